This design comes from an exercise in tuning for small area and a short achievable clock period on the open sky130 flow, not from production work.
RTL that was checked went through simulation tests only; none was proved equivalent to the original.
Runs are listed by start time; runs that overlapped did not see each other's results, and the first one shown may already differ from the original design.
Some runs may be left out. An edit can pass the tests and still lose a function that they never use.
For runs 2 and 3, only the layout was checked, not whether the RTL still works.
Power figures rest on the tool's default switching activity, not on a simulated workload.

`config.mk`:
```
export PLATFORM = sky130hd
export DESIGN_NAME = tile_map_scroller
export DESIGN_NICKNAME = tile_map_scroller
export VERILOG_FILES = /design/flow/design.v
export SDC_FILE = /design/flow/constraint.sdc
export NUM_CORES = 4
export LEC_CHECK = 0
export CAP_MARGIN = 20
export CORE_MARGIN = 2
export CORE_UTILIZATION = 40
export SLEW_MARGIN = 20
```
`constraint.sdc`:
```
create_clock -name core_clock -period 8.0 [get_ports {pixel_clk_in}]
set_input_delay 1.6000 -clock core_clock [delete_from_list [all_inputs] [get_ports {pixel_clk_in}]]
set_output_delay 1.6000 -clock core_clock [all_outputs]
set_load 0.01 [all_outputs]
```
`design.v`:
```
module tile_map_scroller #(
    parameter int MAP_COLS  = 64,
    parameter int MAP_ROWS  = 8,
    parameter int ORIGIN_Y  = 0,
    parameter int ACTIVE_W  = 1280,
    parameter int NUM_TILES = 37
) (
    input  logic                                  pixel_clk_in,
    input  logic                                  rst_in,
    input  logic [10:0]                           hcount_in,
    input  logic [9:0]                            vcount_in,
    input  logic                                  new_frame_in,
    input  logic                                  pause_in,
    input  logic [4:0]                            speed_in,
    input  logic                                  map_we_in,
    input  logic [$clog2(MAP_COLS*MAP_ROWS)-1:0]  map_waddr_in,
    input  logic [5:0]                            map_wdata_in,
    output logic [10:0]                           hcount_out,
    output logic [9:0]                            vcount_out,
    output logic [5:0]                            unique_image_index,
    output logic                                  in_sprite,
    output logic [11:0]                           offset_out,
    output logic                                  map_ready_out
);
    localparam int          DEPTH  = MAP_COLS * MAP_ROWS;
    localparam int          AW     = $clog2(DEPTH);
    localparam int          CW     = $clog2(MAP_COLS);
    localparam logic [11:0] W_MASK = 12'(MAP_COLS * 16 - 1);
    localparam logic [5:0]  EMPTY  = 6'h3F;
    typedef enum logic {CLEAR = 1'b0, RUN = 1'b1} state_t;
    state_t          state_q, state_d;
    logic [AW-1:0]   clr_addr_q, clr_addr_d;
    logic [11:0]     scroll_q, scroll_d;
    logic            mem_we;
    logic [AW-1:0]   mem_waddr;
    logic [5:0]      mem_wdata;
    logic [5:0]      map_q [DEPTH];
    logic [10:0]     vrel;
    logic            band;
    logic [11:0]     world_x;
    logic [6+CW:0]   rd_full;
    logic [AW-1:0]   rd_addr;
    logic [5:0]      code;
    logic            code_ok;
    logic            lookup_unused;
    logic [10:0]     hcount_q;
    logic [9:0]      vcount_q;
    logic [5:0]      index_q;
    logic            in_sprite_q;
    always_ff @(posedge pixel_clk_in) begin
        if (rst_in) begin
            state_q    <= CLEAR;
            clr_addr_q <= '0;
        end else begin
            state_q    <= state_d;
            clr_addr_q <= clr_addr_d;
        end
    end
    always_comb begin
        state_d = state_q;
        if (state_q == CLEAR && clr_addr_q == AW'(DEPTH - 1)) begin
            state_d = RUN;
        end
    end
    always_comb begin
        clr_addr_d = clr_addr_q;
        mem_we     = 1'b0;
        mem_waddr  = map_waddr_in;
        mem_wdata  = map_wdata_in;
        case (state_q)
            CLEAR: begin
                mem_we     = 1'b1;
                mem_waddr  = clr_addr_q;
                mem_wdata  = EMPTY;
                clr_addr_d = clr_addr_q + 1'b1;
            end
            RUN: begin
                mem_we = map_we_in && ({1'b0, map_waddr_in} < (AW+1)'(DEPTH));
            end
            default: ;
        endcase
    end
    always_ff @(posedge pixel_clk_in) begin
        if (mem_we && !rst_in) begin
            map_q[mem_waddr] <= mem_wdata;
        end
    end
    always_comb begin
        scroll_d = scroll_q;
        if (state_q == RUN && new_frame_in && !pause_in) begin
            scroll_d = (scroll_q + {{7{speed_in[4]}}, speed_in}) & W_MASK;
        end
    end
    always_ff @(posedge pixel_clk_in) begin
        if (rst_in) begin
            scroll_q <= '0;
        end else begin
            scroll_q <= scroll_d;
        end
    end
    always_comb begin
        vrel    = {1'b0, vcount_in} - 11'(ORIGIN_Y);
        band    = (vrel < 11'(MAP_ROWS * 16)) && (hcount_in < 11'(ACTIVE_W));
        world_x = ({1'b0, hcount_in} + scroll_q) & W_MASK;
        rd_full = {vrel[10:4], world_x[CW+3:4]};
        rd_addr = band ? rd_full[AW-1:0] : '0;
        code    = map_q[rd_addr];
        code_ok = band && (code < 6'(NUM_TILES));
    end
    assign lookup_unused = ^{vrel, world_x, rd_full};
    always_ff @(posedge pixel_clk_in) begin
        if (rst_in) begin
            hcount_q    <= '0;
            vcount_q    <= '0;
            index_q     <= '0;
            in_sprite_q <= 1'b0;
        end else begin
            hcount_q    <= hcount_in;
            vcount_q    <= vcount_in;
            index_q     <= (state_q == RUN && code_ok) ? code : 6'd0;
            in_sprite_q <= (state_q == RUN) && code_ok;
        end
    end
    assign hcount_out         = hcount_q;
    assign vcount_out         = vcount_q;
    assign unique_image_index = index_q;
    assign in_sprite          = in_sprite_q;
    assign offset_out         = scroll_q;
    assign map_ready_out      = (state_q == RUN);
endmodule
```
`run.sh`:
```
#!/bin/bash
# synth_recipe.tcl (not shown) runs the flow's synth.tcl, then flattens the netlist and writes it again
# the make line also repeats each setting of config.mk as NAME=value (left out here)
make -C /OpenROAD-flow-scripts/flow DESIGN_CONFIG=/design/flow/config.mk WORK_HOME=/design/flow/orfs CLKGATE_MAP_FILE= SYNTH_SCRIPT=/design/flow/synth_recipe.tcl finish
```
==> results of run 1 <==
==> cells in the final DEF, fill, tap and decap left out, types with 29 or more instances in the layout <==
cell type           n
edfxtp_1         3072
nand2_1          2096
nand3_1          1075
nor2_1            565
mux2i_1           563
clkbuf_16         328
a21oi_1           325
buf_4             254
a211oi_1          234
and4_1            108
clkdlybuf4s50_1    83
buf_12             78
clkbuf_1           73
clkinv_1           70
o22ai_1            65
a31oi_1            64
o211ai_1           58
a311oi_1           58
clkinv_2           55
nor4_1             54
dfxtp_1            47
nand4_1            34
and3_1             34
a22oi_1            30
inv_1              29
==> registers in the layout, indices dropped and copies added (netlist names) <==
signal       cells
in_sprite_q      1
vcount_q        10
state_q          1
map_q         3072
index_q          6
hcount_q        11
clr_addr_q       9
scroll_q        10
==> Yosys cell counts, drive strengths merged, types with 5 or more instances <==
cell type	instances
edfxtp	3072
nand2	2117
nand3	1078
nor2	567
mux2i	564
buf	459
a21oi	326
a211oi	237
clkbuf	217
and4	108
a31oi	65
o22ai	65
a311oi	58
o211ai	58
nor4	56
dfxtp	48
and3	34
nand4	34
a22oi	30
nor3	30
inv	29
o21ai	27
nor2b	24
ha	19
a32oi	12
xnor2	12
nand2b	11
a2111oi	10
o221ai	10
o31a	10
a311o	9
a221oi	8
and2	8
a211o	7
o32ai	7
o41ai	7
a21o	6
or3	6
xor2	6
mux2	5
o21bai	5
==> path summary, 6_finish.rpt <==
path / end / depth (start not counted) / slack, ns
setup / recovery: index_q[5] / 17 / 0.86
hold / removal: scroll_q[2] / 2 / 0.52
setup reg to reg: index_q[5] / 16 / 1.68
hold reg to reg: scroll_q[2] / 2 / 0.52
==> kinds of logic after synthesis <==
kind of cell,after synthesis,synth area share
AND/OR/NAND/NOR,4094,0.140
buffers and inverters,705,0.0298
adder cells (fa/ha/maj),20,0.00202
multiplexers,569,0.0447
flip-flops,3120,0.730
other,1,0.0000294
XOR/XNOR,18,0.00124
AO/OA/AOI/OAI,986,0.0519
==> worst max-delay path, cell delays in order <==
cell             delay, ns
clkdlybuf4s50_1       0.43
ha_1                  0.44
a211oi_1              0.36
nand4b_1              0.21
buf_4                 0.23
a32oi_1               0.34
o211ai_1              0.30
buf_4                 0.27
nand3_4               0.48
buf_12                0.34
o22ai_1               0.10
a2111oi_0             0.74
a211oi_1              0.32
nor4_1                1.00
a211oi_1              0.32
a21oi_1               0.28
nor4b_2               0.07
==> through the flow <==
step                instance area (sq um)  total power [mW]  instances  utilization
floorplan                          128000              18.5       9514            -
global placement                   134000              18.8      13400        0.421
detailed placement                 134000              18.8      13400        0.421
CTS                                144000              33.3      14000        0.453
global route                       144000              33.9      14000        0.453
finish                             144000              33.2      14000        0.453
==> cell type report <==
type / count / area [sq um]
Tap cell: 4180 / 5230
Clock inverter: 175 / 1560
Antenna cell: 11 / 27.5
Multi-Input combinational cell: 5689 / 31000
Clock buffer: 403 / 8510
Inverter: 29 / 109
Fill cell: 27800 / 174000
Sequential cell: 3120 / 93200
Timing Repair Buffer: 420 / 4350
==> power breakdown <==
part | switching (mW) | internal [mW]
combinational | 0.587 | 0.242
clock | 6.35 | 8.31
sequential | 0.00403 | 17.7
total | 6.94 | 26.2
==> layer usage <==
| metal | vias up | GRT usage | share of wire |
|---|---|---|---|
| met4 | 22 | 0.0903 | 0.041 |
| li1 | 35600 | - | - |
| met3 | 793 | 0.0530 | 0.11 |
| met1 | 41800 | 0.336 | 0.40 |
| met5 | - | 0 | 0.00036 |
| met2 | 4688 | 0.367 | 0.45 |
==> summary.txt, run 1 <==
* Post-synth top flop: edfxtp_1
* Initial Utilization at 0.402
* Synth area leader: edfxtp_1
* Synth warn at 1
* Tmin final at 7.14 ns
* Worst vdd ir at 0.197 mV
* Period utilization at 0.892
* Post-synth EDFFs at 3072
* Pin count of the biggest net entering global routing at 193
* RD Place Congestion at 0.890
* Sequential fraction of the synthesis area at 0.730
* Root cell of the clock tree: clkbuf_16
* P_leak at 49.6 nW
* Max_cap viols at 0
* Synth Register Bits at 3120
* Status: timing/DRC/antenna clean
* Wirelength per Cell at 28.5 um
* Nets at 9651
* Pre-CTS setup slack at 0.120 ns
* Port Buf Inserts at 84
* GRT Total Usage at 0.240
* Synthesized cell area at 128000 sq um
* Final Skew at 0.0379 ns
* Clock Sinks at 3120
* # DRC at 0
* Area grow syn2layout at 12.8%
* Number of cell rows at 207
* Hold-fix buffers at CTS at 0
* CP max FO at 19
* Final hold vios at 0
* Clk buf depth at 4
* DRT iter0 DRCs at 11400
* Post-synth ARST share at 0
* CP Launch Point: hcount_in[4]
* Proportion of layout cells with a drive suffix above 1 at 0.0859
* RSZ-0062 raised after global routing: no
* Post_cts resized at 0
* Drt first pass iters at 6
* Post-Synthesis Cells at 9513
* Top-area cell type share of the netlist area at 0.723
* TNS Setup at 0 ns
* Tightest Hold Check Type: reg2reg
* Core box area at 318000 sq um
* Top cells by area, synth: edfxtp_1, nand2_1, mux2i_1
* Worst-margin pin slew at 1.24 ns
* Postcts setup bufs at 0
* Synth cell types at 85
* Number of global-route vias before repair at 79200
* Die H at 569 um
* CP Data Arrival Time at 7.89 ns
* First-pass GRT wire length at 572000 um
* Total CTS buffers at 325
* Die width at 569 um
* Final hold slack at 0.515 ns
* Clock transition at path regs at 0.06 ns
* Final Routed Wirelength at 400000 um
* WS Path Type: in2reg
* Clock latency (worst-skew pair) at 0.89 ns
* CTS HTree Levels at 5
* Worst setup SP type: input port
* Reg2reg start: scroll_q[4]
* Vias at 82900
* Post-route ant nets at 0
* Slew Limit Fails at 0
* Final worst setup slack at 0.862 ns
* Final HPWL DP at 236000 um
* Power density cells at 230 nW/um^2
* TritonCTS clock tree: done
* Max frequency at 0.140 GHz
* Mean Syn Cell Area at 13.4 sq um
* Drt via density at 5.91
* Initial antenna violation count at 36
* Min-delay src: scroll_q[2]
* Num ports at 87
* Final setup viols at 0
* Die Area at 324000 sq um
* Slew margin rel. at 0.172
* CP endpoint kind: register
* Critical Path RT at 8.75 ns
* Total gr overflow at 0
==> run 2, diff against run 1 <==
==> design.v (replaced) <==
module tile_map_scroller (
    input  logic        pixel_clk_in,
    input  logic        rst_in,
    input  logic [10:0] hcount_in,
    input  logic [9:0]  vcount_in,
    input  logic        new_frame_in,
    input  logic        pause_in,
    input  logic [4:0]  speed_in,
    input  logic        map_we_in,
    input  logic [8:0]  map_waddr_in,
    input  logic [5:0]  map_wdata_in,
    output logic [10:0] hcount_out,
    output logic [9:0]  vcount_out,
    output logic [5:0]  unique_image_index,
    output logic        in_sprite,
    output logic [11:0] offset_out,
    output logic        map_ready_out
);
    localparam logic [5:0] EMPTY = 6'd48;
    logic        ready_q;
    logic [8:0]  clr_q;
    logic [9:0]  scroll_q;
    logic [5:0]  map_q [512];
    logic [10:0] hcount_q;
    logic [9:0]  vcount_q;
    logic [5:0]  index_q;
    logic        in_sprite_q;
    always_ff @(posedge pixel_clk_in) begin
        if (rst_in) begin
            ready_q <= 1'b0;
            clr_q   <= '0;
        end else if (!ready_q) begin
            clr_q <= clr_q + 1'b1;
            if (&clr_q) ready_q <= 1'b1;
        end
    end
    logic       sweep;
    logic [5:0] wr_data;
    logic [7:0] grp_we;
    always_comb begin
        sweep   = !ready_q;
        wr_data = sweep ? EMPTY : (map_wdata_in > 6'd36) ? EMPTY : map_wdata_in;
        for (int g = 0; g < 8; g++)
            grp_we[g] = map_we_in && (map_waddr_in[5:3] == 3'(g));
    end
    always_ff @(posedge pixel_clk_in) begin
        if (rst_in) begin
            scroll_q <= '0;
        end else if (ready_q && new_frame_in && !pause_in) begin
            scroll_q <= scroll_q + {{5{speed_in[4]}}, speed_in};
        end
    end
    logic [9:0] world_x;
    logic [7:0] hi_sel;
    logic [5:0] by_grp [8];
    logic [5:0] code;
    logic       br;
    always_comb begin
        world_x = hcount_in[9:0] + scroll_q;
        br = !rst_in && ready_q && (vcount_in[9:7] == 3'd0) && (hcount_in < 11'd1280);
        for (int i = 0; i < 8; i++) hi_sel[i] = br && (world_x[9:7] == 3'(i));
    end
    for (genvar g = 0; g < 8; g++) begin : g_grp
        logic [383:0] d;
        for (genvar r = 0; r < 8; r++) begin : g_r
            for (genvar l = 0; l < 8; l++) begin : g_l
                assign d[(l*8 + r)*6 +: 6] = map_q[r*64 + g*8 + l];
            end
        end
        logic [63:0] en;
        tms_group u_grp (
            .row   (vcount_in[6:4]),
            .col   (world_x[6:4]),
            .d     (d),
            .q     (by_grp[g]),
            .sweep (sweep),
            .we    (grp_we[g]),
            .waddr ({map_waddr_in[8:6], map_waddr_in[2:0]}),
            .en    (en)
        );
        for (genvar r = 0; r < 8; r++) begin : g_wr
            for (genvar l = 0; l < 8; l++) begin : g_wl
                always_ff @(posedge pixel_clk_in) begin
                    if (en[r*8 + l]) map_q[r*64 + g*8 + l] <= wr_data;
                end
            end
        end
    end
    tms_sel8 u_hi (
        .sel (hi_sel),
        .d   ({by_grp[7], by_grp[6], by_grp[5], by_grp[4],
               by_grp[3], by_grp[2], by_grp[1], by_grp[0]}),
        .q   (code)
    );
    always_ff @(posedge pixel_clk_in) begin
        if (rst_in) begin
            hcount_q <= '0;
            vcount_q <= '0;
        end else begin
            hcount_q <= hcount_in;
            vcount_q <= vcount_in;
        end
    end
    always_ff @(posedge pixel_clk_in) begin
        index_q     <= {code[5] & ~code[4], code[4] & ~code[5], code[3:0]};
        in_sprite_q <= ~(code[5] & code[4]) & br;
    end
    assign hcount_out         = hcount_q;
    assign vcount_out         = vcount_q;
    assign unique_image_index = index_q;
    assign in_sprite          = in_sprite_q;
    assign offset_out         = {2'b00, scroll_q};
    assign map_ready_out      = ready_q;
endmodule
module tms_sel8 (
    input  logic [7:0]  sel,
    input  logic [47:0] d,
    output logic [5:0]  q
);
    always_comb begin
        q = '0;
        for (int i = 0; i < 8; i++) q = q | ({6{sel[i]}} & d[i*6 +: 6]);
    end
endmodule
module tms_group (
    input  logic [2:0]   row,
    input  logic [2:0]   col,
    input  logic [383:0] d,
    output logic [5:0]   q,
    input  logic         sweep,
    input  logic         we,
    input  logic [5:0]   waddr,
    output logic [63:0]  en
);
    logic [7:0] w_row_n, w_col_n;
    always_comb begin
        for (int i = 0; i < 8; i++) begin
            w_row_n[i] = !(sweep || (waddr[5:3] == 3'(i)));
            w_col_n[i] = !(sweep || (we && (waddr[2:0] == 3'(i))));
        end
    end
    for (genvar r = 0; r < 8; r++) begin : g_wr
        for (genvar l = 0; l < 8; l++) begin : g_wl
            tms_nor2 u_en (.a(w_row_n[r]), .b(w_col_n[l]), .y(en[r*8 + l]));
        end
    end
    logic [7:0]  row_sel, col_sel;
    logic [47:0] by_col;
    always_comb begin
        for (int i = 0; i < 8; i++) begin
            row_sel[i] = (row == 3'(i));
            col_sel[i] = (col == 3'(i));
        end
    end
    for (genvar l = 0; l < 8; l++) begin : g_col
        tms_sel8 u_row (.sel(row_sel), .d(d[l*48 +: 48]), .q(by_col[l*6 +: 6]));
    end
    tms_sel8 u_col (.sel(col_sel), .d(by_col), .q(q));
endmodule
module tms_nor2 (
    input  logic a,
    input  logic b,
    output logic y
);
    assign y = !(a || b);
endmodule
--- a/config.mk
+++ b/config.mk
@@ -7,5 +7,10 @@
 export LEC_CHECK = 0
 export CAP_MARGIN = 20
 export CORE_MARGIN = 2
-export CORE_UTILIZATION = 40
+export CORE_UTILIZATION = 60
+export CTS_CLUSTER_DIAMETER = 100
+export CTS_CLUSTER_SIZE = 30
+export SETUP_SLACK_MARGIN = 4
 export SLEW_MARGIN = 20
+export SYNTH_HIERARCHICAL = 1
+export TNS_END_PERCENT = 10
==> run 2 against run 1 <==
Against the previous run: power shrank 22%; critical path type unchanged; highest routed layer unchanged; cell count is 34% lower; first-iteration DRC count fell by 31%; non-clock buffer count down 169; register-to-register slack better by 2.7 ns; sequential share of layout area is 9.9 points higher; cell area shrank 13%; clock-buffer cell count is 241 lower; still clean on timing, DRC and antenna.
==> summary.txt, run 2 <==
* Final hold slack at 0.530 ns (+0.0141 ns)
* Internal power at 20.7 mW (-21%)
* Power density cells at 208 nW/um^2 (-9.8%)
* Drt via density at 7.04 (+19%)
* Commonest cells after routing, fill and taps aside: edfxtp_1, a22oi_1, nor2_1, nand4_1, buf_4
* TritonCTS clock tree: done
* Clock share of power at 0.285 (-0.157)
* Worst setup SP type: input port
* Biggest regs: map_q (3072), hcount_q (11)
* Wirelength per Cell at 32.0 um (+12%)
* Vias at 65600 (-21%)
* # DRC at 0 (unchanged)
* Critical Path RT at 8.73 ns (-0.02 ns)
* Combinational Power Share at 0.034 (+0.009)
* Net switching power at 5.25 mW (-24%)
* CP max FO at 6 (-13)
* P_leak at 42.3 nW (-15%)
* Post-synth top cells: edfxtp_1, a22oi_1, nor2_1
* Sequential fraction of the synthesis area at 0.811 (+0.0812)
* CP endpoint kind: register
* Period utilization at 0.508 (-0.384)
* Post-synth ARST share at 0 (unchanged)
* Synth area leader: edfxtp_1
* Pin count of the biggest net entering global routing at 181 (-6.2%)
* Nets at 6809 (-29%)
* First-pass GRT wire length at 433000 um (-24%)
* TNS Setup at 0 ns (unchanged)
* DRT iter0 DRCs at 7871 (-31%)
* Post-route ant nets at 0 (unchanged)
* Synthesized cell area at 115000 sq um (-10%)
* Slew margin rel. at 0.251 (+0.0789)
* Initial Utilization at 0.604 (+0.202)
* Number of cell rows at 160 (-23%)
* Tightest Hold Check Type: reg2reg
* Die width at 442 um (-22%)
* Tmin final at 4.06 ns (-3.08 ns)
* Clock latency (worst-skew pair) at 0.84 ns (-0.05 ns)
* Pre-CTS setup slack at 1.90 ns (+1.78 ns)
* Top-count cell post-synth: edfxtp_1
* Drt first pass iters at 5 (-1)
* Synth cell types at 57 (-33%)
* Port Buf Inserts at 84 (unchanged)
* Root cell of the clock tree: clkbuf_16
* Total gr overflow at 0 (unchanged)
* Max frequency at 0.246 GHz (+76%)
* Final Skew at 0.0278 ns (-0.0101 ns)
* Die Area at 195000 sq um (-40%)
* Worst vdd ir at 0.275 mV (+40%)
* Core box area at 190000 sq um (-40%)
* Max_cap viols at 0 (unchanged)
* Die H at 442 um (-22%)
* Commonest non-fill, non-tap cell in the layout: edfxtp_1
* CTS HTree Levels at 3 (-2)
* RD Place Congestion at 0.916 (+2.9%)
* Post-synth EDFFs at 3072 (unchanged)
* Final Routed Wirelength at 298000 um (-25%)
* Synth Register Bits at 3120 (unchanged)
* Final setup viols at 0 (unchanged)
* Max reg flops at 3072 (unchanged)
* Total CTS buffers at 115 (-65%)
* Most flop-heavy register: map_q
* Clock transition at path regs at 0.12 ns (+0.06 ns)
* Top cells by area, synth: edfxtp_1, a22oi_1, nand4_1
* Final hold vios at 0 (unchanged)
* Clock Sinks at 3120 (unchanged)
* Num ports at 87 (unchanged)
* Post-Synthesis Cells at 6393 (-33%)
* Fillers at 13200 (-53%)
* RSZ-0062 raised after global routing: yes
* CP Data Arrival Time at 4.80 ns (-3.09 ns)
* GRT Total Usage at 0.304 (+0.0634)
* Switching part of the total at 0.202 (-0.00689)
* Synth warn at 12 (+11)
* Worst-margin pin slew at 1.12 ns (-0.118 ns)
* Clk buf depth at 3 (-1)
* Mean Syn Cell Area at 18.0 sq um (+34%)
* Final HPWL DP at 180000 um (-24%)
* Sequential Power Share at 0.681 (+0.148)
* Post-synth top flop: edfxtp_1
* Number of global-route vias before repair at 62800 (-21%)
* Slew Limit Fails at 0 (unchanged)
* Area grow syn2layout at 8.65%
* Initial antenna violation count at 6 (-83%)
* Final worst setup slack at 3.94 ns (+3.08 ns)
* Proportion of layout cells with a drive suffix above 1 at 0.0809 (-0.00505)
* WS Path Type: in2reg
* Status: timing/DRC/antenna clean
* Top-area cell type share of the netlist area at 0.803 (+0.0803)
==> run 2: changes by cell type after synthesis, sizes merged, moves of 108 or more <==
cell / change
buf: -444
nand3: -1064
clkbuf: -213
a22oi: +1722
nand4: +408
and4: -108
nand2: -2092
a211oi: -233
a21oi: -284
mux2i: -562
==> run 2: cell families after synthesis <==
kind of cell | share of synthesized area
AOI/OAI and AO/OA | 0.125
buffers and inverters | 0.00192
xor gates and xnor gates | 0.00130
muxes | 0.000272
and+or+nand+nor | 0.0581
adders and majority gates | 0.00224
other | 0.0000326
DFF | 0.811
==> run 2: layout make-up <==
class | instances | area, sq um | area share
Sequential cell | 3120 | 93200 | 0.747
Multi-Input combinational cell | 3226 | 22600 | 0.181
Tap cell | 2511 | 3140 | 0.0252
Clock buffer | 162 | 3100 | 0.0248
Timing Repair Buffer | 251 | 2530 | 0.0202
Clock inverter | 14 | 155 | 0.00124
Inverter | 29 | 114 | 0.000912
Antenna cell | 2 | 5.00 | 0.0000401
==> run 2: stage by stage <==
step                      utilization  cell area (sq um)  instances  total power [mW]
after floorplan                     -             115000       6394              18.4
after global placement          0.634             121000       9103              18.8
after detailed placement        0.634             121000       9104              18.8
after CTS                       0.654             124000       9299              26.0
after global routing            0.656             125000       9313              26.6
final                           0.656             125000       9315              25.9
==> run 2: per-module statistics from Yosys (local to each module, per instance) <==
module             area, sq um  copies in the design  cells  flops+latches
tile_map_scroller        94800                     1   3363           3120
tms_sel8                   218                    73     30              0
tms_nor2                  3.75                   512      1              0
tms_group                  282                     8     41              0
==> run 2: final timing paths <==
| kind | start | endpoint | slack, ns | cells past startpoint |
|---|---|---|---|---|
| min | clr_q[4] | clr_q[4] | 0.53 | 2 |
| max reg2reg | scroll_q[1] | index_q[5] | 4.34 | 13 |
| min reg2reg | clr_q[4] | clr_q[4] | 0.53 | 2 |
| max | hcount_in[1] | index_q[5] | 3.94 | 14 |
==> run 2: layer usage <==
metal	global-route usage	part of all wire	vias to the layer above	wire length, um
met2	0.467	0.46	3166	138000
met1	0.457	0.41	33900	123000
li1	-	-	28100	-
met5	0	0.00014	-	42
met4	0.0992	0.038	6	11300
met3	0.0425	0.085	457	25400
==> run 2: power groups by stage <==
stage | clock network (mW) | registers, mW | logic, mW
after floorplan | 0 | 18.0 | 0.396
after global placement | 0 | 18.0 | 0.800
after detailed placement | 0 | 18.0 | 0.811
after CTS | 7.51 | 17.7 | 0.841
after global routing | 8.00 | 17.7 | 0.917
final | 7.40 | 17.7 | 0.874
==> run 2: timing repair <==
action                                  CTS  global route
pin swaps                                24            38
resized for setup                        76            80
endpoints found under the setup margin    7           162
hold endpoints to repair                  0             0
cloned                                    2             2
setup buffers                            17            12
hold buffers                              0             0
==> run 2: critical path, cell delays in order <==
cell       delay [ns]
buf_6            0.10
ha_4             0.27
nand3_4          0.09
buf_6            0.14
a2111oi_4        0.44
nor3b_4          0.09
buf_12           0.18
clkbuf_16        0.19
and3b_1          0.26
a22oi_2          0.18
nand4_1          0.28
a22oi_2          0.49
nand4_1          0.26
nor2b_1          0.20
==> run 3, diff against run 2 <==
--- a/design.v
+++ b/design.v
@@ -35,11 +35,9 @@
         end
     end
     logic       sweep;
-    logic [5:0] wr_data;
     logic [7:0] grp_we;
     always_comb begin
         sweep   = !ready_q;
-        wr_data = sweep ? EMPTY : (map_wdata_in > 6'd36) ? EMPTY : map_wdata_in;
         for (int g = 0; g < 8; g++)
             grp_we[g] = map_we_in && (map_waddr_in[5:3] == 3'(g));
     end
@@ -55,8 +53,10 @@
     logic [5:0] by_grp [8];
     logic [5:0] code;
     logic       br;
+    logic       c4;
     always_comb begin
         world_x = hcount_in[9:0] + scroll_q;
+        c4      = 5'(hcount_in[3:0]) + 5'(scroll_q[3:0]) > 5'd15;
         br = !rst_in && ready_q && (vcount_in[9:7] == 3'd0) && (hcount_in < 11'd1280);
         for (int i = 0; i < 8; i++) hi_sel[i] = br && (world_x[9:7] == 3'(i));
     end
@@ -68,15 +68,20 @@
             end
         end
         logic [63:0] en;
+        logic [5:0]  wr_data;
         tms_group u_grp (
             .row   (vcount_in[6:4]),
-            .col   (world_x[6:4]),
+            .hcol  (hcount_in[6:4]),
+            .scol  (scroll_q[6:4]),
+            .c4    (c4),
             .d     (d),
             .q     (by_grp[g]),
             .sweep (sweep),
             .we    (grp_we[g]),
             .waddr ({map_waddr_in[8:6], map_waddr_in[2:0]}),
-            .en    (en)
+            .wdata (map_wdata_in),
+            .en    (en),
+            .wr_data (wr_data)
         );
         for (genvar r = 0; r < 8; r++) begin : g_wr
             for (genvar l = 0; l < 8; l++) begin : g_wl
@@ -124,16 +129,37 @@
 endmodule
 module tms_group (
     input  logic [2:0]   row,
-    input  logic [2:0]   col,
+    input  logic [2:0]   hcol,
+    input  logic [2:0]   scol,
+    input  logic         c4,
     input  logic [383:0] d,
     output logic [5:0]   q,
     input  logic         sweep,
     input  logic         we,
     input  logic [5:0]   waddr,
-    output logic [63:0]  en
-);
+    input  logic [5:0]   wdata,
+    output logic [63:0]  en,
+    output logic [5:0]   wr_data
+);
+    logic [2:0]  col;
+    logic [7:0]  col_sel;
+    logic [47:0] by_col, by_col_next;
+    logic [5:0]  q0, q1;
+    always_comb begin
+        col = hcol + scol;
+        for (int i = 0; i < 8; i++) col_sel[i] = (col == 3'(i));
+    end
+    for (genvar p = 0; p < 4; p++) begin : g_pair
+        tms_pair u_pair (.row(row), .row_n(~row), .d(d[p*96 +: 96]),
+                         .q(by_col[p*12 +: 12]));
+    end
+    assign by_col_next = {by_col[5:0], by_col[47:6]};
+    tms_sel8 u_col0 (.sel(col_sel), .d(by_col), .q(q0));
+    tms_sel8 u_col1 (.sel(col_sel), .d(by_col_next), .q(q1));
+    assign q = c4 ? q1 : q0;
     logic [7:0] w_row_n, w_col_n;
     always_comb begin
+        wr_data = sweep ? 6'd48 : (wdata > 6'd36) ? 6'd48 : wdata;
         for (int i = 0; i < 8; i++) begin
             w_row_n[i] = !(sweep || (waddr[5:3] == 3'(i)));
             w_col_n[i] = !(sweep || (we && (waddr[2:0] == 3'(i))));
@@ -144,18 +170,6 @@
             tms_nor2 u_en (.a(w_row_n[r]), .b(w_col_n[l]), .y(en[r*8 + l]));
         end
     end
-    logic [7:0]  row_sel, col_sel;
-    logic [47:0] by_col;
-    always_comb begin
-        for (int i = 0; i < 8; i++) begin
-            row_sel[i] = (row == 3'(i));
-            col_sel[i] = (col == 3'(i));
-        end
-    end
-    for (genvar l = 0; l < 8; l++) begin : g_col
-        tms_sel8 u_row (.sel(row_sel), .d(d[l*48 +: 48]), .q(by_col[l*6 +: 6]));
-    end
-    tms_sel8 u_col (.sel(col_sel), .d(by_col), .q(q));
 endmodule
 module tms_nor2 (
     input  logic a,
@@ -164,3 +178,27 @@
 );
     assign y = !(a || b);
 endmodule
+module tms_pair (
+    input  logic [2:0]  row,
+    input  logic [2:0]  row_n,
+    input  logic [95:0] d,
+    output logic [11:0] q
+);
+    logic [7:0] row_sel;
+    for (genvar i = 0; i < 8; i++) begin : g_dec
+        tms_and3 u_dec (.a(i & 1 ? row[0] : row_n[0]),
+                        .b(i & 2 ? row[1] : row_n[1]),
+                        .c(i & 4 ? row[2] : row_n[2]),
+                        .y(row_sel[i]));
+    end
+    tms_sel8 u_row0 (.sel(row_sel), .d(d[47:0]),  .q(q[5:0]));
+    tms_sel8 u_row1 (.sel(row_sel), .d(d[95:48]), .q(q[11:6]));
+endmodule
+module tms_and3 (
+    input  logic a,
+    input  logic b,
+    input  logic c,
+    output logic y
+);
+    assign y = a && b && c;
+endmodule
--- a/config.mk
+++ b/config.mk
@@ -8,9 +8,9 @@
 export CAP_MARGIN = 20
 export CORE_MARGIN = 2
 export CORE_UTILIZATION = 60
-export CTS_CLUSTER_DIAMETER = 100
-export CTS_CLUSTER_SIZE = 30
-export SETUP_SLACK_MARGIN = 4
+export CTS_CLUSTER_DIAMETER = 90
+export CTS_CLUSTER_SIZE = 28
+export SETUP_SLACK_MARGIN = 5
 export SLEW_MARGIN = 20
 export SYNTH_HIERARCHICAL = 1
-export TNS_END_PERCENT = 10
+export TNS_END_PERCENT = 0
==> run 3 against run 2 <==
Against the previous run: sequential power hardly changed; die area is 3.8% higher; register-to-register slack better by 0.03 ns; routed wire length is 13% higher; global-route usage is 2.3 points higher; sequential share of layout area is 5.1 points lower; clock-buffer cell count is 4 higher; cell count is 9.5% higher; via count is 12% higher; worst setup slack better by 0.20 ns; synthesized area is 3.8% higher; highest routed layer unchanged.
==> summary.txt, run 3 <==
* Nets at 7580 (+11%)
* Die Area at 202000 sq um (+3.8%)
* Slew margin rel. at 0.138 (-0.113)
* Slew Limit Fails at 0 (unchanged)
* Proportion of layout cells with a drive suffix above 1 at 0.184 (+0.103)
* DRT iter0 DRCs at 10100 (+29%)
* Most flop-heavy register: map_q
* Drt via density at 7.20 (+2.2%)
* Max reg flops at 3072 (unchanged)
* Top-area cell type share of the netlist area at 0.774 (-0.0296)
* CP max FO at 29 (+23)
* Hold depth at 2 (unchanged)
* Synthesized cell area at 119000 sq um (+3.8%)
* Worst-margin pin slew at 1.29 ns (+0.165 ns)
* Clk buf depth at 3 (unchanged)
* Synth area leader: edfxtp_1
* Fillers at 13300 (+1.1%)
* Num ports at 87 (unchanged)
* WS Path Type: in2reg
* Worst vdd ir at 0.239 mV (-13%)
* Initial antenna violation count at 10 (+4)
* GRT Total Usage at 0.327 (+0.0235)
* Commonest non-fill, non-tap cell in the layout: edfxtp_1
* Clock latency (worst-skew pair) at 0.82 ns (-0.02 ns)
* Final Routed Wirelength at 338000 um (+13%)
* R2R setup slack at 4.37 ns (+0.03 ns)
* Commonest cells after routing, fill and taps aside: edfxtp_1, a22oi_1, nand4_1, nor2_1, nor2_2
* Post-Synthesis Cells at 7022 (+9.8%)
* Area grow syn2layout at 12.4%
* Worst R2R Path Depth at 11 (-2)
* Power density cells at 203 nW/um^2 (-2.2%)
* Worst r2r dst: index_q[4]
* P_leak at 45.8 nW (+8.1%)
* Max frequency at 0.259 GHz (+5.3%)
* Synth Register Bits at 3120 (unchanged)
* Number of global-route vias before repair at 69700 (+11%)
* RD Place Congestion at 0.903 (-1.5%)
* CTS HTree Levels at 4 (+1)
* Die H at 450 um (+1.9%)
* Min-delay src: clr_q[8]
* Final setup viols at 0 (unchanged)
* Reg area at 93200 sq um (about the same)
* Crit path max-delay cell type: a31oi_2
* Top cells by area, synth: edfxtp_1, a22oi_1, nand4_1
* Number of cell rows at 163 (+1.9%)
* Port Buf Inserts at 84 (unchanged)
* Clock transition at path regs at 0.10 ns (-0.02 ns)
* Worst setup SP type: input port
* Area of the multi-input gates at 29400 sq um (+30%)
* TritonCTS clock tree: done
* CP endpoint kind: register
* Drt first pass iters at 10 (+5)
* Vias at 73400 (+12%)
* Final HPWL DP at 205000 um (+14%)
* Clock Sinks at 3120 (unchanged)
* Post-route ant nets at 0 (unchanged)
* Die width at 450 um (+1.9%)
* Final hold vios at 0 (unchanged)
* Biggest regs: map_q (3072), hcount_q (11)
* Core box area at 197000 sq um (+3.8%)
* Post-synth ARST share at 0 (unchanged)
* Post-synth top flop: edfxtp_1
* # DRC at 0 (unchanged)
* Max_cap viols at 0 (unchanged)
* CP peak stage delay at 0.90 ns (+0.41 ns)
* Final hold slack at 0.527 ns (-0.00299 ns)
* Reg2reg start: scroll_q[4]
* Synth cell types at 54 (-5.3%)
* RSZ-0062 raised after global routing: yes
* Total gr overflow at 0 (unchanged)
* First-pass GRT wire length at 485000 um (+12%)
* Sequential fraction of the synthesis area at 0.782 (-0.0299)
* Post-synth top cells: edfxtp_1, a22oi_1, nor2_1
* Synth warn at 12 (unchanged)
* Mean Syn Cell Area at 17.0 sq um (-5.5%)
* CP cell instances: buf_2 -> buf_4 -> inv_1 -> a31oi_2 -> nor2_1
* TNS Setup at 0 ns (unchanged)
* Root cell of the clock tree: clkbuf_16
* Top-count cell post-synth: edfxtp_1
* Period utilization at 0.482 (-0.0255)
* Post-synth EDFFs at 3072 (unchanged)
* Hold Path Sink: clr_q[8]
* Final Skew at 0.0197 ns (-0.00806 ns)
* Initial Utilization at 0.604 (about the same)
* Total CTS buffers at 136 (+18%)
* Critical Path RT at 8.46 ns (-0.27 ns)
* Tmin final at 3.86 ns (-0.204 ns)
* Wirelength per Cell at 33.1 um (+3.4%)
* Pin count of the biggest net entering global routing at 117 (-35%)
* CP Data Arrival Time at 4.32 ns (-0.48 ns)
* Status: timing/DRC/antenna clean
* Tightest Hold Check Type: reg2reg
## run 3: changes by cell type after synthesis, moves of 31 or more
cell     change
a22oi_1    +192
and3_1     +242
mux2_2      +47
and3b_1     -31
nor3b_1     -35
inv_1       +34
nand4_1     +46
nor2_1      +42
## run 3: cell type report
cell class	count	share of cell area
Multi-Input combinational cell	3808	0.219
Antenna cell	4	0.0000747
Sequential cell	3120	0.696
Timing Repair Buffer	367	0.0275
Clock inverter	29	0.00268
Clock buffer	166	0.0280
Inverter	63	0.00244
Tap cell	2640	0.0246
## run 3: what timing repair did
item | in CTS | in global routing
gates resized for setup | 672 | 284
endpoints found under the setup margin | 5384 | 5561
hold buffers | 0 | 0
gates cloned | 13 | 4
setup buffers | 137 | 39
pin swaps | 103 | 91
## run 3: layer usage
layer,wire (um),vias to the layer above,global-route usage
met2,156000,4154,0.504
met5,33,-,0
met4,11000,4,0.0958
met3,34300,518,0.0525
li1,-,31000,-
met1,136000,37800,0.489
## run 3: per-stage QoR
step           utilization  power [mW]  worst slack, ns  std cells  instance area, sq um
3_3_place_gp         0.632        19.0             2.19       9805                125000
4_1_cts              0.671        27.2             4.33      10200                133000
3_5_place_dp         0.632        19.0             2.19       9805                125000
6_report             0.679        27.2             4.14      10200                134000
5_1_grt              0.679        27.9             4.20      10200                134000
2_1_floorplan            -        18.5             4.30       7023                120000
## run 3: cells by family after synthesis
family | after synthesis | share of synthesized area
adders and majority gates | 38 | 0.00462
xor gates and xnor gates | 32 | 0.00428
buffers and inverters | 98 | 0.00342
AOI/OAI and AO/OA | 2145 | 0.133
and+or+nand+nor | 1537 | 0.0678
muxes | 51 | 0.00483
other | 1 | 0.0000314
DFF | 3120 | 0.782
## run 3: worst max path at each step
stage	slack, ns	cells after the start	endpoint	startpoint
finish	4.14	5	map_q[217][1]	map_waddr_in[8]
global placement	2.19	11	index_q[5]	vcount_in[4]
global route	4.20	12	in_sprite_q	hcount_in[4]
CTS	4.33	12	index_q[4]	hcount_in[4]
detailed placement	2.19	11	index_q[5]	vcount_in[4]
floorplan	4.30	10	in_sprite_q	hcount_in[0]
## run 3: modules after synthesis, one instance, submodules excluded, a selection
| module | times used | flip-flops and latches | cells |
|---|---|---|---|
| tile_map_scroller | 1 | 3120 | 3336 |
| tms_group | 8 | 0 | 61 |
| tms_sel8 | 81 | 0 | 30 |
| tms_and3 | 256 | 0 | 1 |
| tms_nor2 | 512 | 0 | 1 |
## run 3: report_power, final
part | switching (mW) | total [mW] | internal [mW] | leakage, nW
clock network | 4.78 | 8.31 | 3.53 | 1.99
registers | 0.00225 | 17.7 | 17.6 | 33.8
logic | 0.839 | 1.26 | 0.417 | 9.96
total | 5.62 | 27.2 | 21.6 | 45.8
## run 3: worst max-delay path, delay by kind of cell
| family | cells | cell delay [ns] |
|---|---|---|
| simple gates | 1 | 0.40 |
| compound gates | 1 | 0.90 |
| buf+inv | 3 | 1.32 |
==> run 4, diff against run 3 <==
--- a/design.v
+++ b/design.v
@@ -16,7 +16,6 @@
     output logic [11:0] offset_out,
     output logic        map_ready_out
 );
-    localparam logic [5:0] EMPTY = 6'd48;
     logic        ready_q;
     logic [8:0]  clr_q;
     logic [9:0]  scroll_q;
@@ -142,21 +141,18 @@
     output logic [5:0]   wr_data
 );
     logic [2:0]  col;
-    logic [7:0]  col_sel;
-    logic [47:0] by_col, by_col_next;
-    logic [5:0]  q0, q1;
+    logic [7:0]  col_dec, col_sel;
+    logic [47:0] by_col;
     always_comb begin
         col = hcol + scol;
-        for (int i = 0; i < 8; i++) col_sel[i] = (col == 3'(i));
-    end
+        for (int i = 0; i < 8; i++) col_dec[i] = (col == 3'(i));
+    end
+    tms_rot1 u_rot (.s(c4), .a(col_dec), .y(col_sel));
     for (genvar p = 0; p < 4; p++) begin : g_pair
         tms_pair u_pair (.row(row), .row_n(~row), .d(d[p*96 +: 96]),
                          .q(by_col[p*12 +: 12]));
     end
-    assign by_col_next = {by_col[5:0], by_col[47:6]};
-    tms_sel8 u_col0 (.sel(col_sel), .d(by_col), .q(q0));
-    tms_sel8 u_col1 (.sel(col_sel), .d(by_col_next), .q(q1));
-    assign q = c4 ? q1 : q0;
+    tms_sel8 u_col (.sel(col_sel), .d(by_col), .q(q));
     logic [7:0] w_row_n, w_col_n;
     always_comb begin
         wr_data = sweep ? 6'd48 : (wdata > 6'd36) ? 6'd48 : wdata;
@@ -202,3 +198,10 @@
 );
     assign y = a && b && c;
 endmodule
+module tms_rot1 (
+    input  logic       s,
+    input  logic [7:0] a,
+    output logic [7:0] y
+);
+    assign y = s ? {a[6:0], a[7]} : a;
+endmodule
==> run 4 against run 3 <==
Against the previous run: routed wire length down 4.5%; synthesized cell count down 3.2%; power down 0.86%; non-clock buffer count down 67; largest cell class unchanged; highest routed layer unchanged; cell count down 2.9%; register-to-register slack worse by 0.08 ns; largest power group unchanged.
==> summary.txt, run 4 <==
* First-pass GRT wire length at 460000 um (-5.1%)
* Net switching power at 5.52 mW (-1.7%)
* TNS Setup at 0 ns (unchanged)
* Synth cell types at 54 (unchanged)
* Combinational Power Share at 0.039 (-0.007)
* Max reg flops at 3072 (unchanged)
* CTS HTree Levels at 4 (unchanged)
* Proportion of layout cells with a drive suffix above 1 at 0.146 (-0.0374)
* Overall power at 27.0 mW (-0.86%)
* Clock transition at path regs at 0.10 ns (about the same)
* Post-Synthesis Cells at 6798 (-3.2%)
* M2 GR Usage at 0.491 (-0.0126)
* TritonCTS clock tree: done
* Drt first pass iters at 7 (-3)
* Internal power at 21.5 mW (-0.63%)
* Top cells by area, synth: edfxtp_1, a22oi_1, nand4_1
* Placed cell area at 123000 sq um (-1.1%)
* P_leak at 45.2 nW (-1.3%)
* Number of cell rows at 162 (-0.61%)
* Tightest Hold Check Type: reg2reg
* Post-synth top cells: edfxtp_1, a22oi_1, nor2_1
* Synth warn at 12 (unchanged)
* Final worst setup slack at 4.15 ns (+0.00431 ns)
* Commonest cells after routing, fill and taps aside: edfxtp_1, a22oi_1, nand4_1, nor2_1, buf_4
* Placed cells at 9583 (-2.3%)
* Port Buf Inserts at 84 (unchanged)
* Clk buf depth at 3 (unchanged)
* Root cell of the clock tree: clkbuf_16
* Status: timing/DRC/antenna clean
* Most flop-heavy register: map_q
* Post-synth top flop: edfxtp_1
* Worst setup SP type: input port
* Clock latency (worst-skew pair) at 0.84 ns (+0.02 ns)
* WS Path Type: in2reg
* Area grow syn2layout at 11.0%
* Clock share of power at 0.307 (+0.002)
* Post-synth ARST share at 0 (unchanged)
* Slew Limit Fails at 0 (unchanged)
* Area of the multi-input gates at 27000 sq um (-8.2%)
* Tmin final at 3.85 ns (-0.00431 ns)
* Final std cells w/o fill at 9900 (-2.9%)
* Power density cells at 206 nW/um^2 (+1.5%)
* M3 GR Usage at 0.0609 (+0.00834)
* Final Routed Wirelength at 323000 um (-4.5%)
* Total gr overflow at 0 (unchanged)
* Top-count cell post-synth: edfxtp_1
* RSZ-0062 raised after global routing: yes
* Pre-CTS setup slack at 2.38 ns (+0.189 ns)
* Mean Syn Cell Area at 17.4 sq um (+2.2%)
* Worst-margin pin slew at 1.27 ns (-0.0179 ns)
* Switching part of the total at 0.205 (-0.00184)
* Most used routing layer: met2
* Pin count of the biggest net entering global routing at 76 (-35%)
* Worst vdd ir at 0.241 mV (+0.93%)
* Period utilization at 0.482 (-0.000539)
* Synthesized cell area at 118000 sq um (-1.1%)
* Final HPWL DP at 199000 um (-2.9%)
* Final Skew at 0.0231 ns (+0.00336 ns)
* CP max FO at 21 (-28%)
* DRT iter0 DRCs at 9370 (-7.4%)
* Initial Utilization at 0.604 (about the same)
* Total CTS buffers at 136 (unchanged)
* Die Area at 200000 sq um (-1.1%)
* Initial antenna violation count at 12 (+2)
* Post-synth EDFFs at 3072 (unchanged)
* # DRC at 0 (unchanged)
* Synth Register Bits at 3120 (unchanged)
* Wirelength per Cell at 32.6 um (-1.6%)
* RD Place Congestion at 0.984 (+9.0%)
* GRT Total Usage at 0.318 (-0.00972)
* Reg area at 93200 sq um (about the same)
* Post-route ant nets at 0 (unchanged)
* Die H at 447 um (-0.53%)
* Drt via density at 7.05 (-2.1%)
* Sequential Power Share at 0.654 (+0.006)
* Die width at 447 um (-0.53%)
* Biggest regs: map_q (3072), hcount_q (11)
* Sequential fraction of the synthesis area at 0.790 (+0.00842)
* Final Cell Area at 131000 sq um (-2.3%)
* Final hold vios at 0 (unchanged)
* Clock Sinks at 3120 (unchanged)
* Number of global-route vias before repair at 67100 (-3.8%)
* Slew margin rel. at 0.153 (+0.0147)
* Vias at 69800 (-4.9%)
* Core box area at 195000 sq um (-1.1%)
* CP endpoint kind: register
* Num ports at 87 (unchanged)
* Synth area leader: edfxtp_1
* Critical Path RT at 8.52 ns (+0.06 ns)
* Nets at 7291 (-3.8%)
* Fillers at 13300 (-0.45%)
* CP Data Arrival Time at 4.37 ns (+0.05 ns)
* Top-area cell type share of the netlist area at 0.782 (+0.00833)
* Met1 Resource Use GR at 0.451 (-0.0386)
* Max frequency at 0.259 GHz (+0.11%)
* Max_cap viols at 0 (unchanged)
* Final setup viols at 0 (unchanged)
* Commonest non-fill, non-tap cell in the layout: edfxtp_1
==> run 4: repair_timing <==
action	in CTS	in global routing
gates resized for setup	405	218
hold buffers	0	0
pin swaps	73	56
cloned	10	6
setup buffers	70	23
endpoints found under the setup margin	5413	5693
==> run 4: per-stage QoR <==
stage	util	hold WS (ns)
floorplan	-	0.470
global placement	0.632	0.486
detailed placement	0.632	0.502
CTS	0.665	0.527
global route	0.671	0.537
finish	0.671	0.525
==> run 4: per-module statistics from Yosys, one instance, submodules excluded, excerpt <==
module	cells inside	times used
tms_rot1	9	8
tms_sel8	30	73
tms_nor2	1	512
tms_group	54	8
tms_and3	1	256
tile_map_scroller	3336	1
==> run 4: worst paths after layout <==
path                         from  depth (start not counted)            end  slack [ns]
setup / recovery  map_waddr_in[6]                          5  map_q[435][3]        4.15
setup reg to reg      scroll_q[4]                         11     index_q[4]        4.29
hold / removal           clr_q[8]                          2       clr_q[8]        0.53
hold reg to reg          clr_q[8]                          2       clr_q[8]        0.53
==> run 4: logic make-up (layout without fill, tap and decap cells) <==
kind of cell,count (synthesis),in the layout,share of synthesized area
flops,3120,3120,0.790
compound gates,1953,1953,0.123
simple gates,1489,1494,0.0660
buf+inv,98,565,0.00388
mux,67,67,0.00844
fa+ha+maj,38,38,0.00467
xor+xnor,32,32,0.00433
other cells,1,7,0.0000318
==> run 4: layout make-up <==
cell class	instances	share of cell area
inverter	63	0.00238
multi-input combinational	3586	0.206
tap	2624	0.0251
sequential	3120	0.712
timing repair buffer	300	0.0233
clock inverter	34	0.00291
antenna	5	0.0000956
clock buffer	168	0.0283
==> run 4: power by group through the flow <==
stage | sequential (mW) | combinational (mW) | clock, mW
finish | 17.7 | 1.06 | 8.28
global route | 17.7 | 1.10 | 8.93
CTS | 17.7 | 0.980 | 8.39
detailed placement | 18.0 | 0.891 | 0
global placement | 18.0 | 0.882 | 0
floorplan | 18.0 | 0.456 | 0
==> run 4: critical path, cell delays in order <==
cell and delay [ns]:
buf_2 0.67, buf_4 0.63, inv_1 0.35, a31oi_4 0.72, nor2_1 0.33
==> run 4: per-layer routing <==
metal | routed length [um] | share of wire
met5 | 22 | 0.000068
met4 | 14200 | 0.044
met3 | 31400 | 0.097
met2 | 150000 | 0.47
met1 | 127000 | 0.39
==> run 5, diff against run 4 <==
--- a/design.v
+++ b/design.v
@@ -16,6 +16,7 @@
     output logic [11:0] offset_out,
     output logic        map_ready_out
 );
+    localparam logic [5:0] EMPTY = 6'd48;
     logic        ready_q;
     logic [8:0]  clr_q;
     logic [9:0]  scroll_q;
@@ -141,18 +142,23 @@
     output logic [5:0]   wr_data
 );
     logic [2:0]  col;
-    logic [7:0]  col_dec, col_sel;
-    logic [47:0] by_col;
+    logic [7:0]  row_sel, col_sel;
+    logic [47:0] by_col, by_col_next;
+    logic [5:0]  q0, q1;
     always_comb begin
         col = hcol + scol;
-        for (int i = 0; i < 8; i++) col_dec[i] = (col == 3'(i));
+        for (int i = 0; i < 8; i++) begin
+            row_sel[i] = (row == 3'(i));
+            col_sel[i] = (col == 3'(i));
+        end
     end
-    tms_rot1 u_rot (.s(c4), .a(col_dec), .y(col_sel));
-    for (genvar p = 0; p < 4; p++) begin : g_pair
-        tms_pair u_pair (.row(row), .row_n(~row), .d(d[p*96 +: 96]),
-                         .q(by_col[p*12 +: 12]));
+    for (genvar l = 0; l < 8; l++) begin : g_col
+        tms_sel8 u_row (.sel(row_sel), .d(d[l*48 +: 48]), .q(by_col[l*6 +: 6]));
     end
-    tms_sel8 u_col (.sel(col_sel), .d(by_col), .q(q));
+    assign by_col_next = {by_col[5:0], by_col[47:6]};
+    tms_sel8 u_col0 (.sel(col_sel), .d(by_col), .q(q0));
+    tms_sel8 u_col1 (.sel(col_sel), .d(by_col_next), .q(q1));
+    assign q = c4 ? q1 : q0;
     logic [7:0] w_row_n, w_col_n;
     always_comb begin
         wr_data = sweep ? 6'd48 : (wdata > 6'd36) ? 6'd48 : wdata;
@@ -174,34 +180,3 @@
 );
     assign y = !(a || b);
 endmodule
-module tms_pair (
-    input  logic [2:0]  row,
-    input  logic [2:0]  row_n,
-    input  logic [95:0] d,
-    output logic [11:0] q
-);
-    logic [7:0] row_sel;
-    for (genvar i = 0; i < 8; i++) begin : g_dec
-        tms_and3 u_dec (.a(i & 1 ? row[0] : row_n[0]),
-                        .b(i & 2 ? row[1] : row_n[1]),
-                        .c(i & 4 ? row[2] : row_n[2]),
-                        .y(row_sel[i]));
-    end
-    tms_sel8 u_row0 (.sel(row_sel), .d(d[47:0]),  .q(q[5:0]));
-    tms_sel8 u_row1 (.sel(row_sel), .d(d[95:48]), .q(q[11:6]));
-endmodule
-module tms_and3 (
-    input  logic a,
-    input  logic b,
-    input  logic c,
-    output logic y
-);
-    assign y = a && b && c;
-endmodule
-module tms_rot1 (
-    input  logic       s,
-    input  logic [7:0] a,
-    output logic [7:0] y
-);
-    assign y = s ? {a[6:0], a[7]} : a;
-endmodule
--- a/config.mk
+++ b/config.mk
@@ -8,9 +8,9 @@
 export CAP_MARGIN = 20
 export CORE_MARGIN = 2
 export CORE_UTILIZATION = 60
-export CTS_CLUSTER_DIAMETER = 90
-export CTS_CLUSTER_SIZE = 28
+export CTS_CLUSTER_DIAMETER = 100
+export CTS_CLUSTER_SIZE = 30
 export SETUP_SLACK_MARGIN = 5
 export SLEW_MARGIN = 20
 export SYNTH_HIERARCHICAL = 1
-export TNS_END_PERCENT = 0
+export TNS_END_PERCENT = 10
==> run 5 against run 4 <==
Against the previous run: critical path type unchanged; first-iteration DRC count increased by 7.9%; critical endpoint is now index_q[5]; synthesized cell count rose by 0.35%; cell count grew 2.3%; highest routed layer unchanged; largest cell class unchanged; cell area grew 3.3%.
==> summary.txt, run 5 <==
* Clock latency (worst-skew pair) at 0.84 ns (about the same)
* Top-count cell post-synth: edfxtp_1
* P_leak at 46.0 nW (+1.9%)
* Status: timing/DRC/antenna clean
* Compound-cell area share of the yosys netlist at 0.135 (+0.0122)
* Simple-gate share of the synthesized area at 0.0588 (-0.00715)
* CP peak stage delay at 0.43 ns (-0.29 ns)
* Area of the multi-input gates at 29100 sq um (+8.0%)
* Tmin final at 3.65 ns (-0.206 ns)
* Max frequency at 0.274 GHz (+5.6%)
* Post-synthesis mux area share at 0.00488 (-0.00356)
* Final Routed Wirelength at 347000 um (+7.5%)
* Die Area at 200000 sq um (about the same)
* Sequential fraction of the synthesis area at 0.790 (about the same)
* Post-Synthesis Cells at 6822 (+0.35%)
* # DRC at 0 (unchanged)
* Critical Path RT at 8.74 ns (+0.22 ns)
* Vias at 73200 (+4.8%)
* Commonest non-fill, non-tap cell in the layout: edfxtp_1
* Synthesized cell area at 118000 sq um (about the same)
* Final hold slack at 0.516 ns (-0.00926 ns)
* Crit path max-delay cell type: a22oi_2
* Number of cell rows at 162 (unchanged)
* Overall power at 26.4 mW (-2.1%)
* Clk buf depth at 3 (unchanged)
* Proportion of layout cells with a drive suffix above 1 at 0.187 (+0.0410)
* CP Launch Point: vcount_in[6]
* Number of global-route vias before repair at 69100 (+2.9%)
* Post-synth ARST share at 0 (unchanged)
* Most used cell, CP: nand4_1
* Final Skew at 0.0318 ns (+0.00870 ns)
* Mean Syn Cell Area at 17.3 sq um (-0.32%)
* Initial Utilization at 0.605 (about the same)
* Post-synth top cells: edfxtp_1, a22oi_1, nor2_1
* GRT Total Usage at 0.342 (+0.0241)
* Initial antenna violation count at 12 (unchanged)
* TNS Setup at 0 ns (unchanged)
* Wirelength per Cell at 34.2 um (+5.0%)
* Post-synth top flop: edfxtp_1
* Synth cell types at 54 (unchanged)
* CP cell instances: buf_16 -> buf_16 -> nor3b_4 -> buf_12 -> a22oi_1 -> nand4_1 -> a22oi_1 -> nand4_1 -> mux2_4 -> a22oi_2 -> nand4_1 -> nor2b_1
* Die H at 448 um (about the same)
* Pin count of the biggest net entering global routing at 112 (+47%)
* RD Place Congestion at 0.870 (-12%)
* Power density cells at 195 nW/um^2 (-5.2%)
* Reg2reg start: scroll_q[5]
* R2R setup slack at 4.46 ns (+0.17 ns)
* CP max FO at 48 (+130%)
* Worst-margin pin slew at 1.26 ns (-0.00707 ns)
* DRT iter0 DRCs at 10100 (+7.9%)
* Synth warn at 12 (unchanged)
* Synth Register Bits at 3120 (unchanged)
* Min-delay src: scroll_q[3]
* TritonCTS clock tree: done
* Synth area leader: edfxtp_1
* Clock Sinks at 3120 (unchanged)
* Commonest cells after routing, fill and taps aside: edfxtp_1, a22oi_1, nand4_1, nor2_1, buf_4
* Hold depth at 2 (unchanged)
* Total CTS buffers at 116 (-15%)
* Worst R2R Path Depth at 11 (unchanged)
* Clock transition at path regs at 0.12 ns (+0.02 ns)
* Dominant combinational cell family by area after synthesis: compound AO/OA/AOI/OAI gates
* Total gr overflow at 0 (unchanged)
* Num ports at 87 (unchanged)
* CTS HTree Levels at 3 (-1)
* Period utilization at 0.456 (-0.0257)
* CP endpoint kind: register
* Top cells by area, synth: edfxtp_1, a22oi_1, nand4_1
* Final HPWL DP at 191000 um (-3.8%)
* CP Data Arrival Time at 4.39 ns (+0.02 ns)
* Post-synth EDFFs at 3072 (unchanged)
* Worst vdd ir at 0.255 mV (+5.9%)
* Final hold vios at 0 (unchanged)
* Max reg flops at 3072 (unchanged)
* Slew margin rel. at 0.155 (+0.00204)
* Biggest regs: map_q (3072), hcount_q (11)
* XOR/XNOR Fraction of Synth Area at 0.00433 (about the same)
* Drt via density at 7.23 (+2.5%)
* Worst setup SP type: input port
* Port Buf Inserts at 84 (unchanged)
* Final setup viols at 0 (unchanged)
* Drt first pass iters at 6 (-1)
* WS Path Type: in2reg
* Top-area cell type share of the netlist area at 0.782 (about the same)
* Tightest Hold Check Type: reg2reg
* Most flop-heavy register: map_q
* Core box area at 195000 sq um (unchanged)
* Nets at 7533 (+3.3%)
* Area grow syn2layout at 14.6%
* Slew Limit Fails at 0 (unchanged)
* Max_cap viols at 0 (unchanged)
* RSZ-0062 raised after global routing: yes
* Reg area at 93300 sq um (about the same)
* Die width at 448 um (about the same)
* Post-route ant nets at 0 (unchanged)
* Root cell of the clock tree: clkbuf_16
* Fillers at 12800 (-3.4%)
* Adder-cell share of the synthesized area at 0.00466 (about the same)
* First-pass GRT wire length at 494000 um (+7.4%)
==> run 5: changes by cell type after synthesis, sizes merged <==
cell   previous run  this run
nand4           440       488
nor3             23        31
inv              63        39
nor2            600       616
and3b             9        17
nand2            33        49
nor3b            16        40
mux2             65        49
and3            262        14
a22oi          1752      1944
==> run 5: final timing paths <==
kind                      end
hold / removal    scroll_q[3]
hold reg to reg   scroll_q[3]
setup / recovery   index_q[5]
setup reg to reg   index_q[5]
==> run 5: what timing repair did <==
action                                 in CTS  in global routing
endpoints found under the hold margin       0                  0
pin swaps                                 318                 38
gates resized for setup                   807                197
setup buffers                             200                 34
hold buffers                                0                  0
cloned                                     62                  3
setup endpoints to repair                3645               5423
==> run 5: kinds of logic after synthesis <==
group	Yosys count
xor+xnor	32
other cells	1
mux	51
compound gates	2145
buf+inv	74
simple gates	1361
flops	3120
fa+ha+maj	38
==> run 5: stage by stage <==
step           instances  worst slack (ns)  utilization  area [sq um]
2_1_floorplan       6823              4.30            -        119000
6_report           10100              4.35        0.693        135000
5_1_grt            10100              4.34        0.693        135000
4_1_cts            10100              4.36        0.687        134000
3_5_place_dp        9656              2.41        0.638        125000
3_3_place_gp        9656              2.14        0.638        125000
==> run 5: area by class of cell <==
| type | instances | share of cell area |
|---|---|---|
| well taps | 2624 | 0.0243 |
| multi-input cells | 3657 | 0.215 |
| clock inverters | 12 | 0.00107 |
| flip-flops and latches | 3120 | 0.690 |
| repair buffers | 515 | 0.0453 |
| clock buffers | 153 | 0.0230 |
| inverters | 39 | 0.00120 |
| diodes | 8 | 0.000148 |
==> run 5: worst max-delay path: cells and delay by family <==
family          cells  cell delay, ns
simple gates        5            0.94
mux                 1            0.31
compound gates      3            0.93
buf+inv             3            0.46
==> run 5: metal layers <==
metal  track usage  wire length, um
met2         0.532           163000
met1         0.502           136000
met4         0.106            11600
met5             0               13
met3        0.0565            36300
==> run 5: modules after synthesis (local to each module, per instance) <==
module	area, sq um	copies in the design	flops+latches	cells
tms_nor2	3.75	512	0	1
tile_map_scroller	94600	1	3120	3336
tms_group	478	8	0	68
tms_sel8	218	81	0	30
==> run 5: where the power goes <==
group	internal, mW	switching [mW]
clock network	2.81	4.67
logic	0.440	0.862
registers	17.6	0.00247
==> run 6, diff against run 5 <==
--- a/design.v
+++ b/design.v
@@ -16,7 +16,6 @@
     output logic [11:0] offset_out,
     output logic        map_ready_out
 );
-    localparam logic [5:0] EMPTY = 6'd48;
     logic        ready_q;
     logic [8:0]  clr_q;
     logic [9:0]  scroll_q;
@@ -142,23 +141,18 @@
     output logic [5:0]   wr_data
 );
     logic [2:0]  col;
-    logic [7:0]  row_sel, col_sel;
-    logic [47:0] by_col, by_col_next;
-    logic [5:0]  q0, q1;
+    logic [7:0]  col_dec, col_sel;
+    logic [47:0] by_col;
     always_comb begin
         col = hcol + scol;
-        for (int i = 0; i < 8; i++) begin
-            row_sel[i] = (row == 3'(i));
-            col_sel[i] = (col == 3'(i));
-        end
-    end
-    for (genvar l = 0; l < 8; l++) begin : g_col
-        tms_sel8 u_row (.sel(row_sel), .d(d[l*48 +: 48]), .q(by_col[l*6 +: 6]));
-    end
-    assign by_col_next = {by_col[5:0], by_col[47:6]};
-    tms_sel8 u_col0 (.sel(col_sel), .d(by_col), .q(q0));
-    tms_sel8 u_col1 (.sel(col_sel), .d(by_col_next), .q(q1));
-    assign q = c4 ? q1 : q0;
+        for (int i = 0; i < 8; i++) col_dec[i] = (col == 3'(i));
+    end
+    tms_rot1 u_rot (.s(c4), .a(col_dec), .y(col_sel));
+    for (genvar p = 0; p < 4; p++) begin : g_pair
+        tms_pair u_pair (.row(row), .row_n(~row), .d(d[p*96 +: 96]),
+                         .q(by_col[p*12 +: 12]));
+    end
+    tms_sel8 u_col (.sel(col_sel), .d(by_col), .q(q));
     logic [7:0] w_row_n, w_col_n;
     always_comb begin
         wr_data = sweep ? 6'd48 : (wdata > 6'd36) ? 6'd48 : wdata;
@@ -180,3 +174,34 @@
 );
     assign y = !(a || b);
 endmodule
+module tms_pair (
+    input  logic [2:0]  row,
+    input  logic [2:0]  row_n,
+    input  logic [95:0] d,
+    output logic [11:0] q
+);
+    logic [7:0] row_sel;
+    for (genvar i = 0; i < 8; i++) begin : g_dec
+        tms_and3 u_dec (.a(i & 1 ? row[0] : row_n[0]),
+                        .b(i & 2 ? row[1] : row_n[1]),
+                        .c(i & 4 ? row[2] : row_n[2]),
+                        .y(row_sel[i]));
+    end
+    tms_sel8 u_row0 (.sel(row_sel), .d(d[47:0]),  .q(q[5:0]));
+    tms_sel8 u_row1 (.sel(row_sel), .d(d[95:48]), .q(q[11:6]));
+endmodule
+module tms_and3 (
+    input  logic a,
+    input  logic b,
+    input  logic c,
+    output logic y
+);
+    assign y = a && b && c;
+endmodule
+module tms_rot1 (
+    input  logic       s,
+    input  logic [7:0] a,
+    output logic [7:0] y
+);
+    assign y = s ? {a[6:0], a[7]} : a;
+endmodule
--- a/config.mk
+++ b/config.mk
@@ -7,10 +7,10 @@
 export LEC_CHECK = 0
 export CAP_MARGIN = 20
 export CORE_MARGIN = 2
-export CORE_UTILIZATION = 60
-export CTS_CLUSTER_DIAMETER = 100
-export CTS_CLUSTER_SIZE = 30
+export CORE_UTILIZATION = 70
+export CTS_CLUSTER_DIAMETER = 90
+export CTS_CLUSTER_SIZE = 28
 export SETUP_SLACK_MARGIN = 5
 export SLEW_MARGIN = 20
 export SYNTH_HIERARCHICAL = 1
-export TNS_END_PERCENT = 10
+export TNS_END_PERCENT = 5
==> run 6 against run 5 <==
Against the previous run: still clean; maximum frequency shrank 3.6%; power grew 0.51%; sequential cell count is the same; routed wire length shrank 11%; critical path depth shrank 1; clock-buffer cell count grew 16; largest power group unchanged.
==> summary.txt, run 6 <==
* First-pass GRT wire length at 447000 um (-9.5%)
* RD Place Congestion at 0.999 (+15%)
* Period utilization at 0.473 (+0.0171)
* Final Skew at 0.0401 ns (+0.00835 ns)
* Pin count of the biggest net entering global routing at 78 (-30%)
* Reg area at 93200 sq um (about the same)
* Final Routed Wirelength at 307000 um (-11%)
* Worst vdd ir at 0.258 mV (+1.3%)
* Die Area at 172000 sq um (-14%)
* Max reg flops at 3072 (unchanged)
* Top-count cell post-synth: edfxtp_1
* Most used cell, CP: nand4_1
* Port Buf Inserts at 84 (unchanged)
* Status: timing/DRC/antenna clean
* Worst-margin pin slew at 1.25 ns (-0.0118 ns)
* Final worst setup slack at 4.21 ns (-0.137 ns)
* Clock transition at path regs at 0.11 ns (about the same)
* Total CTS buffers at 131 (+13%)
* Clk buf depth at 3 (unchanged)
* CTS HTree Levels at 4 (+1)
* Post-Synthesis Cells at 6798 (-0.35%)
* DRT iter0 DRCs at 10700 (+5.8%)
* TritonCTS clock tree: done
* Fillers at 9127 (-29%)
* Pre-CTS setup slack at 1.95 ns (-0.467 ns)
* Num ports at 87 (unchanged)
* TNS Setup at 0 ns (unchanged)
* # DRC at 0 (unchanged)
* Power density cells at 203 nW/um^2 (+3.9%)
* Post-synth EDFFs at 3072 (unchanged)
* Top cells by area, synth: edfxtp_1, a22oi_1, nand4_1
* CP endpoint kind: register
* GRT Total Usage at 0.353 (+0.0116)
* Synthesized cell area at 118000 sq um (about the same)
* RSZ-0062 raised after global routing: yes
* Tightest Hold Check Type: reg2reg
* Overall power at 26.6 mW (+0.51%)
* Commonest cells after routing, fill and taps aside: edfxtp_1, a22oi_1, nand4_1, nor2_1, buf_4
* Post-route ant nets at 0 (unchanged)
* Synth Register Bits at 3120 (unchanged)
* Final std cells w/o fill at 9513 (-6.1%)
* Clock latency (worst-skew pair) at 0.85 ns (about the same)
* Post-synth top cells: edfxtp_1, a22oi_1, nor2_1
* Most flop-heavy register: map_q
* Post-synth top flop: edfxtp_1
* Number of cell rows at 150 (-7.4%)
* CP max FO at 12 (-75%)
* CP cell instances: buf_16 -> clkinvlp_4 -> buf_4 -> and3_1 -> a22oi_1 -> nand4_1 -> a22oi_1 -> nand4_1 -> a22oi_2 -> nand4_1 -> nor2b_1
* Initial Utilization at 0.706 (+0.101)
* Synth cell types at 54 (unchanged)
* Clock Sinks at 3120 (unchanged)
* Worst setup SP type: input port
* Nets at 7333 (-2.7%)
* Post-synth ARST share at 0 (unchanged)
* Die width at 415 um (-7.4%)
* Final hold slack at 0.525 ns (+0.00932 ns)
* Placed cells at 9180 (-4.9%)
* Synth area leader: edfxtp_1
* CP peak stage delay at 0.40 ns (-0.03 ns)
* Biggest regs: map_q (3072), hcount_q (11)
* Max frequency at 0.264 GHz (-3.6%)
* Initial antenna violation count at 8 (-4)
* Mean Syn Cell Area at 17.4 sq um (+0.32%)
* Slew margin rel. at 0.163 (+0.00789)
* CP Data Arrival Time at 4.54 ns (+0.15 ns)
* Core box area at 167000 sq um (-14%)
* Number of global-route vias before repair at 67900 (-1.6%)
* Die H at 415 um (-7.4%)
* Drt via density at 7.45 (+3.1%)
* WS Path Type: in2reg
* Tmin final at 3.79 ns (+0.137 ns)
* Hold-fix buffers at CTS at 0 (unchanged)
* Area grow syn2layout at 10.8%
* Top-area cell type share of the netlist area at 0.782 (about the same)
* P_leak at 45.6 nW (-0.96%)
* Commonest non-fill, non-tap cell in the layout: edfxtp_1
* Wirelength per Cell at 32.3 um (-5.6%)
* Total gr overflow at 0 (unchanged)
* Max_cap viols at 0 (unchanged)
* Root cell of the clock tree: clkbuf_16
* Final HPWL DP at 191000 um (-0.38%)
* Slew Limit Fails at 0 (unchanged)
* Synth warn at 12 (unchanged)
* Crit path max-delay cell type: a22oi_2
* Proportion of layout cells with a drive suffix above 1 at 0.150 (-0.0372)
* Sequential fraction of the synthesis area at 0.790 (about the same)
* Final hold vios at 0 (unchanged)
* Vias at 70900 (-3.2%)
* Drt first pass iters at 8 (+2)
* Critical Path RT at 8.76 ns (+0.02 ns)
* Final setup viols at 0 (unchanged)
* Area of the multi-input gates at 27100 sq um (-6.9%)
-- run 6: cell count changes after synthesis, moves of 24 or more --
| cell | delta |
|---|---|
| a22oi_1 | -192 |
| and3_1 | +248 |
| inv_1 | +24 |
| mux2_2 | -48 |
| mux2_4 | +64 |
| nand4_1 | -48 |
| nor3b_1 | -24 |
-- run 6: worst max-delay path: cells and delay by family --
| kind | cells | cell delay [ns] |
|---|---|---|
| buffers and inverters | 3 | 0.65 |
| AND/OR/NAND/NOR | 5 | 1.32 |
| AO/OA/AOI/OAI | 3 | 0.94 |
-- run 6: per-module statistics from Yosys, one instance, submodules excluded, excerpt --
| module | cells inside | flops+latches | copies in the design |
|---|---|---|---|
| tile_map_scroller | 3336 | 3120 | 1 |
| tms_group | 54 | 0 | 8 |
| tms_sel8 | 30 | 0 | 73 |
| tms_rot1 | 9 | 0 | 8 |
| tms_and3 | 1 | 0 | 256 |
| tms_nor2 | 1 | 0 | 512 |
-- run 6: path summary, 6_finish.rpt --
kind | from | endpoint | slack (ns) | depth (start not counted)
hold / removal | clr_q[8] | clr_q[8] | 0.53 | 2
setup reg to reg | scroll_q[4] | index_q[4] | 4.48 | 11
setup / recovery | vcount_in[6] | index_q[4] | 4.21 | 11
hold reg to reg | clr_q[8] | clr_q[8] | 0.53 | 2
-- run 6: power by group --
| part | total, mW | switching, mW | leakage (nW) | internal, mW |
|---|---|---|---|---|
| sequential | 17.7 | 0.00306 | 33.8 | 17.6 |
| combinational | 1.04 | 0.711 | 9.95 | 0.330 |
| clock | 7.87 | 4.62 | 1.82 | 3.24 |
-- run 6: area by class of cell --
type / count / area share
Multi-Input combinational cell: 3582 / 0.207
Clock buffer: 169 / 0.0275
Timing Repair Buffer: 351 / 0.0276
Antenna cell: 8 / 0.000153
Inverter: 63 / 0.00235
Tap cell: 2204 / 0.0211
Clock inverter: 16 / 0.00114
Sequential cell: 3120 / 0.713
-- run 6: through the flow --
step / utilization / instance area, sq um
6_report: 0.782 / 131000
5_1_grt: 0.782 / 131000
4_1_cts: 0.775 / 130000
3_5_place_dp: 0.735 / 123000
3_3_place_gp: 0.735 / 123000
2_1_floorplan: - / 118000
-- run 6: per-layer routing --
layer / track usage / part of all wire / routed length (um)
met1: 0.509 / 0.37 / 114000
met2: 0.544 / 0.47 / 144000
met3: 0.0655 / 0.11 / 34700
met4: 0.146 / 0.047 / 14300
met5: 0 / 0.00021 / 64
-- run 6: cells by family after synthesis --
logic type	share of synthesized area
buffers and inverters	0.00388
adders and majority gates	0.00467
DFF	0.790
muxes	0.00844
other	0.0000318
xor gates and xnor gates	0.00433
and+or+nand+nor	0.0660
AOI/OAI and AO/OA	0.123
-- run 6: timing repair --
action                                  in CTS  in global routing
endpoints found under the hold margin        0                  0
endpoints found under the setup margin    4203               5237
gates cloned                                10                  5
pin swaps                                   77                 75
setup buffers                              101                 23
resized for setup                          521                233
==> run 7, diff against run 6 <==
--- a/config.mk
+++ b/config.mk
@@ -7,10 +7,10 @@
 export LEC_CHECK = 0
 export CAP_MARGIN = 20
 export CORE_MARGIN = 2
-export CORE_UTILIZATION = 70
+export CORE_UTILIZATION = 60
 export CTS_CLUSTER_DIAMETER = 90
 export CTS_CLUSTER_SIZE = 28
-export SETUP_SLACK_MARGIN = 5
+export SETUP_SLACK_MARGIN = 4.5
 export SLEW_MARGIN = 20
 export SYNTH_HIERARCHICAL = 1
 export TNS_END_PERCENT = 5
==> run 7 against run 6 <==
Against the previous run: combinational power is 4% lower; via count is 2.6% lower; cell area is 1.1% lower; sequential share of layout area is 0.79 points higher; maximum frequency is 5.5% lower; highest routed layer unchanged; critical endpoint unchanged; worst hold slack worse by 0.011 ns.
==> summary.txt, run 7 <==
* Top-area cell type share of the netlist area at 0.782 (unchanged)
* Period utilization at 0.501 (+0.0274)
* TritonCTS clock tree: done
* Max frequency at 0.250 GHz (-5.5%)
* Overall power at 26.8 mW (+0.90%)
* Nets at 7241 (-1.3%)
* # DRC at 0 (unchanged)
* Slew Limit Fails at 0 (unchanged)
* Drt via density at 7.01 (-5.9%)
* Max_cap viols at 0 (unchanged)
* Synth warn at 12 (unchanged)
* CP bufs+invs at 3 (unchanged)
* Final hold vios at 0 (unchanged)
* Area grow syn2layout at 9.60%
* Slew margin rel. at 0.122 (-0.0407)
* CP max FO at 34 (+22)
* Die H at 447 um (+7.9%)
* Clk buf depth at 3 (unchanged)
* Synth area leader: edfxtp_1
* Clock latency (worst-skew pair) at 0.84 ns (about the same)
* RD Place Congestion at 0.953 (-4.7%)
* Total CTS buffers at 134 (+2.3%)
* Final hold slack at 0.514 ns (-0.0108 ns)
* Worst setup SP type: input port
* Worst vdd ir at 0.223 mV (-14%)
* CP cell instances: buf_16 -> clkinvlp_4 -> buf_4 -> and3_2 -> a22oi_1 -> nand4_1 -> a22oi_2 -> nand4_1 -> a22oi_1 -> nand4_1 -> nor2b_1
* Initial antenna violation count at 15 (+7)
* Clock Sinks at 3120 (unchanged)
* Synth Register Bits at 3120 (unchanged)
* Max reg flops at 3072 (unchanged)
* Proportion of layout cells with a drive suffix above 1 at 0.107 (-0.0429)
* Root cell of the clock tree: clkbuf_16
* Die Area at 200000 sq um (+16%)
* Post-synth ARST share at 0 (unchanged)
* CP peak stage delay at 0.54 ns (+0.14 ns)
* Final HPWL DP at 193000 um (+1.4%)
* Wirelength per Cell at 32.0 um (-0.92%)
* CP Data Arrival Time at 4.75 ns (+0.21 ns)
* Most used cell, CP: nand4_1
* Drt first pass iters at 6 (-2)
* TNS Setup at 0 ns (unchanged)
* Final setup viols at 0 (unchanged)
* Hold-fix buffers at CTS at 0 (unchanged)
* CTS HTree Levels at 4 (unchanged)
* Final core utilization at 0.663 (-0.119)
* Synthesized cell area at 118000 sq um (unchanged)
* Final Routed Wirelength at 315000 um (+2.6%)
* GRT Total Usage at 0.313 (-0.0399)
* Core box area at 195000 sq um (+17%)
* Number of global-route vias before repair at 66800 (-1.7%)
* Most flop-heavy register: map_q
* Number of cell rows at 162 (+8.0%)
* RSZ-0062 raised after global routing: yes
* Pin count of the biggest net entering global routing at 135 (+73%)
* Synth cell types at 54 (unchanged)
* Power density cells at 207 nW/um^2 (+2.0%)
* CP endpoint kind: register
* Biggest regs: map_q (3072), hcount_q (11)
* Top-count cell post-synth: edfxtp_1
* Tmin final at 4.00 ns (+0.219 ns)
* Top cells by area, synth: edfxtp_1, a22oi_1, nand4_1
* Final Skew at 0.0235 ns (-0.0166 ns)
* Crit path max-delay cell type: nand4_1
* Vias at 69000 (-2.6%)
* Post-route ant nets at 0 (unchanged)
* Port Buf Inserts at 84 (unchanged)
* Tightest Hold Check Type: reg2reg
* First-pass GRT wire length at 456000 um (+2.0%)
* Mean Syn Cell Area at 17.4 sq um (unchanged)
* Clock transition at path regs at 0.10 ns (about the same)
* Post-synth EDFFs at 3072 (unchanged)
* Total gr overflow at 0 (unchanged)
* P_leak at 44.8 nW (-1.8%)
* Num ports at 87 (unchanged)
* Crit-path leading delay family: simple AND/OR/NAND/NOR gates
* Die width at 447 um (+7.9%)
* Commonest non-fill, non-tap cell in the layout: edfxtp_1
* Sequential fraction of the synthesis area at 0.790 (unchanged)
* Status: timing/DRC/antenna clean
* DRT iter0 DRCs at 8843 (-17%)
* Post-Synthesis Cells at 6798 (unchanged)
* WS Path Type: in2reg
* Worst-margin pin slew at 1.31 ns (+0.0557 ns)
* Post-synth top flop: edfxtp_1
* Initial Utilization at 0.604 (-0.101)
* Post-synth top cells: edfxtp_1, a22oi_1, nor2_1
* Critical Path RT at 8.74 ns (-0.02 ns)
* Commonest cells after routing, fill and taps aside: edfxtp_1, a22oi_1, nor2_1, nand4_1, and3_1
==> run 7: path summary, 6_finish.rpt <==
path / start / end / slack, ns / cells after the start
worst max register to register: scroll_q[6] / in_sprite_q / 4.36 / 11
worst max-delay path: vcount_in[4] / index_q[4] / 4.00 / 11
worst min-delay path: clr_q[8] / clr_q[8] / 0.51 / 2
worst min register to register: clr_q[8] / clr_q[8] / 0.51 / 2
==> run 7: layout make-up <==
class,instances,area [sq um]
Sequential cell,3120,93200
Multi-Input combinational cell,3584,26000
Tap cell,2624,3280
Clock buffer,165,3660
Timing Repair Buffer,253,2550
Fill cell,13500,65900
Clock inverter,25,263
Timing Repair inverter,1,7.51
Antenna cell,13,32.5
Inverter,63,312
==> run 7: repair_timing <==
action	4_1_cts	5_1_grt
setup endpoints to repair	1219	1715
resized for setup	188	163
pin swaps	48	53
setup buffers	50	7
gates cloned	9	1
==> run 7: per-stage QoR <==
stage	cells	setup WS (ns)	area (sq um)
6_report	9848	4.00	129000
4_1_cts	9827	4.15	129000
5_1_grt	9841	3.95	129000
3_3_place_gp	9578	2.11	123000
2_1_floorplan	6799	4.16	118000
3_5_place_dp	9578	2.18	123000
==> run 7: worst register-to-register path, delay by kind of cell, from the launching register on <==
family | cells | cell delay [ns]
xor gates and xnor gates | 1 | 0.22
adders and majority gates | 1 | 0.38
DFF | 1 | 0.53
buffers and inverters | 2 | 0.66
and+or+nand+nor | 4 | 0.95
AOI/OAI and AO/OA | 3 | 0.77
==> run 7: cells by family (layout without fill, tap and decap cells) <==
kind of cell / Yosys count / count (layout) / share of synthesized area
other cells: 1 / 15 / 0.0000318
buf+inv: 98 / 507 / 0.00388
compound gates: 1953 / 1953 / 0.123
fa+ha+maj: 38 / 38 / 0.00467
simple gates: 1489 / 1492 / 0.0660
mux: 67 / 67 / 0.00844
xor+xnor: 32 / 32 / 0.00433
flops: 3120 / 3120 / 0.790
==> run 7: metal layers <==
layer | up-vias | part of all wire | global-route usage
li1 | 29600 | - | -
met1 | 35500 | 0.40 | 0.441
met2 | 3316 | 0.48 | 0.498
met3 | 561 | 0.081 | 0.0481
met4 | 8 | 0.044 | 0.125
met5 | - | 0.00018 | 0
==> run 7: modules after synthesis (local to each module, per instance), a selection <==
module	area [sq um]	copies in the design	flops+latches
tile_map_scroller	94600	1	3120
tms_group	359	8	0
tms_sel8	218	73	0
tms_rot1	131	8	0
tms_and3	6.26	256	0
tms_nor2	3.75	512	0
==> run 7: power breakdown <==
group          leakage, nW  internal, mW  switching [mW]  total, mW
combinational         9.04         0.303           0.701       1.00
clock                 1.93          3.39            4.75       8.14
sequential            33.8          17.6         0.00630       17.7
total                 44.8          21.3            5.46       26.8
==> run 8, diff against run 7 <==
--- a/design.v
+++ b/design.v
@@ -149,8 +149,7 @@
     end
     tms_rot1 u_rot (.s(c4), .a(col_dec), .y(col_sel));
     for (genvar p = 0; p < 4; p++) begin : g_pair
-        tms_pair u_pair (.row(row), .row_n(~row), .d(d[p*96 +: 96]),
-                         .q(by_col[p*12 +: 12]));
+        tms_pair u_pair (.row(row), .d(d[p*96 +: 96]), .q(by_col[p*12 +: 12]));
     end
     tms_sel8 u_col (.sel(col_sel), .d(by_col), .q(q));
     logic [7:0] w_row_n, w_col_n;
@@ -176,27 +175,23 @@
 endmodule
 module tms_pair (
     input  logic [2:0]  row,
-    input  logic [2:0]  row_n,
     input  logic [95:0] d,
     output logic [11:0] q
 );
     logic [7:0] row_sel;
     for (genvar i = 0; i < 8; i++) begin : g_dec
-        tms_and3 u_dec (.a(i & 1 ? row[0] : row_n[0]),
-                        .b(i & 2 ? row[1] : row_n[1]),
-                        .c(i & 4 ? row[2] : row_n[2]),
-                        .y(row_sel[i]));
+        tms_dec3 #(.V(3'(i))) u_dec (.a(row), .y(row_sel[i]));
     end
     tms_sel8 u_row0 (.sel(row_sel), .d(d[47:0]),  .q(q[5:0]));
     tms_sel8 u_row1 (.sel(row_sel), .d(d[95:48]), .q(q[11:6]));
 endmodule
-module tms_and3 (
-    input  logic a,
-    input  logic b,
-    input  logic c,
-    output logic y
-);
-    assign y = a && b && c;
+module tms_dec3 #(
+    parameter logic [2:0] V = 3'd0
+) (
+    input  logic [2:0] a,
+    output logic       y
+);
+    assign y = (a == V);
 endmodule
 module tms_rot1 (
     input  logic       s,
--- a/config.mk
+++ b/config.mk
@@ -7,10 +7,10 @@
 export LEC_CHECK = 0
 export CAP_MARGIN = 20
 export CORE_MARGIN = 2
-export CORE_UTILIZATION = 60
+export CORE_UTILIZATION = 70
 export CTS_CLUSTER_DIAMETER = 90
 export CTS_CLUSTER_SIZE = 28
-export SETUP_SLACK_MARGIN = 4.5
+export SETUP_SLACK_MARGIN = 5
 export SLEW_MARGIN = 20
 export SYNTH_HIERARCHICAL = 1
 export TNS_END_PERCENT = 5
==> run 8 against run 7 <==
Against the previous run: non-clock buffer count up 81; clock skew up 0.015 ns; maximum frequency up 7.5%; combinational power up 7%; cell count down 3.9%; sequential cell count unchanged; critical endpoint is now index_q[0]; worst setup slack better by 0.28 ns; still clean; worst hold slack better by 0.0073 ns; clock-buffer cell count down 12; synthesized area up 0.74%; highest routed layer unchanged; core utilization up 11 points; register-to-register slack better by 0.11 ns.
==> summary.txt, run 8 <==
* Commonest non-fill, non-tap cell in the layout: edfxtp_1
* Fillers at 9383 (-31%)
* Synthesized cell area at 119000 sq um (+0.74%)
* Number of global-route vias before repair at 68100 (+1.9%)
* Worst-margin pin slew at 1.20 ns (-0.106 ns)
* CP cell instances: buf_16 -> buf_12 -> ha_4 -> fa_2 -> buf_6 -> nor3_1 -> mux2_4 -> buf_4 -> a22oi_1 -> nand4_1 -> a22oi_2 -> nand4_1
* Total gr overflow at 0 (unchanged)
* Proportion of layout cells with a drive suffix above 1 at 0.151 (+0.0438)
* Status: timing/DRC/antenna clean
* Max_cap viols at 0 (unchanged)
* Adder-cell share of the synthesized area at 0.00463 (-0.0000342)
* P_leak at 45.3 nW (+1.2%)
* Critical Path RT at 8.71 ns (-0.03 ns)
* RSZ-0062 raised after global routing: yes
* Sequential Power Share at 0.664 (+0.005)
* RD Place Congestion at 0.995 (+4.4%)
* Worst vdd ir at 0.422 mV (+89%)
* Post-Synthesis Cells at 6774 (-0.35%)
* Reg area at 93200 sq um (about the same)
* Core box area at 169000 sq um (-13%)
* Clk buf depth at 3 (unchanged)
* Initial Utilization at 0.703 (+0.0985)
* Drt via density at 7.44 (+6.1%)
* Post-synth ARST share at 0 (unchanged)
* Tmin final at 3.73 ns (-0.278 ns)
* XOR/XNOR Fraction of Synth Area at 0.00429 (-0.0000317)
* CTS HTree Levels at 4 (unchanged)
* Clock Sinks at 3120 (unchanged)
* Sequential fraction of the synthesis area at 0.784 (-0.00579)
* Post-synth top flop: edfxtp_1
* Combinational Power Share at 0.040 (+0.003)
* Crit-path leading delay family: adder cells
* Post-synthesis mux area share at 0.00838 (-0.0000618)
* CP max FO at 5 (-85%)
* Root cell of the clock tree: clkbuf_16
* TritonCTS clock tree: done
* Most used cell, CP: nand4_1
* CP Data Arrival Time at 4.43 ns (-0.32 ns)
* Total CTS buffers at 131 (-2.2%)
* Switching part of the total at 0.201 (-0.00225)
* First-pass GRT wire length at 454000 um (-0.56%)
* Synth cell types at 55 (+1.9%)
* Simple-gate share of the synthesized area at 0.0736 (+0.00760)
* Clock transition at path regs at 0.10 ns (about the same)
* Port Buf Inserts at 84 (unchanged)
* CP endpoint kind: register
* Top-count cell post-synth: edfxtp_1
* Net switching power at 5.36 mW (-1.9%)
* Internal power at 21.2 mW (-0.52%)
* Final Skew at 0.0383 ns (+0.0149 ns)
* Max frequency at 0.268 GHz (+7.5%)
* DRT iter0 DRCs at 10800 (+22%)
* # DRC at 0 (unchanged)
* Worst setup SP type: input port
* Num ports at 87 (unchanged)
* Tightest Hold Check Type: reg2reg
* Max reg flops at 3072 (unchanged)
* Power density cells at 203 nW/um^2 (-2.2%)
* Die width at 416 um (-7.0%)
* Synth Register Bits at 3120 (unchanged)
* Dominant combinational cell family by area after synthesis: compound AO/OA/AOI/OAI gates
* Final hold vios at 0 (unchanged)
* Crit path max-delay cell type: fa_2
* Post-synth EDFFs at 3072 (unchanged)
* Period utilization at 0.466 (-0.0348)
* Vias at 70400 (+2.0%)
* Post-synth top cells: edfxtp_1, a22oi_1, nor2_1
* Biggest regs: map_q (3072), hcount_q (11)
* CP bufs+invs at 4 (+1)
* Final HPWL DP at 190000 um (-2.0%)
* Number of cell rows at 151 (-6.8%)
* Clock latency (worst-skew pair) at 0.84 ns (about the same)
* Nets at 7295 (+0.75%)
* Final Routed Wirelength at 312000 um (-0.91%)
* Slew margin rel. at 0.195 (+0.0733)
* Area grow syn2layout at 10.3%
* Clock share of power at 0.296 (-0.008)
* Placed cell area at 124000 sq um (+0.40%)
* Wirelength per Cell at 33.0 um (+3.1%)
* Post-route ant nets at 0 (unchanged)
* Final setup viols at 0 (unchanged)
* Initial antenna violation count at 10 (-5)
* CP peak stage delay at 0.58 ns (+0.04 ns)
* Synth area leader: edfxtp_1
* Synth warn at 12 (unchanged)
* WS Path Type: in2reg
* Commonest cells after routing, fill and taps aside: edfxtp_1, a22oi_1, nand4_1, nor2_1, buf_4
* Compound-cell area share of the yosys netlist at 0.122 (-0.000899)
* Area of the multi-input gates at 27800 sq um (+6.8%)
* Final Cell Area at 131000 sq um (+1.4%)
* Die H at 416 um (-7.0%)
* Pin count of the biggest net entering global routing at 80 (-41%)
* GRT Total Usage at 0.359 (+0.0459)
* Hold-fix buffers at CTS at 0 (unchanged)
* Top-area cell type share of the netlist area at 0.776 (-0.00573)
* TNS Setup at 0 ns (unchanged)
* Drt first pass iters at 6 (unchanged)
* Die Area at 173000 sq um (-14%)
* Top cells by area, synth: edfxtp_1, a22oi_1, nand4_1
* Mean Syn Cell Area at 17.5 sq um (+1.1%)
* Most flop-heavy register: map_q
* Slew Limit Fails at 0 (unchanged)
-- run 8: cell count changes after synthesis --
cell | before | now
and3_1 | 262 | 38
and3b_1 | 9 | 105
nor3b_2 | 0 | 96
nor3_2 | 8 | 40
inv_1 | 63 | 39
-- run 8: cell families after synthesis --
logic type / Yosys count
XOR/XNOR: 32
adder cells (fa/ha/maj): 38
other: 1
AO/OA/AOI/OAI: 1953
buffers and inverters: 74
AND/OR/NAND/NOR: 1489
multiplexers: 67
flip-flops: 3120
-- run 8: what timing repair did --
| item | CTS | global route |
|---|---|---|
| setup buffers | 72 | 22 |
| endpoints found under the setup margin | 3829 | 4997 |
| cloned | 19 | 0 |
| gates resized for setup | 515 | 114 |
| pin swaps | 87 | 42 |
-- run 8: layout make-up --
| cell class | count | share of cell area |
|---|---|---|
| Clock buffer | 153 | 0.0273 |
| Tap cell | 2218 | 0.0212 |
| Antenna cell | 4 | 0.0000763 |
| Timing Repair Buffer | 334 | 0.0265 |
| Sequential cell | 3120 | 0.711 |
| Inverter | 39 | 0.00117 |
| Clock inverter | 12 | 0.00105 |
| Multi-Input combinational cell | 3585 | 0.212 |
-- run 8: worst min-delay path: stages (launching register included) --
cell	delay, ns
dfxtp_1	0.35
mux2i_1	0.07
nor2_1	0.08
-- run 8: path summary, 6_finish.rpt --
path | endpoint | from | slack, ns | depth (start not counted)
min | clr_q[8] | clr_q[8] | 0.52 | 2
min reg2reg | clr_q[8] | clr_q[8] | 0.52 | 2
max reg2reg | map_q[138][3] | ready_q | 4.47 | 6
max | index_q[0] | hcount_in[4] | 4.27 | 12
-- run 8: metal layers --
metal,wire (um),track usage
met5,40,0
met4,15700,0.157
met3,35300,0.0723
met2,146000,0.550
met1,116000,0.512
-- run 8: modules after synthesis, one instance, submodules excluded, excerpt --
module	area [sq um]	times used
tms_rot1	131	8
tile_map_scroller	94600	1
tms_nor2	3.75	512
tms_group	348	8
tms_sel8	218	73
-- run 8: power groups by stage --
stage                     clock, mW  sequential (mW)  combinational (mW)
after global routing           8.42             17.7                1.11
after CTS                      7.93             17.6                1.02
after detailed placement          0             18.0               0.905
after floorplan                   0             18.0               0.461
after global placement            0             18.0               0.889
final                          7.86             17.6                1.07
-- run 8: per-stage QoR --
stage | total power, mW | util | instances | worst slack [ns] | hold WS (ns)
detailed placement | 18.9 | 0.732 | 9182 | 2.12 | 0.496
finish | 26.6 | 0.775 | 9465 | 4.27 | 0.522
global placement | 18.9 | 0.732 | 9182 | 2.20 | 0.482
CTS | 26.6 | 0.771 | 9438 | 4.43 | 0.525
global route | 27.2 | 0.775 | 9461 | 4.25 | 0.579
floorplan | 18.5 | - | 6775 | 4.29 | 0.470
==> run 9, diff against run 8 <==
--- a/config.mk
+++ b/config.mk
@@ -13,4 +13,4 @@
 export SETUP_SLACK_MARGIN = 5
 export SLEW_MARGIN = 20
 export SYNTH_HIERARCHICAL = 1
-export TNS_END_PERCENT = 5
+export TNS_END_PERCENT = 10
==> run 9 against run 8 <==
Against the previous run: core utilization rose by 0.24 points; critical path type unchanged; global-route usage about the same; via count rose by 0.17%; register-to-register slack improved by 0.20 ns.
==> summary.txt, run 9 <==
* Status: timing/DRC/antenna clean
* R2R setup slack at 4.67 ns (+0.20 ns)
* Nets at 7298 (+0.041%)
* Post-synth top cells: edfxtp_1, a22oi_1, nor2_1
* Final Cell Area at 132000 sq um (+0.31%)
* Synth cell types at 55 (unchanged)
* Number of global-route vias before repair at 68200 (+0.15%)
* Max_cap viols at 0 (unchanged)
* Post-Synthesis Cells at 6774 (unchanged)
* Placed cell area at 124000 sq um (unchanged)
* Commonest cells after routing, fill and taps aside: edfxtp_1, a22oi_1, nand4_1, nor2_1, buf_4
* Worst setup SP type: input port
* Hold-fix buffers at CTS at 0 (unchanged)
* TritonCTS clock tree: done
* Core box area at 169000 sq um (unchanged)
* Max frequency at 0.268 GHz (about the same)
* WS Path Type: in2reg
* Number of cell rows at 151 (unchanged)
* Synth area leader: edfxtp_1
* Post-synth ARST share at 0 (unchanged)
* CP cell instances: buf_16 -> buf_12 -> ha_4 -> fa_2 -> buf_6 -> nor3_2 -> mux2_4 -> a22oi_2 -> nand4_1 -> a22oi_2 -> nand4_1 -> nor2b_1
* Drt via density at 7.45 (+0.13%)
* Synthesized cell area at 119000 sq um (unchanged)
* Clk buf depth at 3 (unchanged)
* Crit path max-delay cell type: fa_2
* Final Skew at 0.0357 ns (-0.00264 ns)
* Area grow syn2layout at 10.7%
* Placed cells at 9182 (unchanged)
* Slew Limit Fails at 0 (unchanged)
* Pin count of the biggest net entering global routing at 80 (unchanged)
* Critical Path RT at 8.74 ns (+0.03 ns)
* Clock latency (worst-skew pair) at 0.83 ns (about the same)
* Reg2reg start: scroll_q[6]
* Post-synth EDFFs at 3072 (unchanged)
* Total gr overflow at 0 (unchanged)
* Top cells by area, synth: edfxtp_1, a22oi_1, nand4_1
* Final HPWL DP at 190000 um (unchanged)
* RSZ-0062 raised after global routing: yes
* Initial Utilization at 0.703 (unchanged)
* Worst-margin pin slew at 1.17 ns (-0.0354 ns)
* DRT iter0 DRCs at 10700 (-0.70%)
* Final hold slack at 0.522 ns (+0.000685 ns)
* Vias at 70500 (+0.17%)
* Tmin final at 3.73 ns (+0.000630 ns)
* TNS Setup at 0 ns (unchanged)
* RD Place Congestion at 0.995 (unchanged)
* Worst r2r dst: index_q[4]
* Synth Register Bits at 3120 (unchanged)
* Die H at 416 um (unchanged)
* Proportion of layout cells with a drive suffix above 1 at 0.157 (+0.00629)
* Die Area at 173000 sq um (unchanged)
* Port Buf Inserts at 84 (unchanged)
* Root cell of the clock tree: clkbuf_16
* First-pass GRT wire length at 454000 um (about the same)
* Synth warn at 12 (unchanged)
* CP Data Arrival Time at 4.46 ns (+0.03 ns)
* Sequential fraction of the synthesis area at 0.784 (unchanged)
* Tightest Hold Check Type: reg2reg
* Max reg flops at 3072 (unchanged)
* Mean Syn Cell Area at 17.5 sq um (unchanged)
* Initial antenna violation count at 10 (unchanged)
* Post-route ant nets at 0 (unchanged)
* Clock transition at path regs at 0.10 ns (about the same)
* Capture point of the worst path: index_q[4]
* Worst vdd ir at 0.418 mV (-0.96%)
* Wirelength per Cell at 33.0 um (about the same)
* P_leak at 45.5 nW (+0.28%)
* Final Routed Wirelength at 313000 um (+0.12%)
* Top-area cell type share of the netlist area at 0.776 (unchanged)
* # DRC at 0 (unchanged)
* Power density cells at 202 nW/um^2 (-0.27%)
* Clock Sinks at 3120 (unchanged)
* Most flop-heavy register: map_q
* Worst R2R Path Depth at 13 (+7)
* Drt first pass iters at 7 (+1)
* CP endpoint kind: register
* Fillers at 9349 (-0.36%)
* Total CTS buffers at 131 (unchanged)
* Period utilization at 0.466 (about the same)
* CP peak stage delay at 0.58 ns (about the same)
* Biggest regs: map_q (3072), hcount_q (11)
* Final setup viols at 0 (unchanged)
* CTS HTree Levels at 4 (unchanged)
* CP max FO at 7 (+2)
* CP Launch Point: hcount_in[4]
* Die width at 416 um (unchanged)
* Slew margin rel. at 0.219 (+0.0237)
* Num ports at 87 (unchanged)
* Top-count cell post-synth: edfxtp_1
* Final hold vios at 0 (unchanged)
* Commonest non-fill, non-tap cell in the layout: edfxtp_1
* Post-synth top flop: edfxtp_1
* GRT Total Usage at 0.360 (about the same)
* Final std cells w/o fill at 9469 (+0.042%)
run 9: power breakdown:
group / internal, mW / leakage [nW] / switching, mW
Clock: 3.25 / 1.82 / 4.63
Sequential: 17.6 / 33.8 / 0.00263
Combinational: 0.335 / 9.83 / 0.739
Total: 21.2 / 45.5 / 5.37
run 9: worst max-delay path: cells and delay by family:
kind            cells  cell delay, ns
mux                 1            0.33
buf+inv             3            0.42
compound gates      2            0.62
simple gates        4            0.73
fa+ha+maj           2            0.74
run 9: logic make-up (layout without fill, tap and decap cells):
logic type,count (synthesis),count (layout),share of synthesized area
AOI/OAI and AO/OA,1953,1953,0.122
xor gates and xnor gates,32,32,0.00429
adders and majority gates,38,38,0.00463
buffers and inverters,74,541,0.00309
DFF,3120,3120,0.784
muxes,67,67,0.00838
other,1,7,0.0000315
and+or+nand+nor,1489,1493,0.0736
run 9: stage by stage:
step            util  power (mW)  setup WS, ns
6_report       0.778        26.6          4.27
5_1_grt        0.778        27.2          4.24
4_1_cts        0.772        26.6          4.43
3_5_place_dp   0.732        18.9          2.12
3_3_place_gp   0.732        18.9          2.20
2_1_floorplan      -        18.5          4.29
run 9: per-module statistics from Yosys (local to each module, per instance), excerpt:
module,cell area (sq um),flip-flops and latches,times used
tile_map_scroller,94600,3120,1
tms_sel8,218,0,73
tms_group,348,0,8
tms_nor2,3.75,0,512
tms_rot1,131,0,8
run 9: worst min-delay path by stage:
stage	endpoint	slack, ns	start	cells after the start
floorplan	clr_q[8]	0.47	clr_q[8]	2
global placement	clr_q[8]	0.48	clr_q[8]	2
detailed placement	scroll_q[0]	0.50	scroll_q[0]	2
CTS	clr_q[8]	0.53	clr_q[8]	2
global route	clr_q[8]	0.58	clr_q[8]	2
finish	clr_q[8]	0.52	clr_q[8]	2
run 9: metal layers:
| metal | track usage | wire, um | vias up |
|---|---|---|---|
| li1 | - | - | 29700 |
| met1 | 0.510 | 115000 | 35600 |
| met2 | 0.551 | 147000 | 4492 |
| met3 | 0.0758 | 36200 | 689 |
| met4 | 0.158 | 15100 | 4 |
| met5 | 0 | 28 | - |
run 9: repair_timing:
item                        CTS  global route
setup endpoints to repair  3829          4957
setup buffers                73            24
gates cloned                 19             0
resized for setup           534           188
pin swaps                    89            51
run 9: cell type report:
class | count | area [sq um] | share of cell area
Sequential cell | 3120 | 93200 | 0.709
Timing Repair Buffer | 337 | 3520 | 0.0267
Antenna cell | 5 | 12.5 | 0.0000951
Clock inverter | 12 | 138 | 0.00105
Inverter | 39 | 159 | 0.00121
Clock buffer | 153 | 3570 | 0.0272
Multi-Input combinational cell | 3585 | 28100 | 0.214
Tap cell | 2218 | 2780 | 0.0211
==> run 10, diff against run 9 <==
--- a/config.mk
+++ b/config.mk
@@ -7,10 +7,10 @@
 export LEC_CHECK = 0
 export CAP_MARGIN = 20
 export CORE_MARGIN = 2
-export CORE_UTILIZATION = 70
+export CORE_UTILIZATION = 65
 export CTS_CLUSTER_DIAMETER = 90
 export CTS_CLUSTER_SIZE = 28
 export SETUP_SLACK_MARGIN = 5
 export SLEW_MARGIN = 20
 export SYNTH_HIERARCHICAL = 1
-export TNS_END_PERCENT = 10
+export TNS_END_PERCENT = 20
==> run 10 against run 9 <==
Against the previous run: clock-buffer cell count is 16 higher; combinational power barely moved; worst setup slack got worse by 0.27 ns; sequential cell count is the same.
==> summary.txt, run 10 <==
* Status: timing/DRC/antenna clean
* Number of global-route vias before repair at 66500 (-2.5%)
* Biggest regs: map_q (3072), hcount_q (11)
* Max frequency at 0.250 GHz (-6.7%)
* P_leak at 45.5 nW (about the same)
* Reg2reg start: scroll_q[5]
* Total CTS buffers at 132 (+0.76%)
* TNS Setup at 0 ns (unchanged)
* Tmin final at 4.00 ns (+0.269 ns)
* Synth warn at 12 (unchanged)
* Final hold vios at 0 (unchanged)
* CP max FO at 52 (+45)
* Placed cells at 9310 (+1.4%)
* Synth Register Bits at 3120 (unchanged)
* Post-synth EDFFs at 3072 (unchanged)
* Period utilization at 0.499 (+0.0336)
* Post-synth top cells: edfxtp_1, a22oi_1, nor2_1
* Total gr overflow at 0 (unchanged)
* Die Area at 186000 sq um (+7.6%)
* Post-synthesis mux area share at 0.00838 (unchanged)
* Compound-cell area share of the yosys netlist at 0.122 (unchanged)
* RD Place Congestion at 0.936 (-5.9%)
* Tightest Hold Check Type: reg2reg
* Power density cells at 201 nW/um^2 (-0.43%)
* Sequential fraction of the synthesis area at 0.784 (unchanged)
* Capture point of the worst path: index_q[5]
* Mean Syn Cell Area at 17.5 sq um (unchanged)
* Top-count cell post-synth: edfxtp_1
* Worst r2r dst: index_q[4]
* Proportion of layout cells with a drive suffix above 1 at 0.162 (+0.00491)
* Post-synth top flop: edfxtp_1
* Die H at 432 um (+3.7%)
* Adder-cell share of the synthesized area at 0.00463 (unchanged)
* Post-Synthesis Cells at 6774 (unchanged)
* Max reg flops at 3072 (unchanged)
* Commonest non-fill, non-tap cell in the layout: edfxtp_1
* Slew Limit Fails at 0 (unchanged)
* WS Path Type: in2reg
* CP Data Arrival Time at 4.74 ns (+0.28 ns)
* Worst R2R Path Depth at 12 (-1)
* TritonCTS clock tree: done
* Drt first pass iters at 6 (-1)
* Simple-gate share of the synthesized area at 0.0736 (unchanged)
* Most flop-heavy register: map_q
* RSZ-0062 raised after global routing: yes
* R2R setup slack at 4.37 ns (-0.30 ns)
* Drt via density at 7.23 (-2.9%)
* Initial antenna violation count at 16 (+6)
* Top-area cell type share of the netlist area at 0.776 (unchanged)
* CP Launch Point: vcount_in[6]
* Die width at 432 um (+3.7%)
* Final Skew at 0.0335 ns (-0.00220 ns)
* Worst-margin pin slew at 1.23 ns (+0.0600 ns)
* Initial Utilization at 0.656 (-0.0467)
* Final Routed Wirelength at 312000 um (-0.36%)
* Pin count of the biggest net entering global routing at 83 (+3.8%)
* Final std cells w/o fill at 9604 (+1.4%)
* Core box area at 181000 sq um (+7.1%)
* Num ports at 87 (unchanged)
* Commonest cells after routing, fill and taps aside: edfxtp_1, a22oi_1, nand4_1, nor2_1, buf_4
* Final setup viols at 0 (unchanged)
* Nets at 7261 (-0.51%)
* Vias at 69500 (-1.5%)
* Clock Sinks at 3120 (unchanged)
* Post-route ant nets at 0 (unchanged)
* CTS HTree Levels at 4 (unchanged)
* # DRC at 0 (unchanged)
* Clock latency (worst-skew pair) at 0.85 ns (+0.02 ns)
* Synthesized cell area at 119000 sq um (unchanged)
* Slew margin rel. at 0.180 (-0.0390)
* CP endpoint kind: register
* Critical Path RT at 8.74 ns (about the same)
* Clk buf depth at 3 (unchanged)
* Clock transition at path regs at 0.11 ns (about the same)
* Wirelength per Cell at 32.5 um (-1.8%)
* Dominant combinational cell family by area after synthesis: compound AO/OA/AOI/OAI gates
* Top cells by area, synth: edfxtp_1, a22oi_1, nand4_1
* Worst setup SP type: input port
* GRT Total Usage at 0.332 (-0.0272)
* Number of cell rows at 156 (+3.3%)
* Max_cap viols at 0 (unchanged)
* Area grow syn2layout at 11.4%
* Post-synth ARST share at 0 (unchanged)
* Synth cell types at 55 (unchanged)
* Final HPWL DP at 185000 um (-2.5%)
* Synth area leader: edfxtp_1
* XOR/XNOR Fraction of Synth Area at 0.00429 (unchanged)
* DRT iter0 DRCs at 9706 (-9.4%)
* Port Buf Inserts at 84 (unchanged)
* Root cell of the clock tree: clkbuf_16
* Worst vdd ir at 0.224 mV (-46%)
* First-pass GRT wire length at 451000 um (-0.72%)
run 10: cell counts after synthesis:
No cell type changed its count.
run 10: per-module statistics from Yosys (local to each module, per instance), a selection:
module             flops+latches  area (sq um)
tms_sel8                       0           218
tms_group                      0           348
tms_rot1                       0           131
tile_map_scroller           3120         94600
tms_nor2                       0          3.75
run 10: kinds of logic after synthesis:
| kind of cell | count (synthesis) |
|---|---|
| adders and majority gates | 38 |
| muxes | 67 |
| buffers and inverters | 74 |
| AOI/OAI and AO/OA | 1953 |
| other | 1 |
| xor gates and xnor gates | 32 |
| and+or+nand+nor | 1489 |
| DFF | 3120 |
run 10: final cells by class:
class	count	area, sq um
Sequential cell	3120	93200
Clock inverter	18	173
Tap cell	2370	2970
Antenna cell	4	10.0
Multi-Input combinational cell	3584	28900
Clock buffer	169	3630
Timing Repair Buffer	300	3320
Fill cell	11100	48700
Inverter	39	163
run 10: repair_timing:
action | CTS | global route
resized for setup | 449 | 407
pin swaps | 78 | 71
setup buffers | 51 | 35
cloned | 16 | 1
endpoints found under the setup margin | 4207 | 4737
endpoints found under the hold margin | 0 | 0
hold buffers | 0 | 0
run 10: worst min path at each step:
stage	cells past startpoint	endpoint	from	slack (ns)
2_1_floorplan	2	clr_q[8]	clr_q[8]	0.47
3_3_place_gp	2	scroll_q[3]	scroll_q[3]	0.48
3_5_place_dp	2	scroll_q[3]	scroll_q[3]	0.49
4_1_cts	2	scroll_q[2]	scroll_q[2]	0.52
5_1_grt	2	scroll_q[3]	scroll_q[3]	0.52
6_report	2	scroll_q[3]	scroll_q[3]	0.51
run 10: metrics by stage:
stage | cell area (sq um) | util | hold WS, ns | total power, mW | worst slack (ns)
2_1_floorplan | 119000 | - | 0.470 | 18.5 | 4.29
3_3_place_gp | 124000 | 0.684 | 0.482 | 18.9 | 2.45
3_5_place_dp | 124000 | 0.684 | 0.488 | 18.9 | 2.45
4_1_cts | 131000 | 0.721 | 0.522 | 26.7 | 4.24
5_1_grt | 132000 | 0.731 | 0.521 | 27.3 | 4.07
6_report | 132000 | 0.731 | 0.506 | 26.7 | 4.00
run 10: where the power goes:
part | switching, mW | internal, mW
sequential | 0.00243 | 17.6
combinational | 0.723 | 0.327
clock | 4.68 | 3.29
total | 5.41 | 21.3
run 10: worst max-delay path, cell delays in order:
cell       delay [ns]
buf_16           0.17
bufbuf_16        0.46
and3b_1          0.40
a22oi_1          0.31
nand4_1          0.21
a22oi_2          0.26
nand4_1          0.30
a22oi_2          0.47
nand4_1          0.23
nor2b_1          0.19
run 10: per-layer routing:
metal	global-route usage	part of all wire	vias to the layer above
met1	0.481	0.39	35500
met2	0.510	0.47	3690
met3	0.0592	0.10	530
met5	0	0.00021	-
met4	0.135	0.043	10
li1	-	-	29700

==> static timing again, ports no longer ideal <==
Ports are ideal in the flow. The routed layouts listed here were re-timed in OpenROAD.
Step 1 assumes that a clkbuf_16 drives the clock port and a buf_2 every other input.
Step 2 moves the port delays by t, midway between the first and last clock arrival at a register: inputs arrive t later, outputs are due t later. That takes back most of the time a late clock gives input paths.
Three values: no drivers, after step 1, after step 2; two values: the first two.
run | t, ns | setup slack, ns | worst register clock-pin slew, ns | worst slew at a driven data input, ns
run 1 | 0.982 | 0.862 / 0.939 / -0.043 | 0.07 / 0.07 | 0.07
run 2 | 0.914 | 3.938 / 3.985 / 3.071 | 0.12 / 0.12 | 0.11
run 3 | 0.909 | 4.141 / 3.887 / 2.978 | 0.11 / 0.11 | 0.48
run 4 | 0.925 | 4.146 / 3.942 / 3.016 | 0.11 / 0.11 | 0.42
run 5 | 0.925 | 4.351 / 4.112 / 3.186 | 0.12 / 0.12 | 0.51
run 6 | 0.918 | 4.215 / 4.015 / 3.097 | 0.11 / 0.11 | 0.34
run 7 | 0.925 | 3.995 / 3.772 / 2.847 | 0.11 / 0.11 | 0.43
run 8 | 0.906 | 4.274 / 3.985 / 3.079 | 0.11 / 0.11 | 0.47
run 9 | 0.907 | 4.273 / 3.992 / 3.085 | 0.11 / 0.11 | 0.46
run 10 | 0.915 | 4.004 / 3.908 / 2.993 | 0.11 / 0.11 | 0.39
Met with ideal ports but missed after step 2: setup timing in run 1. The setup slack of run 8, which loses most, moves by -0.289 ns with the drivers and by -1.195 ns with both steps.
